This design comes from an exercise in tuning for small area on the open sky130 flow, not from production work.
RTL that was checked went through simulation tests only; none was proved equivalent to the original.
Order is by start time. A run may have started before the one above it ended, and the first run may already hold edits.
Not every run is shown, and edits may drop behaviour that the tests do not exercise.
The RTL of runs 5, 7, 8 and 10 was laid out without a check of its function.
Power and IR drop assume default switching activity.

File: design/flow/design.v
module etsu_rca #(
    parameter int W = 4
) (
    input  logic [W-1:0] a,
    input  logic [W-1:0] b,
    input  logic         ci,
    output logic [W-1:0] s,
    output logic         co
);
    logic [W:0] c;
    assign c[0] = ci;
    for (genvar i = 0; i < W; i++) begin : g_fa
        assign s[i]   = a[i] ^ b[i] ^ c[i];
        assign c[i+1] = (a[i] & b[i]) | (a[i] & c[i]) | (b[i] & c[i]);
    end
    assign co = c[W];
endmodule
module envelope_transient_shaper_unit
#(
    parameter int SAMPLE_BITS = 24,
    localparam int TDATA_W = ((2 * SAMPLE_BITS + 7) / 8) * 8
) (
    input  logic                   aclk,
    input  logic                   aresetn,
    input  logic                   cfg_wr_en,
    input  logic [1:0]             cfg_index,
    input  logic [22:0]            cfg_wdata,
    input  logic                   s_tvalid,
    output logic                   s_tready,
    input  logic [TDATA_W-1:0]     s_tdata,
    input  logic                   s_tuser,
    output logic                   m_tvalid,
    input  logic                   m_tready,
    output logic [TDATA_W-1:0]     m_tdata,
    output logic                   m_tuser
);
    logic [22:0] thr_reg;
    logic [15:0] att_reg;
    logic [15:0] sus_reg;
    logic        two_reg;
    always_ff @(posedge aclk) begin
        if (!aresetn) begin
            thr_reg <= 23'd8389;
            att_reg <= 16'd4096;
            sus_reg <= 16'd4096;
            two_reg <= 1'b1;
        end else if (cfg_wr_en) begin
            case (cfg_index)
                2'd0: thr_reg <= cfg_wdata;
                2'd1: att_reg <= cfg_wdata[15:0];
                2'd2: sus_reg <= cfg_wdata[15:0];
                default: two_reg <= cfg_wdata[0];
            endcase
        end
    end
    localparam logic [1:0] S_CLR = 2'd0, S_IDLE = 2'd1, S_ENV = 2'd2, S_MUL = 2'd3;
    logic [1:0] st_reg;
    logic [4:0] cnt_reg;
    logic [2:0] ph_reg;
    logic       vld_reg;
    logic       trn_reg;    
    logic       tru_reg;    
    wire in_env  = (st_reg == S_ENV);
    wire in_mul  = (st_reg == S_MUL);
    wire in_clr  = (st_reg == S_CLR);
    wire c0      = (cnt_reg == 5'd0);
    wire out_free = !vld_reg || m_tready;
    wire env_done = in_env && (cnt_reg == 5'd13);
    wire env_cmp  = in_env && (cnt_reg == 5'd12);
    wire mul_last = in_mul && (cnt_reg == 5'd16);
    wire blk      = s_tuser;
    assign s_tready = mul_last;
    always_ff @(posedge aclk) begin
        ph_reg <= aresetn ? ph_reg + 3'd1 : 3'd0;
        if (!aresetn) begin
            st_reg  <= S_CLR;
            cnt_reg <= 5'd0;
            vld_reg <= 1'b0;
        end else begin
            if (mul_last) vld_reg <= 1'b1;
            else if (m_tready) vld_reg <= 1'b0;
            case (st_reg)
                S_CLR: begin
                    cnt_reg <= cnt_reg + 5'd1;
                    if (cnt_reg == 5'd7) st_reg <= S_IDLE;
                end
                S_IDLE: begin
                    cnt_reg <= 5'd0;
                    if (s_tvalid && ph_reg == 3'd7) st_reg <= S_ENV;
                end
                S_ENV: begin
                    if (!env_done) cnt_reg <= cnt_reg + 5'd1;
                    else if (out_free) begin
                        cnt_reg <= 5'd0;
                        st_reg  <= S_MUL;
                    end
                end
                default: begin
                    cnt_reg <= cnt_reg + 5'd1;
                    if (mul_last) st_reg <= S_IDLE;
                end
            endcase
        end
    end
    logic [3:0] ev [8];
    logic       ev_wr;
    logic [3:0] ev_wd;
    always_ff @(posedge aclk) begin
        for (int p = 0; p < 8; p++) begin
            if (p == 3 && ev_wr) ev[p] <= ev_wd;
            else ev[p] <= ev[(p + 1) % 8];
        end
    end
    wire [2:0]  dsel = cnt_reg[2:0];
    wire        lv_in = in_env && (cnt_reg <= 5'd5);
    logic [3:0] dig_l, dig_r;
    always_comb begin
        dig_l = 4'd0;
        dig_r = 4'd0;
        for (int k = 0; k < 6; k++) begin
            if (dsel == 3'(k)) begin
                dig_l = s_tdata[4*k +: 4];
                dig_r = s_tdata[24 + 4*k +: 4];
            end
        end
    end
    wire        sgn_l = s_tdata[23];
    wire        sgn_r = two_reg ? s_tdata[47] : s_tdata[23];
    wire [3:0]  dig_r2 = two_reg ? dig_r : dig_l;
    logic       cy_l, cy_r, cy_v, cy_d, cy_t, cy_1, cy_2, cy_3, cy_e, cy_c;
    logic [3:0] lva;        
    logic [2:0] lvb;        
    logic       dsr;        
    logic [1:0] tsr;        
    logic [3:0] t2a, t2b;   
    logic       ysr;        
    logic       y14;
    wire first = in_env && c0;
    wire [3:0] ml = lv_in ? (dig_l ^ {4{sgn_l}}) : 4'd0;
    wire [3:0] mr = lv_in ? (dig_r2 ^ {4{sgn_r}}) : 4'd0;
    wire [3:0] mag_l, mag_r, lvd;
    wire       co_l, co_r, co_v;
    etsu_rca #(4) u_ml (.a(ml), .b(4'd0), .ci(cy_l | (first & sgn_l)), .s(mag_l), .co(co_l));
    etsu_rca #(4) u_mr (.a(mr), .b(4'd0), .ci(cy_r | (first & sgn_r)), .s(mag_r), .co(co_r));
    etsu_rca #(4) u_lv (.a(mag_l), .b(mag_r), .ci(cy_v), .s(lvd), .co(co_v));
    wire [3:0] lev = {lva[0], lvb};
    wire       pv_ok = in_env && !blk;
    wire [3:0] pv0 = (pv_ok && cnt_reg <= 5'd7) ? ev[0] : 4'd0;
    wire [3:0] dd;
    wire       co_d;
    etsu_rca #(4) u_d (.a(lev), .b(~pv0), .ci(cy_d | first), .s(dd), .co(co_d));
    wire [3:0] td;
    wire       co_t;
    etsu_rca #(4) u_t (.a(dd), .b({dd[2:0], dsr}), .ci(cy_t), .s(td), .co(co_t));
    wire [3:0] t2 = {td[1:0], tsr};
    wire [3:0] y1, y2, y3;
    wire       co_1, co_2, co_3;
    etsu_rca #(4) u_y1 (.a(dd), .b(t2),  .ci(cy_1), .s(y1), .co(co_1));
    etsu_rca #(4) u_y2 (.a(y1), .b(t2a), .ci(cy_2), .s(y2), .co(co_2));
    etsu_rca #(4) u_y3 (.a(y2), .b(t2b), .ci(cy_3), .s(y3), .co(co_3));
    wire [3:0] qd = {y3[2:0], ysr};
    wire       q0 = (cnt_reg == 5'd4);
    wire [3:0] pv4 = pv_ok ? ev[4] : 4'd0;
    wire [3:0] ed;
    wire       co_e;
    etsu_rca #(4) u_e (.a(pv4), .b(qd), .ci(q0 ? y14 : cy_e), .s(ed), .co(co_e));
    assign ev_wr = in_clr || (in_env && cnt_reg >= 5'd4 && cnt_reg <= 5'd11);
    assign ev_wd = in_clr ? 4'd0 : ed;
    logic [3:0] td_thr;
    always_comb begin
        td_thr = 4'd0;
        case (cnt_reg)
            5'd6:  td_thr = thr_reg[3:0];
            5'd7:  td_thr = thr_reg[7:4];
            5'd8:  td_thr = thr_reg[11:8];
            5'd9:  td_thr = thr_reg[15:12];
            5'd10: td_thr = thr_reg[19:16];
            5'd11: td_thr = {1'b0, thr_reg[22:20]};
            default: td_thr = 4'd0;
        endcase
    end
    wire [3:0] cd;
    wire       co_c;
    etsu_rca #(4) u_c (.a(qd), .b(~td_thr), .ci(q0 ? y14 : cy_c), .s(cd), .co(co_c));
    always_ff @(posedge aclk) begin
        if (!in_env) begin
            cy_l <= 1'b0; cy_r <= 1'b0; cy_v <= 1'b0; cy_d <= 1'b0; cy_t <= 1'b0;
            cy_1 <= 1'b0; cy_2 <= 1'b0; cy_3 <= 1'b0;
            lva <= 4'd0; lvb <= 3'd0; dsr <= 1'b0; tsr <= 2'd0;
            t2a <= 4'd0; t2b <= 4'd0; ysr <= 1'b0;
        end else begin
            cy_l <= co_l; cy_r <= co_r; cy_v <= co_v; cy_d <= co_d; cy_t <= co_t;
            cy_1 <= co_1; cy_2 <= co_2; cy_3 <= co_3;
            lva <= lvd; lvb <= lva[3:1]; dsr <= dd[3]; tsr <= td[3:2];
            t2a <= t2; t2b <= t2a; ysr <= y3[3];
        end
        cy_e <= co_e;
        cy_c <= co_c;
        if (in_env && cnt_reg == 5'd3) y14 <= y3[2];
        if (env_cmp) trn_reg <= !blk && !cd[3];
    end
    logic [15:0] gsel;
    always_comb begin
        if (blk) gsel = 16'd4096;
        else gsel = trn_reg ? att_reg : sus_reg;
    end
    wire       mstep = in_mul && (cnt_reg <= 5'd15);
    wire       gbit  = mstep && gsel[cnt_reg[3:0]];
    wire       rnd   = in_mul && (cnt_reg == 5'd11);
    wire       mfirst = in_mul && c0;
    logic      bdel;
    wire [23:0] xl = s_tdata[23:0];
    wire [23:0] xr = s_tdata[47:24];
    logic [10:0] lo_l, lo_r;    
    logic [11:0] hi_l, hi_r;    
    logic        mb_l, mb_r;    
    logic        cl_l, cl_r;    
    logic [3:0]  pl_l, pl_r;    
    wire [12:0] ha_l = mfirst ? 13'd0 : {hi_l[11], hi_l};
    wire [12:0] ha_r = mfirst ? 13'd0 : {hi_r[11], hi_r};
    wire [12:0] hb_l = (bdel && !mfirst) ? {xl[23], xl[23:12]} : 13'd0;
    wire [12:0] hb_r = (bdel && !mfirst) ? {xr[23], xr[23:12]} : 13'd0;
    wire [12:0] hs_l, hs_r;
    wire        hco_l, hco_r;
    etsu_rca #(13) u_hl (.a(ha_l), .b(hb_l), .ci(cl_l & !mfirst), .s(hs_l), .co(hco_l));
    etsu_rca #(13) u_hr (.a(ha_r), .b(hb_r), .ci(cl_r & !mfirst), .s(hs_r), .co(hco_r));
    wire [11:0] la_l = mfirst ? 12'd0 : {hs_l[0], lo_l};
    wire [11:0] la_r = mfirst ? 12'd0 : {hs_r[0], lo_r};
    wire [11:0] lb_l = gbit ? xl[11:0] : 12'd0;
    wire [11:0] lb_r = gbit ? xr[11:0] : 12'd0;
    wire [11:0] ls_l, ls_r;
    wire        lco_l, lco_r;
    etsu_rca #(12) u_ll (.a(la_l), .b(lb_l), .ci(rnd), .s(ls_l), .co(lco_l));
    etsu_rca #(12) u_lr (.a(la_r), .b(lb_r), .ci(rnd), .s(ls_r), .co(lco_r));
    always_ff @(posedge aclk) begin
        if (in_mul) begin
            bdel <= gbit;
            hi_l <= hs_l[12:1];
            hi_r <= hs_r[12:1];
            mb_l <= hs_l[0];
            mb_r <= hs_r[0];
            if (mstep) begin
                lo_l <= ls_l[11:1];
                lo_r <= ls_r[11:1];
                cl_l <= lco_l;
                cl_r <= lco_r;
                pl_l <= {ls_l[0], pl_l[3:1]};
                pl_r <= {ls_r[0], pl_r[3:1]};
            end
        end
        if (mul_last) tru_reg <= trn_reg;
    end
    function automatic logic [23:0] clamp(input logic [27:0] r);
        if ((&r[27:23]) || !(|r[27:23])) clamp = r[23:0];
        else clamp = r[27] ? 24'h800000 : 24'h7FFFFF;
    endfunction
    assign m_tvalid = vld_reg;
    assign m_tdata  = {clamp({hi_r, mb_r, lo_r, pl_r}), clamp({hi_l, mb_l, lo_l, pl_l})};
    assign m_tuser  = tru_reg;
endmodule
File: design/flow/run.sh
#!/bin/bash
# synth_recipe.tcl (not shown) runs the flow's synth.tcl, then flattens the netlist and writes it again
# the make line also repeats each setting of config.mk as NAME=value (left out here)
make -C /OpenROAD-flow-scripts/flow DESIGN_CONFIG=/design/flow/config.mk WORK_HOME=/design/flow/orfs CLKGATE_MAP_FILE= SYNTH_SCRIPT=/design/flow/synth_recipe.tcl finish
File: design/flow/config.mk
export PLATFORM = sky130hd
export DESIGN_NAME = envelope_transient_shaper_unit
export DESIGN_NICKNAME = envelope_transient_shaper_unit
export VERILOG_FILES = /design/flow/design.v
export SDC_FILE = /design/flow/constraint.sdc
export NUM_CORES = 4
export LEC_CHECK = 0
export CAP_MARGIN = 20
export CORE_MARGIN = 2
export CORE_UTILIZATION = 40
export SLEW_MARGIN = 20
File: design/flow/constraint.sdc
create_clock -name core_clock -period 9.0 [get_ports {aclk}]
set_input_delay 1.8000 -clock core_clock [delete_from_list [all_inputs] [get_ports {aclk}]]
set_output_delay 1.8000 -clock core_clock [all_outputs]
set_load 0.01 [all_outputs]
==> flow_metrics.py, run 1 <==
metrics = {
    "clock_tree": {
        "post_cts_buffers": 0,
        "cts.clk_slew.worst_paths_ns": 0.08,
        "cts_resized": 0,
        "htreeDepth": 4,
        "cts_tree": "done",
        "ctsLongestPathBuffers": 2,
        "cts_root_buf": "clkbuf_16",
        "cts.sinks": 190,
        "cts_made_buffers": 17,
        "cts-hold-fix-buffers": 0,
        "clk-insertion-delay-late_ns": 0.43,
    },
    "logic_synthesis": {
        "synthesis.area_um2": 10300,
        "yosysWarnings": 2,
        "syn-instance-count": 1005,
        "ys_types": 54,
        "synth_nets": 1184,
        "synth-edff-count": 62,
        "yosysMostFrequentCell": "nand2_1",
        "ys_seq_area_share_pct": 42.9,
        "synthTopCellsByCount": "nand2_1, dfxtp_1, fa_1",
        "synthArstFlopShare_pct": 0,
        "synth_seq_cells": 190,
        "yosys.area.top_type": "dfxtp_1",
        "synth_top_cell_area_share_pct": 24.8,
        "synth-main-ff-cell": "dfxtp_1",
        "syn_avg_cell_area_um2": 10.3,
        "yosys-top-cells-area": "dfxtp_1, edfxtp_1, fa_1",
    },
    "floorplanning": {
        "core_um2": 25300,
        "dieWidth_um": 165,
        "initial_core_util_pct": 40.9,
        "io_pins": 130,
        "dieArea_um2": 27100,
        "rows": 58,
        "die_y_um": 165,
    },
    "grt": {
        "grt_max_degree": 68,
        "grt_overflow_total": 0,
        "grt_pass1_wl_um": 39600,
        "grt_pass1_vias": 7320,
        "grt.total_usage_pct": 19.0,
        "grt_antenna_before_repair": 1,
    },
    "route": {
        "postRouteAntennaNets": 0,
        "wirelength_um": 24700,
        "drc_errors": 0,
        "drtIter0Drc": 427,
        "avgViaCountPerCell": 5.03,
        "vias": 7278,
        "avgRoutedWirePerCell_um": 17.0,
        "dr.pass1.iters": 6,
    },
    "power_and_ir_drop": {
        "switchingPower_mw": 0.545,
        "p_per_area_nw_per_um2": 158,
        "p_leak_nw": 5.15,
        "p_comb_share_pct": 14.7,
        "fin_total_pwr_mw": 1.97,
        "power_frac_seq_pct": 46.7,
        "ir_drop_mv": 0.108,
        "pwr-share-clk_pct": 38.6,
        "p_int_mw": 1.42,
        "p_sw_share_pct": 27.7,
    },
    "placed_design": {
        "post-dp-hpwl_um": 18100,
        "place.gp.congestion": 0.799,
        "portBuffers": 129,
        "placed_area_um2": 11900,
    },
    "sta": {
        "rsz0062_at_grt": "no",
        "worst_pin_slew_ns": 0.982,
        "slew_headroom_pct": 34.5,
        "period_needed_ns": 7.84,
        "hold_viol_final": 0,
        "final-max-slew-violation-count": 0,
        "setup_violations": 0,
        "clock.fmax_mhz": 128,
        "skew_ns": 0.0110,
        "tns_ns": 0,
        "timing.final.crit_share_pct": 87.1,
    },
    "layout": {
        "final_nets": 1282,
        "fillerInstances": 2346,
        "drive_gt1_share_pct": 7.08,
        "largest_register_ffs": 32,
        "syn_to_final_growth_pct": 20.8,
        "stdcell_area_um2": 12500,
    },
    "setup_path": {
        "worstPathRequired_ns": 9.30,
        "cp.arrival_ns": 8.14,
        "crit_type": "primary input to flip-flop",
        "end_kind": "flip-flop",
        "critPathMaxFanout": 6,
        "critPathLaunchType": "primary input",
    },
    "run_status": {
        "outcome": "finished clean",
    },
    "worst_hold_path": {
        "hold_class": "flip-flop to flip-flop",
    },
    "flow_run": {
        "maxCapViolCount": 0,
    },
}
[path summary, 6_finish.rpt]
check        startpoint        to  slack [ns]  cells after the start
max reg2reg   st_reg[0]  hi_l[10]        1.41                     18
min reg2reg    ev[5][3]  ev[4][3]        0.32                      0
min            ev[5][3]  ev[4][3]        0.32                      0
max             s_tuser  lo_l[10]        1.16                     21
[final cells by class]
class	instances	area, µm²	area share (%)
Multi-Input combinational cell	677	5370	43.1
Sequential cell	190	4420	35.5
Timing Repair Buffer	143	1400	11.2
Clock buffer	19	443	3.55
Tap cell	330	413	3.31
Inverter	74	278	2.23
Clock inverter	13	144	1.15
Antenna cell	1	2.50	0.0201
[power by group through the flow]
stage / logic (mW) / clock network (mW) / registers [mW]
final: 0.289 / 0.758 / 0.919
after global routing: 0.319 / 0.810 / 0.922
after CTS: 0.290 / 0.777 / 0.918
after detailed placement: 0.287 / 0 / 0.938
after global placement: 0.288 / 0 / 0.938
after floorplan: 0.195 / 0 / 0.921
[worst max-delay path, stage by stage]
cell and delay [ns]:
clkdlybuf4s50_1 0.50, nor2_1 0.13, a221oi_1 0.09, a21oi_1 0.18, o32ai_1 0.10, o21a_2 0.27
and2_4 0.17, fa_1 0.40, fa_1 0.41, fa_1 0.39, fa_1 0.39, fa_1 0.40
fa_1 0.39, fa_1 0.39, fa_1 0.41, fa_1 0.40, fa_1 0.40, fa_1 0.37
inv_1 0.07, fa_1 0.40, inv_1 0.07
[logic make-up after synthesis]
family	synth area share [%]
AND/OR/NAND/NOR	18.3
flip-flops	42.9
buffers and inverters	5.26
adder cells (fa/ha/maj)	17.9
multiplexers	3.14
XOR/XNOR	0.509
AO/OA/AOI/OAI	12.1
[per-layer routing]
layer	wire [µm]	global-route usage, %	vias to the layer above
met5	0	0	-
met4	177	3.40	0
met3	1440	4.34	12
met2	11400	30.4	193
met1	11600	26.8	3548
li1	-	-	3525
[layout by cell type (no fill, tap or decap), types with 7 or more instances in the layout]
master	count
nand3b_1	7
dfxtp_1	128
clkbuf_16	17
clkdlybuf4s50_1	129
o21ai_0	14
edfxtp_1	62
and2_4	16
nand3_1	20
mux2i_1	11
a21boi_0	49
a21o_1	47
inv_1	73
buf_4	14
a21oi_1	26
fa_1	79
ha_1	21
nor2_1	27
nor2b_1	12
and3_1	24
nand2_1	158
o22ai_1	8
and2_1	75
[per-stage QoR]
stage	std cells	utilization [%]	setup WS, ns	hold slack (ns)
2_1_floorplan	1005	-	1.20	0.310
3_3_place_gp	1414	47.0	0.920	0.310
3_5_place_dp	1414	47.0	0.791	0.312
4_1_cts	1446	49.4	1.19	0.318
5_1_grt	1446	49.4	0.931	0.327
6_report	1447	49.4	1.16	0.320
==> run 2, diff against run 1 <==
--- a/design/flow/design.v
+++ b/design/flow/design.v
@@ -151,5 +151,6 @@
     etsu_rca #(4) u_d (.a(lev), .b(~pv0), .ci(cy_d | first), .s(dd), .co(co_d));
+    wire [3:0] dg = in_env ? dd : 4'd0;
     wire [3:0] td;
     wire       co_t;
-    etsu_rca #(4) u_t (.a(dd), .b({dd[2:0], dsr}), .ci(cy_t), .s(td), .co(co_t));
+    etsu_rca #(4) u_t (.a(dg), .b({dg[2:0], dsr}), .ci(cy_t), .s(td), .co(co_t));
     wire [3:0] t2 = {td[1:0], tsr};
@@ -157,3 +158,3 @@
     wire       co_1, co_2, co_3;
-    etsu_rca #(4) u_y1 (.a(dd), .b(t2),  .ci(cy_1), .s(y1), .co(co_1));
+    etsu_rca #(4) u_y1 (.a(dg), .b(t2),  .ci(cy_1), .s(y1), .co(co_1));
     etsu_rca #(4) u_y2 (.a(y1), .b(t2a), .ci(cy_2), .s(y2), .co(co_2));
@@ -185,13 +186,6 @@
     always_ff @(posedge aclk) begin
-        if (!in_env) begin
-            cy_l <= 1'b0; cy_r <= 1'b0; cy_v <= 1'b0; cy_d <= 1'b0; cy_t <= 1'b0;
-            cy_1 <= 1'b0; cy_2 <= 1'b0; cy_3 <= 1'b0;
-            lva <= 4'd0; lvb <= 3'd0; dsr <= 1'b0; tsr <= 2'd0;
-            t2a <= 4'd0; t2b <= 4'd0; ysr <= 1'b0;
-        end else begin
-            cy_l <= co_l; cy_r <= co_r; cy_v <= co_v; cy_d <= co_d; cy_t <= co_t;
-            cy_1 <= co_1; cy_2 <= co_2; cy_3 <= co_3;
-            lva <= lvd; lvb <= lva[3:1]; dsr <= dd[3]; tsr <= td[3:2];
-            t2a <= t2; t2b <= t2a; ysr <= y3[3];
-        end
+        cy_l <= co_l; cy_r <= co_r; cy_v <= co_v; cy_d <= co_d; cy_t <= co_t;
+        cy_1 <= co_1; cy_2 <= co_2; cy_3 <= co_3;
+        lva <= lvd; lvb <= lva[3:1]; dsr <= dg[3]; tsr <= td[3:2];
+        t2a <= t2; t2b <= t2a; ysr <= y3[3];
         cy_e <= co_e;
@@ -201,9 +195,17 @@
     end
-    logic [15:0] gsel;
-    always_comb begin
-        if (blk) gsel = 16'd4096;
-        else gsel = trn_reg ? att_reg : sus_reg;
-    end
-    wire       mstep = in_mul && (cnt_reg <= 5'd15);
-    wire       gbit  = mstep && gsel[cnt_reg[3:0]];
+    wire [3:0] gi = cnt_reg[3:0];
+    function automatic logic mux16(input logic [15:0] v, input logic [3:0] i);
+        logic [7:0] m8;
+        logic [3:0] m4;
+        logic [1:0] m2;
+        m8 = i[0] ? {v[15], v[13], v[11], v[9], v[7], v[5], v[3], v[1]}
+                  : {v[14], v[12], v[10], v[8], v[6], v[4], v[2], v[0]};
+        m4 = i[1] ? {m8[7], m8[5], m8[3], m8[1]} : {m8[6], m8[4], m8[2], m8[0]};
+        m2 = i[2] ? {m4[3], m4[1]} : {m4[2], m4[0]};
+        mux16 = i[3] ? m2[1] : m2[0];
+    endfunction
+    wire       att_b = mux16(att_reg, gi);
+    wire       sus_b = mux16(sus_reg, gi);
+    wire       mstep = in_mul && !cnt_reg[4];
+    wire       gbit  = mstep && (blk ? (gi == 4'd12) : (trn_reg ? att_b : sus_b));
     wire       rnd   = in_mul && (cnt_reg == 5'd11);
==> design/flow/flow/run.sh (new file) <==
#!/bin/bash
# The standard layout (standard.sh), with the port buffers made from the
# smallest buffer cell.
set -e
export BUFFER_PORTS_ARGS="-buffer_cell sky130_fd_sc_hd__buf_1"
bash standard.sh > standard.log 2>&1
==> design/flow/standard.sh (new file) <==
#!/bin/bash
# synth_recipe.tcl (not shown) runs the flow's synth.tcl, then flattens the netlist and writes it again
# the make line also repeats each setting of config.mk as NAME=value (left out here)
make -C /OpenROAD-flow-scripts/flow DESIGN_CONFIG=/design/flow/config.mk WORK_HOME=/design/flow/orfs CLKGATE_MAP_FILE= SYNTH_SCRIPT=/design/flow/synth_recipe.tcl "${@:-finish}"
removed: design/flow/run.sh
==> run 2 against run 1 <==
Sequential power decreased by 2%. Largest cell class unchanged. Clock-buffer cell count increased by 1. Sequential cell count unchanged. Critical endpoint unchanged. Setup slack improved by 0.0087 ns. Final cell count decreased by 2.7%.
==> flow_metrics.py, run 2 <==
metrics = {
    "run_status": {
        "outcome": "finished clean",
    },
    "setup_path": {
        "worstPathRequired_ns": 9.30,
        "crit_family": "adder cells",
        "worstPathCellList": "mux4_1 > mux4_2 > mux2i_1 > a21oi_2 > and2_4 > fa_1 > fa_1 > fa_1 > fa_1 > fa_1 > fa_1 > fa_1 > fa_1 > fa_1 > fa_1 > fa_1 > inv_1 > fa_1 > inv_1",
        "crit_slowest_cell": "dfxtp_1",
        "critPathLaunchType": "flip-flop",
        "max_stage_delay_ns": 0.68,
        "cp_common_cell": "fa_1",
        "critPathMaxFanout": 14,
        "crit_type": "flip-flop to flip-flop",
        "cp.arrival_ns": 8.14,
        "end_kind": "flip-flop",
        "crit_buf_inv": 2,
    },
    "logic_synthesis": {
        "yosysWarnings": 2,
        "ys_types": 58,
        "synth_top_cell_area_share_pct": 25.4,
        "synth-main-ff-cell": "dfxtp_1",
        "synthesis.area_um2": 10100,
        "syn_avg_cell_area_um2": 10.5,
        "synthTopCellsByCount": "nand2_1, dfxtp_1, fa_1",
        "yosys-top-cells-area": "dfxtp_1, edfxtp_1, fa_1",
        "synthArstFlopShare_pct": 0,
        "synth-edff-count": 62,
        "synth_nets": 1142,
        "syn-instance-count": 964,
        "synth_seq_cells": 190,
        "yosysMostFrequentCell": "nand2_1",
        "yosys.area.top_type": "dfxtp_1",
        "ys_seq_area_share_pct": 43.9,
    },
    "sta": {
        "rsz0062_at_grt": "no",
        "slew_headroom_pct": 41.1,
        "skew_ns": 0.0118,
        "tns_ns": 0,
        "worst_pin_slew_ns": 0.882,
        "clock.fmax_mhz": 128,
        "setup_violations": 0,
        "setup_ws_ns": 1.17,
        "fin_hold_ws_ns": 0.321,
        "final-max-slew-violation-count": 0,
        "period_needed_ns": 7.83,
        "timing.final.crit_share_pct": 87.0,
        "hold_viol_final": 0,
    },
    "layout": {
        "syn_to_final_growth_pct": 13.5,
        "drive_gt1_share_pct": 7.42,
        "final_nets": 1243,
        "finalNonFillerCells": 1408,
        "final_cell_mix": "nand2_1, buf_1, dfxtp_1",
        "antennaDiodeCount": 0,
        "largest_register_ffs": 32,
        "stdcell_area_um2": 11400,
        "final_common_cell": "nand2_1",
        "fin_util_pct": 45.8,
        "fillerInstances": 2446,
    },
    "flow_run": {
        "maxCapViolCount": 0,
    },
    "placed_design": {
        "placed_area_um2": 10800,
        "dp.cells": 1375,
        "place.gp.congestion": 0.863,
        "pre_cts_ws_ns": 0.932,
        "post-dp-hpwl_um": 18200,
        "portBuffers": 129,
    },
    "power_and_ir_drop": {
        "p_sw_share_pct": 25.3,
        "power_frac_seq_pct": 50.4,
        "pwr-share-clk_pct": 41.6,
        "p_leak_nw": 4.73,
        "switchingPower_mw": 0.453,
        "p_int_mw": 1.34,
        "ir_drop_mv": 0.106,
        "p_comb_share_pct": 8.1,
        "fin_total_pwr_mw": 1.79,
        "p_per_area_nw_per_um2": 157,
    },
    "route": {
        "drtIter0Drc": 404,
        "postRouteAntennaNets": 0,
        "drc_errors": 0,
        "dr.pass1.iters": 5,
        "avgRoutedWirePerCell_um": 17.1,
        "vias": 7041,
        "wirelength_um": 24100,
        "avgViaCountPerCell": 5.00,
    },
    "floorplanning": {
        "dieArea_um2": 26500,
        "die_y_um": 163,
        "rows": 58,
        "initial_core_util_pct": 40.4,
        "core_um2": 25000,
        "dieWidth_um": 163,
        "io_pins": 130,
    },
    "clock_tree": {
        "cts.clk_slew.worst_paths_ns": 0.07,
        "cts_resized": 0,
        "htreeDepth": 4,
        "cts-hold-fix-buffers": 0,
        "clk-insertion-delay-late_ns": 0.44,
        "post_cts_buffers": 0,
        "cts_made_buffers": 17,
        "cts_root_buf": "clkbuf_16",
        "cts.sinks": 190,
        "ctsLongestPathBuffers": 2,
        "cts_tree": "done",
    },
    "grt": {
        "grt.total_usage_pct": 18.8,
        "grt_pass1_wl_um": 37800,
        "grt_overflow_total": 0,
        "grt_max_degree": 35,
        "grt_pass1_vias": 7047,
        "grt_antenna_before_repair": 0,
    },
    "worst_hold_path": {
        "hold_class": "flip-flop to flip-flop",
    },
}
run 2: final timing paths:
check	endpoint	slack, ns	depth (start not counted)	start
worst max-delay path	lo_l[10]	1.17	19	cnt_reg[1]
worst min-delay path	ev[2][3]	0.32	0	ev[3][3]
worst max register to register	lo_l[10]	1.17	19	cnt_reg[1]
worst min register to register	ev[2][3]	0.32	0	ev[3][3]
run 2: layout make-up:
type | instances | area [µm²] | share of cell area [%]
Timing Repair Buffer | 141 | 574 | 5.02
Clock inverter | 12 | 114 | 0.995
Clock buffer | 20 | 468 | 4.09
Tap cell | 330 | 413 | 3.61
Sequential cell | 190 | 4420 | 38.7
Inverter | 76 | 285 | 2.49
Multi-Input combinational cell | 639 | 5160 | 45.1
run 2: kinds of logic (layout without fill, tap and decap cells):
| kind of cell | after synthesis | count (layout) | synth area share (%) |
|---|---|---|---|
| AOI/OAI and AO/OA | 170 | 170 | 11.1 |
| DFF | 190 | 190 | 43.9 |
| and+or+nand+nor | 341 | 341 | 17.2 |
| xor gates and xnor gates | 8 | 8 | 0.695 |
| adders and majority gates | 101 | 101 | 18.4 |
| muxes | 19 | 19 | 3.45 |
| buffers and inverters | 135 | 249 | 5.29 |
run 2: power by group through the flow:
stage	Combinational [mW]	Clock [mW]	Sequential, mW
floorplan	0.0995	0	0.917
global placement	0.142	0	0.923
detailed placement	0.143	0	0.923
CTS	0.144	0.764	0.903
global route	0.160	0.798	0.905
finish	0.145	0.746	0.903
run 2: metal layers:
layer  wire, µm  track usage (%)
met1      11100             25.9
met2      11200             30.3
met3       1370             3.18
met4        359             5.63
met5          0                0
==> run 3, diff against run 2 <==
==> design/flow/flow/run.sh (replaced) <==
#!/bin/bash
# The standard layout (standard.sh), with two changes to how it is built:
# the port buffers use the smallest buffer cell, and the clock tree uses a
# strong root buffer with small leaf buffers.
set -e
export BUFFER_PORTS_ARGS="-buffer_cell sky130_fd_sc_hd__buf_1"
export CTS_ARGS="-sink_clustering_enable -repair_clock_nets -root_buf sky130_fd_sc_hd__clkbuf_16 -buf_list sky130_fd_sc_hd__clkbuf_8"
bash standard.sh > standard.log 2>&1
==> run 3 against run 2 <==
Critical path depth unchanged. Via count up 0.53%. Register-to-register slack barely moved. Highest routed layer unchanged.
==> flow_metrics.py, run 3 <==
metrics = {
    "floorplanning": {
        "rows": 58,
        "die_y_um": 163,
        "dieWidth_um": 163,
        "io_pins": 130,
        "dieArea_um2": 26500,
        "initial_core_util_pct": 40.4,
        "core_um2": 25000,
    },
    "setup_path": {
        "critPathMaxFanout": 14,
        "r2r_slack_ns": 1.16,
        "r2r-start": "cnt_reg[1]",
        "worstPathRequired_ns": 9.27,
        "critPathLaunchType": "flip-flop",
        "cp.arrival_ns": 8.10,
        "crit_type": "flip-flop to flip-flop",
        "r2r-end": "lo_l[10]",
        "end_kind": "flip-flop",
        "crit_path_end": "lo_l[10]",
        "r2r_cells": 19,
        "startpoint": "cnt_reg[1]",
    },
    "layout": {
        "drive_gt1_share_pct": 7.42,
        "antennaDiodeCount": 0,
        "finalNonFillerCells": 1408,
        "multiInputGateArea_um2": 5160,
        "stdcell_area_um2": 11300,
        "fin_util_pct": 45.1,
        "final_nets": 1243,
        "final_common_cell": "nand2_1",
        "final_cell_mix": "nand2_1, buf_1, dfxtp_1",
        "largest_register_ffs": 32,
        "syn_to_final_growth_pct": 11.7,
        "fillerInstances": 2460,
        "seq_area_um2": 4420,
    },
    "placed_design": {
        "portBuffers": 129,
        "post-dp-hpwl_um": 18200,
        "placed_area_um2": 10800,
        "dp.cells": 1375,
        "pre_cts_ws_ns": 0.932,
        "place.gp.congestion": 0.863,
    },
    "route": {
        "avgViaCountPerCell": 5.03,
        "drtIter0Drc": 369,
        "drc_errors": 0,
        "postRouteAntennaNets": 0,
        "dr.pass1.iters": 5,
        "vias": 7078,
        "wirelength_um": 24000,
        "avgRoutedWirePerCell_um": 17.0,
    },
    "grt": {
        "grt_use_met2_pct": 30.3,
        "use_met1_pct": 26.1,
        "grt_antenna_before_repair": 0,
        "use_met3_pct": 3.23,
        "grt_pass1_vias": 6955,
        "grt_overflow_total": 0,
        "grt.total_usage_pct": 18.6,
        "grt_pass1_wl_um": 37600,
        "grt_max_degree": 35,
        "grt-busiest-layer": "met2",
    },
    "clock_tree": {
        "cts.clk_slew.worst_paths_ns": 0.10,
        "cts-hold-fix-buffers": 0,
        "clk-insertion-delay-late_ns": 0.40,
        "cts_made_buffers": 17,
        "cts.sinks": 190,
        "post_cts_buffers": 0,
        "ctsLongestPathBuffers": 2,
        "cts_tree": "done",
        "htreeDepth": 4,
        "cts_resized": 0,
        "cts_root_buf": "clkbuf_16",
    },
    "logic_synthesis": {
        "synth-edff-count": 62,
        "synth_top_cell_area_share_pct": 25.4,
        "muxShareOfSynthArea_pct": 3.45,
        "ys_seq_area_share_pct": 43.9,
        "ys_types": 58,
        "synth-compound-area-share_pct": 11.1,
        "synth_seq_cells": 190,
        "synth-main-ff-cell": "dfxtp_1",
        "yosys.area.top_type": "dfxtp_1",
        "synthTopCellsByCount": "nand2_1, dfxtp_1, fa_1",
        "yosysMostFrequentCell": "nand2_1",
        "synthAdderAreaFrac_pct": 18.4,
        "yosys-top-cells-area": "dfxtp_1, edfxtp_1, fa_1",
        "synth_nets": 1142,
        "synthesis.area_um2": 10100,
        "syn-instance-count": 964,
        "synthArstFlopShare_pct": 0,
        "synth-simple-area-share_pct": 17.2,
        "synth_comb_area_leader": "adder cells",
        "syn_avg_cell_area_um2": 10.5,
        "synth_xor_area_share_pct": 0.695,
        "yosysWarnings": 2,
    },
    "sta": {
        "clock.fmax_mhz": 128,
        "setup_violations": 0,
        "slew_headroom_pct": 41.5,
        "skew_ns": 0.0162,
        "setup_ws_ns": 1.16,
        "timing.final.crit_share_pct": 87.1,
        "tns_ns": 0,
        "rsz0062_at_grt": "no",
        "final-max-slew-violation-count": 0,
        "worst_pin_slew_ns": 0.876,
        "fin_hold_ws_ns": 0.330,
        "hold_viol_final": 0,
        "period_needed_ns": 7.84,
    },
    "flow_run": {
        "maxCapViolCount": 0,
    },
    "power_and_ir_drop": {
        "p_leak_nw": 4.65,
        "ir_drop_mv": 0.105,
        "fin_total_pwr_mw": 1.63,
        "p_per_area_nw_per_um2": 145,
    },
    "run_status": {
        "outcome": "finished clean",
    },
    "worst_hold_path": {
        "hold_class": "flip-flop to flip-flop",
    },
}
==> run 3: cell types whose count changed in the layout (fill, tap and decap cells not counted), sizes merged <==
cell / previous run / this run
inv: 83 / 84
clkbuf: 20 / 18
bufinv: 0 / 1
==> run 3: per-layer routing <==
layer / up-vias / share of wire (%)
li1: 3410 / -
met1: 3446 / 47
met2: 206 / 47
met3: 16 / 5.2
met4: 0 / 1.1
met5: - / 0
==> run 3: worst min path at each step <==
stage / from / endpoint / slack, ns / depth (start not counted)
floorplan: ev[1][0] / ev[0][0] / 0.31 / 0
global placement: ev[2][0] / ev[1][0] / 0.31 / 0
detailed placement: ev[5][0] / ev[4][0] / 0.31 / 0
CTS: lva[3] / lvb[2] / 0.33 / 0
global route: ev[3][3] / ev[2][3] / 0.34 / 0
finish: ev[3][3] / ev[2][3] / 0.33 / 0
==> run 3: area by class of cell <==
type                            instances  area share [%]
Clock buffer                           18            2.30
Clock inverter                         14            1.31
Inverter                               76            2.53
Multi-Input combinational cell        639            45.8
Sequential cell                       190            39.3
Tap cell                              330            3.67
Timing Repair Buffer                  141            5.10
==> run 3: power breakdown <==
part	switching (mW)	internal, mW
combinational	0.0854	0.0589
clock	0.334	0.249
sequential	0.0111	0.892
==> run 3: critical path, cell delays in order, from the launching register on <==
cell	delay [ns]
dfxtp_1	0.69
mux4_1	0.61
mux4_2	0.48
mux2i_1	0.23
a21oi_2	0.12
and2_4	0.17
fa_1	0.41
fa_1	0.40
fa_1	0.43
fa_1	0.46
fa_1	0.46
fa_1	0.46
fa_1	0.46
fa_1	0.46
fa_1	0.48
fa_1	0.46
fa_1	0.42
inv_1	0.08
fa_1	0.39
inv_1	0.06
==> run 3: cell families after synthesis <==
family	Yosys count
DFF	190
adders and majority gates	101
buffers and inverters	135
xor gates and xnor gates	8
and+or+nand+nor	341
muxes	19
AOI/OAI and AO/OA	170
==> run 4, diff against run 3 <==
--- a/design/flow/config.mk
+++ b/design/flow/config.mk
@@ -9,3 +9,3 @@
 export CORE_MARGIN = 2
-export CORE_UTILIZATION = 40
+export CORE_UTILIZATION = 65
 export SLEW_MARGIN = 20
==> run 4 against run 3 <==
Sequential share of layout area increased by 0.67 points. Clock skew shrank 0.0053 ns. First-iteration DRC count grew 0.81%. Via count up 0.30%. Setup slack better by 0.045 ns. Register-to-register slack better by 0.05 ns. Critical path depth unchanged. Wire length is 10% lower. Fmax grew 0.58%. Largest power group unchanged. Highest routed layer unchanged.
==> flow_metrics.py, run 4 <==
metrics = {
    "layout": {
        "antennaDiodeCount": 0,
        "drive_gt1_share_pct": 7.41,
        "final_nets": 1245,
        "multiInputGateArea_um2": 5140,
        "largest_register_ffs": 32,
        "final_cell_mix": "nand2_1, buf_1, dfxtp_1",
        "syn_to_final_growth_pct": 9.86,
        "seq_area_um2": 4420,
        "fillerInstances": 1161,
        "final_common_cell": "nand2_1",
    },
    "logic_synthesis": {
        "synth_top_cell_area_share_pct": 25.4,
        "yosysWarnings": 2,
        "synthTopCellsByCount": "nand2_1, dfxtp_1, fa_1",
        "synthArstFlopShare_pct": 0,
        "yosysMostFrequentCell": "nand2_1",
        "synth-main-ff-cell": "dfxtp_1",
        "syn-instance-count": 964,
        "ys_seq_area_share_pct": 43.9,
        "synthesis.area_um2": 10100,
        "synth_nets": 1142,
        "ys_types": 58,
        "syn_avg_cell_area_um2": 10.5,
        "yosys.area.top_type": "dfxtp_1",
        "synth_seq_cells": 190,
        "synth-edff-count": 62,
        "yosys-top-cells-area": "dfxtp_1, edfxtp_1, fa_1",
    },
    "floorplanning": {
        "io_pins": 130,
        "initial_core_util_pct": 66.3,
        "rows": 45,
        "dieWidth_um": 129,
        "core_um2": 15200,
        "die_y_um": 129,
        "dieArea_um2": 16500,
    },
    "clock_tree": {
        "cts_tree": "done",
        "cts.clk_slew.worst_paths_ns": 0.10,
        "post_cts_buffers": 0,
        "clk-insertion-delay-late_ns": 0.40,
        "cts_resized": 0,
        "cts-hold-fix-buffers": 0,
        "ctsLongestPathBuffers": 2,
        "htreeDepth": 4,
        "cts_root_buf": "clkbuf_16",
        "cts.sinks": 190,
        "cts_made_buffers": 17,
    },
    "grt": {
        "grt_max_degree": 52,
        "grt_overflow_total": 0,
        "grt_antenna_before_repair": 0,
        "grt_pass1_vias": 6801,
        "grt_pass1_wl_um": 34300,
        "grt.total_usage_pct": 27.1,
    },
    "setup_path": {
        "max_stage_delay_ns": 0.68,
        "worstPathCellList": "mux4_1 > mux4_2 > mux2i_1 > a21oi_2 > and2_4 > fa_1 > fa_1 > fa_1 > fa_1 > fa_1 > fa_1 > fa_1 > fa_1 > fa_1 > fa_1 > fa_1 > inv_1 > fa_1 > inv_1",
        "r2r-end": "lo_l[10]",
        "r2r-start": "cnt_reg[1]",
        "cp.arrival_ns": 8.06,
        "crit_buf_inv": 2,
        "critPathMaxFanout": 14,
        "crit_family": "adder cells",
        "end_kind": "flip-flop",
        "cp_common_cell": "fa_1",
        "r2r_cells": 19,
        "crit_type": "flip-flop to flip-flop",
        "critPathLaunchType": "flip-flop",
        "r2r_slack_ns": 1.21,
        "crit_slowest_cell": "dfxtp_1",
        "worstPathRequired_ns": 9.27,
    },
    "route": {
        "drc_errors": 0,
        "vias": 7099,
        "postRouteAntennaNets": 0,
        "dr.pass1.iters": 5,
        "wirelength_um": 21500,
        "avgRoutedWirePerCell_um": 17.0,
        "drtIter0Drc": 372,
        "avgViaCountPerCell": 5.60,
    },
    "placed_design": {
        "post-dp-hpwl_um": 15900,
        "portBuffers": 129,
        "place.gp.congestion": 0.824,
    },
    "power_and_ir_drop": {
        "ir_drop_mv": 0.157,
        "p_sw_share_pct": 26.0,
        "p_comb_share_pct": 9.1,
        "switchingPower_mw": 0.419,
        "p_int_mw": 1.19,
        "power_frac_seq_pct": 56.0,
        "p_leak_nw": 4.66,
        "pwr-share-clk_pct": 34.9,
        "p_per_area_nw_per_um2": 145,
    },
    "worst_hold_path": {
        "hold_class": "flip-flop to flip-flop",
        "hold_start": "ev[5][2]",
        "holdPathStages": 0,
        "min_to": "ev[4][2]",
    },
    "run_status": {
        "outcome": "finished clean",
    },
    "sta": {
        "worst_pin_slew_ns": 1.01,
        "skew_ns": 0.0109,
        "timing.final.crit_share_pct": 86.6,
        "rsz0062_at_grt": "no",
        "setup_violations": 0,
        "final-max-slew-violation-count": 0,
        "slew_headroom_pct": 32.1,
        "clock.fmax_mhz": 128,
        "hold_viol_final": 0,
        "fin_hold_ws_ns": 0.333,
        "tns_ns": 0,
        "period_needed_ns": 7.79,
    },
    "flow_run": {
        "maxCapViolCount": 0,
    },
}
## run 4: through the flow
step	util, %	power, mW	instance area [µm²]	worst slack [ns]	std cells
after floorplan	-	1.02	10100	0.461	964
after CTS	72.8	1.62	11100	1.17	1268
final	72.8	1.61	11100	1.21	1268
after global routing	72.8	1.67	11100	0.829	1268
after detailed placement	70.2	1.06	10700	0.858	1236
after global placement	70.2	1.06	10700	0.912	1236
## run 4: how the worst max path moves through the flow
stage	start	endpoint	slack [ns]	depth (start not counted)
after global routing	cnt_reg[1]	lo_l[10]	0.83	19
final	cnt_reg[1]	lo_l[10]	1.21	19
after global placement	s_tuser	lo_l[10]	0.91	19
after detailed placement	s_tuser	lo_l[10]	0.86	19
after CTS	cnt_reg[1]	lo_l[10]	1.17	19
after floorplan	st_reg[0]	hi_l[10]	0.46	20
## run 4: kinds of logic (layout without fill, tap and decap cells)
kind of cell             count (synthesis)  count (layout)  share of synthesized area, %
AND/OR/NAND/NOR                        341             341                          17.2
AO/OA/AOI/OAI                          170             170                          11.1
adder cells (fa/ha/maj)                101             101                          18.4
flip-flops                             190             190                          43.9
multiplexers                            19              19                          3.45
buffers and inverters                  135             251                          5.29
XOR/XNOR                                 8               8                         0.695
## run 4: layout make-up
type                       count  share of cell area, %
inverter                      76                   2.58
multi-input combinational    639                   46.4
clock buffer                  17                   2.21
sequential                   190                   40.0
timing repair buffer         143                   5.32
tap                          188                   2.12
clock inverter                15                   1.39
## run 4: power by group through the flow
stage / combinational, mW / clock (mW) / sequential [mW]
floorplan: 0.0995 / 0 / 0.917
global placement: 0.141 / 0 / 0.922
global route: 0.161 / 0.606 / 0.904
CTS: 0.144 / 0.575 / 0.902
finish: 0.146 / 0.562 / 0.902
detailed placement: 0.142 / 0 / 0.922
## run 4: routing by layer
layer	vias to the layer above	global-route usage (%)	share of wire [%]
li1	3426	-	-
met1	3425	37.5	46
met2	214	44.3	47
met3	34	4.41	5.0
met4	0	9.21	1.9
met5	-	0	0
==> run 5, diff against run 4 <==
--- a/design/flow/design.v
+++ b/design/flow/design.v
@@ -129,3 +129,3 @@
     wire [3:0]  dig_r2 = two_reg ? dig_r : dig_l;
-    logic       cy_l, cy_r, cy_v, cy_d, cy_t, cy_1, cy_2, cy_3, cy_e, cy_c;
+    logic       cy_r, cy_v, cy_d, cy_t, cy_1, cy_2, cy_3, cy_e, cy_c;
     logic [3:0] lva;        
@@ -136,3 +136,2 @@
     logic       ysr;        
-    logic       y14;
     wire first = in_env && c0;
@@ -140,9 +139,8 @@
     wire [3:0] mr = lv_in ? (dig_r2 ^ {4{sgn_r}}) : 4'd0;
-    wire [3:0] mag_l, mag_r, lvd;
-    wire       co_l, co_r, co_v;
-    etsu_rca #(4) u_ml (.a(ml), .b(4'd0), .ci(cy_l | (first & sgn_l)), .s(mag_l), .co(co_l));
+    wire [3:0] mag_r, lvd;
+    wire       co_r, co_v;
     etsu_rca #(4) u_mr (.a(mr), .b(4'd0), .ci(cy_r | (first & sgn_r)), .s(mag_r), .co(co_r));
-    etsu_rca #(4) u_lv (.a(mag_l), .b(mag_r), .ci(cy_v), .s(lvd), .co(co_v));
+    etsu_rca #(4) u_lv (.a(ml), .b(mag_r), .ci(cy_v | (first & sgn_l)), .s(lvd), .co(co_v));
     wire [3:0] lev = {lva[0], lvb};
-    wire       pv_ok = in_env && !blk;
+    wire       pv_ok = !blk;
     wire [3:0] pv0 = (pv_ok && cnt_reg <= 5'd7) ? ev[0] : 4'd0;
@@ -162,3 +160,3 @@
     wire [3:0] qd = {y3[2:0], ysr};
-    wire       q0 = (cnt_reg == 5'd4);
+    wire       y14_at = in_env && (cnt_reg == 5'd3);   
     wire [3:0] pv4 = pv_ok ? ev[4] : 4'd0;
@@ -166,3 +164,3 @@
     wire       co_e;
-    etsu_rca #(4) u_e (.a(pv4), .b(qd), .ci(q0 ? y14 : cy_e), .s(ed), .co(co_e));
+    etsu_rca #(4) u_e (.a(pv4), .b(qd), .ci(cy_e), .s(ed), .co(co_e));
     assign ev_wr = in_clr || (in_env && cnt_reg >= 5'd4 && cnt_reg <= 5'd11);
@@ -184,5 +182,5 @@
     wire       co_c;
-    etsu_rca #(4) u_c (.a(qd), .b(~td_thr), .ci(q0 ? y14 : cy_c), .s(cd), .co(co_c));
-    always_ff @(posedge aclk) begin
-        cy_l <= co_l; cy_r <= co_r; cy_v <= co_v; cy_d <= co_d; cy_t <= co_t;
+    etsu_rca #(4) u_c (.a(qd), .b(~td_thr), .ci(cy_c), .s(cd), .co(co_c));
+    always_ff @(posedge aclk) begin
+        cy_r <= co_r; cy_v <= co_v; cy_d <= co_d; cy_t <= co_t;
         cy_1 <= co_1; cy_2 <= co_2; cy_3 <= co_3;
@@ -190,5 +188,4 @@
         t2a <= t2; t2b <= t2a; ysr <= y3[3];
-        cy_e <= co_e;
-        cy_c <= co_c;
-        if (in_env && cnt_reg == 5'd3) y14 <= y3[2];
+        cy_e <= y14_at ? y3[2] : co_e;
+        cy_c <= y14_at ? y3[2] : co_c;
         if (env_cmp) trn_reg <= !blk && !cd[3];
--- a/design/flow/config.mk
+++ b/design/flow/config.mk
@@ -9,3 +9,3 @@
 export CORE_MARGIN = 2
-export CORE_UTILIZATION = 65
+export CORE_UTILIZATION = 40
 export SLEW_MARGIN = 20
==> run 5 against run 4 <==
Still clean. Cell area rose by 3.6%. Wire length rose by 15%. Critical path depth did not move. Via count rose by 4.8%. Sequential power rose by 0.9%. Synthesized cell count rose by 4.7%. Worst hold slack got worse by 0.0070 ns. Utilization fell by 27 points. Sequential share of layout area fell by 1.8 points. Register-to-register slack got worse by 0.11 ns. First-iteration DRC count rose by 21%. Clock power rose by 12%. Critical path type is now primary input to flip-flop.
==> flow_metrics.py, run 5 <==
metrics = {
    "run_status": {
        "outcome": "finished clean",
    },
    "sta": {
        "period_needed_ns": 7.93,
        "setup_violations": 0,
        "hold_viol_final": 0,
        "timing.final.crit_share_pct": 88.1,
        "slew_headroom_pct": 29.9,
        "tns_ns": 0,
        "skew_ns": 0.0142,
        "clock.fmax_mhz": 126,
        "worst_pin_slew_ns": 1.05,
        "rsz0062_at_grt": "no",
        "final-max-slew-violation-count": 0,
    },
    "grt": {
        "grt_pass1_vias": 7204,
        "grt_pass1_wl_um": 39200,
        "grt_antenna_before_repair": 1,
        "grt.total_usage_pct": 19.1,
        "grt_overflow_total": 0,
        "grt_max_degree": 64,
    },
    "setup_path": {
        "r2r_cells": 20,
        "cp_common_cell": "fa_1",
        "cp.arrival_ns": 8.20,
        "critPathLaunchType": "primary input",
        "end_kind": "flip-flop",
        "worstPathRequired_ns": 9.27,
        "crit_type": "primary input to flip-flop",
        "critPathMaxFanout": 4,
        "worstPathCellList": "buf_1 > a21boi_0 > o211ai_1 > nand3_4 > and2_1 > fa_1 > fa_1 > fa_1 > fa_1 > fa_1 > fa_1 > fa_1 > fa_1 > fa_1 > fa_1 > fa_1 > inv_1 > fa_1 > inv_1",
        "crit_slowest_cell": "fa_1",
        "max_stage_delay_ns": 0.47,
    },
    "layout": {
        "seq_area_um2": 4370,
        "fillerInstances": 2430,
        "final_common_cell": "nand2_1",
        "largest_register_ffs": 32,
        "multiInputGateArea_um2": 5340,
        "fin_util_pct": 45.6,
        "syn_to_final_growth_pct": 11.8,
        "antennaDiodeCount": 0,
        "final_cell_mix": "nand2_1, buf_1, dfxtp_1",
        "drive_gt1_share_pct": 5.80,
        "stdcell_area_um2": 11500,
        "final_nets": 1282,
    },
    "power_and_ir_drop": {
        "switchingPower_mw": 0.535,
        "p_comb_share_pct": 16.3,
        "power_frac_seq_pct": 49.5,
        "pwr-share-clk_pct": 34.3,
        "p_leak_nw": 4.73,
        "ir_drop_mv": 0.104,
        "p_int_mw": 1.31,
        "p_sw_share_pct": 29.1,
        "p_per_area_nw_per_um2": 160,
    },
    "clock_tree": {
        "clk-insertion-delay-late_ns": 0.41,
        "cts_tree": "done",
        "cts_root_buf": "clkbuf_16",
        "cts.clk_slew.worst_paths_ns": 0.10,
        "cts.sinks": 188,
        "cts_made_buffers": 17,
        "cts-hold-fix-buffers": 0,
        "htreeDepth": 4,
        "cts_resized": 0,
        "ctsLongestPathBuffers": 2,
        "post_cts_buffers": 0,
    },
    "route": {
        "drc_errors": 0,
        "avgViaCountPerCell": 5.13,
        "wirelength_um": 24700,
        "dr.pass1.iters": 5,
        "vias": 7440,
        "drtIter0Drc": 450,
        "postRouteAntennaNets": 0,
        "avgRoutedWirePerCell_um": 17.0,
    },
    "placed_design": {
        "post-dp-hpwl_um": 18600,
        "placed_area_um2": 11000,
        "place.gp.congestion": 0.823,
        "portBuffers": 129,
    },
    "logic_synthesis": {
        "yosys.area.top_type": "dfxtp_1",
        "synth_nets": 1183,
        "synth_top_cell_area_share_pct": 24.8,
        "yosys-top-cells-area": "dfxtp_1, edfxtp_1, fa_1",
        "ys_types": 61,
        "yosysMostFrequentCell": "nand2_1",
        "synthesis.area_um2": 10300,
        "synthTopCellsByCount": "nand2_1, dfxtp_1, fa_1, inv_1, and2_1",
        "synthArstFlopShare_pct": 0,
        "synth-edff-count": 61,
        "yosysWarnings": 2,
        "syn_avg_cell_area_um2": 10.2,
        "syn-instance-count": 1009,
        "synth_seq_cells": 188,
        "synth-main-ff-cell": "dfxtp_1",
        "ys_seq_area_share_pct": 42.6,
    },
    "floorplanning": {
        "core_um2": 25200,
        "dieWidth_um": 164,
        "rows": 58,
        "dieArea_um2": 27000,
        "io_pins": 130,
        "initial_core_util_pct": 40.8,
        "die_y_um": 164,
    },
    "flow_run": {
        "maxCapViolCount": 0,
    },
    "worst_hold_path": {
        "hold_class": "flip-flop to flip-flop",
        "holdPathStages": 0,
    },
}
## run 5: cell count changes in the layout (fill, tap and decap cells not counted), moves of 9 or more
cell,previous run,this run
a21boi_1,0,26
nor2b_1,6,17
nand2_1,147,158
o21ai_0,13,4
a21boi_0,1,23
a21oi_1,58,17
and2_1,53,67
and2_4,16,0
## run 5: final cells by class
type                       count  area share, %
timing repair buffer         144           5.28
inverter                      81           2.65
clock buffer                  17           2.14
tap                          330           3.60
multi-input combinational    676           46.5
sequential                   188           38.1
clock inverter                15           1.72
## run 5: power groups by stage
| stage | registers [mW] | clock network, mW | logic [mW] |
|---|---|---|---|
| 6_report | 0.910 | 0.630 | 0.300 |
| 2_1_floorplan | 0.916 | 0 | 0.227 |
| 3_5_place_dp | 0.930 | 0 | 0.297 |
| 5_1_grt | 0.914 | 0.685 | 0.332 |
| 3_3_place_gp | 0.929 | 0 | 0.296 |
| 4_1_cts | 0.910 | 0.649 | 0.299 |
## run 5: worst max-delay path: cells and delay by family
kind	cells	cell delay, ns
compound gates	2	0.40
fa+ha+maj	12	5.38
buf+inv	3	0.29
simple gates	2	0.33
## run 5: worst paths after layout
| check | startpoint | to | slack [ns] |
|---|---|---|---|
| min | ev[7][0] | ev[6][0] | 0.33 |
| min reg2reg | ev[7][0] | ev[6][0] | 0.33 |
| max reg2reg | cnt_reg[0] | lo_l[10] | 1.10 |
| max | s_tuser | lo_l[10] | 1.07 |
## run 5: logic make-up after synthesis
kind of cell	Yosys count	share of synthesized area, %
and+or+nand+nor	360	17.3
AOI/OAI and AO/OA	189	13.4
DFF	188	42.6
buffers and inverters	145	5.65
adders and majority gates	95	17.3
muxes	23	2.90
xor gates and xnor gates	9	0.768
## run 5: per-stage QoR
step,power [mW],setup slack (ns),instances,hold WS (ns)
after global routing,1.93,0.791,1451,0.338
after global placement,1.23,0.678,1417,0.310
final,1.84,1.07,1451,0.326
after detailed placement,1.23,0.633,1417,0.312
after CTS,1.86,1.03,1449,0.330
after floorplan,1.14,0.930,1009,0.310
## run 5: routing by layer
layer  track usage (%)  vias up  part of all wire [%]
met1              26.7     3626                    46
met5                 0        -                 0.028
met4              5.30        2                   1.5
met2              30.2      215                    46
met3              3.69       31                   5.9
li1                  -     3566                     -
==> run 6, diff against run 5 <==
--- a/design/flow/design.v
+++ b/design/flow/design.v
@@ -129,3 +129,3 @@
     wire [3:0]  dig_r2 = two_reg ? dig_r : dig_l;
-    logic       cy_r, cy_v, cy_d, cy_t, cy_1, cy_2, cy_3, cy_e, cy_c;
+    logic       cy_l, cy_r, cy_v, cy_d, cy_t, cy_1, cy_2, cy_3, cy_e, cy_c;
     logic [3:0] lva;        
@@ -136,2 +136,3 @@
     logic       ysr;        
+    logic       y14;
     wire first = in_env && c0;
@@ -139,8 +140,9 @@
     wire [3:0] mr = lv_in ? (dig_r2 ^ {4{sgn_r}}) : 4'd0;
-    wire [3:0] mag_r, lvd;
-    wire       co_r, co_v;
+    wire [3:0] mag_l, mag_r, lvd;
+    wire       co_l, co_r, co_v;
+    etsu_rca #(4) u_ml (.a(ml), .b(4'd0), .ci(cy_l | (first & sgn_l)), .s(mag_l), .co(co_l));
     etsu_rca #(4) u_mr (.a(mr), .b(4'd0), .ci(cy_r | (first & sgn_r)), .s(mag_r), .co(co_r));
-    etsu_rca #(4) u_lv (.a(ml), .b(mag_r), .ci(cy_v | (first & sgn_l)), .s(lvd), .co(co_v));
+    etsu_rca #(4) u_lv (.a(mag_l), .b(mag_r), .ci(cy_v), .s(lvd), .co(co_v));
     wire [3:0] lev = {lva[0], lvb};
-    wire       pv_ok = !blk;
+    wire       pv_ok = in_env && !blk;
     wire [3:0] pv0 = (pv_ok && cnt_reg <= 5'd7) ? ev[0] : 4'd0;
@@ -160,3 +162,3 @@
     wire [3:0] qd = {y3[2:0], ysr};
-    wire       y14_at = in_env && (cnt_reg == 5'd3);   
+    wire       q0 = (cnt_reg == 5'd4);
     wire [3:0] pv4 = pv_ok ? ev[4] : 4'd0;
@@ -164,3 +166,3 @@
     wire       co_e;
-    etsu_rca #(4) u_e (.a(pv4), .b(qd), .ci(cy_e), .s(ed), .co(co_e));
+    etsu_rca #(4) u_e (.a(pv4), .b(qd), .ci(q0 ? y14 : cy_e), .s(ed), .co(co_e));
     assign ev_wr = in_clr || (in_env && cnt_reg >= 5'd4 && cnt_reg <= 5'd11);
@@ -182,5 +184,5 @@
     wire       co_c;
-    etsu_rca #(4) u_c (.a(qd), .b(~td_thr), .ci(cy_c), .s(cd), .co(co_c));
-    always_ff @(posedge aclk) begin
-        cy_r <= co_r; cy_v <= co_v; cy_d <= co_d; cy_t <= co_t;
+    etsu_rca #(4) u_c (.a(qd), .b(~td_thr), .ci(q0 ? y14 : cy_c), .s(cd), .co(co_c));
+    always_ff @(posedge aclk) begin
+        cy_l <= co_l; cy_r <= co_r; cy_v <= co_v; cy_d <= co_d; cy_t <= co_t;
         cy_1 <= co_1; cy_2 <= co_2; cy_3 <= co_3;
@@ -188,4 +190,5 @@
         t2a <= t2; t2b <= t2a; ysr <= y3[3];
-        cy_e <= y14_at ? y3[2] : co_e;
-        cy_c <= y14_at ? y3[2] : co_c;
+        cy_e <= co_e;
+        cy_c <= co_c;
+        if (in_env && cnt_reg == 5'd3) y14 <= y3[2];
         if (env_cmp) trn_reg <= !blk && !cd[3];
==> design/flow/flow/run.sh (replaced) <==
#!/bin/bash
# The standard layout (standard.sh), with two changes to how it is built:
# the port buffers use the smallest buffer cell, and the clock tree uses a
# strong root buffer with small leaf buffers.
set -e
export BUFFER_PORTS_ARGS="-buffer_cell sky130_fd_sc_hd__buf_1"
export CTS_ARGS="-sink_clustering_enable -repair_clock_nets -root_buf sky130_fd_sc_hd__clkbuf_16 -buf_list sky130_fd_sc_hd__clkbuf_16 -sink_clustering_size 30"
bash standard.sh > standard.log 2>&1
==> run 6 against run 5 <==
First-iteration DRC count fell by 17%. Wire length fell by 2.6%. Register-to-register slack improved by 0.06 ns. Sequential share of layout area rose by 0.60 points. Still clean on timing, DRC and antenna. Sequential power fell by 0.8%. Combinational power fell by 52%. Synthesized area fell by 1.8%. Clock skew fell by 0.0011 ns. Non-clock buffer count fell by 3.
==> flow_metrics.py, run 6 <==
metrics = {
    "layout": {
        "seq_area_um2": 4420,
        "antennaDiodeCount": 0,
        "final_common_cell": "nand2_1",
        "largest_register_ffs": 32,
        "fillerInstances": 2447,
        "stdcell_area_um2": 11400,
        "syn_to_final_growth_pct": 13.4,
        "multiInputGateArea_um2": 5160,
        "final_nets": 1243,
        "fin_util_pct": 45.8,
        "final_cell_mix": "nand2_1, buf_1, dfxtp_1",
        "drive_gt1_share_pct": 7.33,
    },
    "logic_synthesis": {
        "synth-edff-count": 62,
        "synth_seq_cells": 190,
        "synth-main-ff-cell": "dfxtp_1",
        "syn_avg_cell_area_um2": 10.5,
        "synthesis.area_um2": 10100,
        "synth_top_cell_area_share_pct": 25.4,
        "yosysWarnings": 2,
        "synthTopCellsByCount": "nand2_1, dfxtp_1, fa_1",
        "syn-instance-count": 964,
        "ys_types": 58,
        "ys_seq_area_share_pct": 43.9,
        "synthArstFlopShare_pct": 0,
        "yosys-top-cells-area": "dfxtp_1, edfxtp_1, fa_1",
        "yosysMostFrequentCell": "nand2_1",
        "yosys.area.top_type": "dfxtp_1",
        "synth_nets": 1142,
    },
    "setup_path": {
        "critPathLaunchType": "flip-flop",
        "crit_family": "adder cells",
        "worstPathCellList": "mux4_1 > mux4_2 > mux2i_1 > a21oi_2 > and2_4 > fa_1 > fa_1 > fa_1 > fa_1 > fa_1 > fa_1 > fa_1 > fa_1 > fa_1 > fa_1 > fa_1 > inv_1 > fa_1 > inv_1",
        "r2r-end": "lo_l[10]",
        "r2r_cells": 19,
        "r2r_slack_ns": 1.16,
        "cp.arrival_ns": 8.14,
        "crit_type": "flip-flop to flip-flop",
        "crit_slowest_cell": "dfxtp_1",
        "worstPathRequired_ns": 9.31,
        "critPathMaxFanout": 14,
        "max_stage_delay_ns": 0.68,
        "crit_buf_inv": 2,
        "r2r-start": "cnt_reg[1]",
        "cp_common_cell": "fa_1",
        "end_kind": "flip-flop",
    },
    "worst_hold_path": {
        "min_to": "ev[2][3]",
        "hold_start": "ev[3][3]",
        "holdPathStages": 0,
        "hold_class": "flip-flop to flip-flop",
    },
    "power_and_ir_drop": {
        "p_comb_share_pct": 8.1,
        "ir_drop_mv": 0.107,
        "p_sw_share_pct": 25.4,
        "p_per_area_nw_per_um2": 156,
        "p_leak_nw": 4.73,
        "power_frac_seq_pct": 50.6,
        "p_int_mw": 1.33,
        "pwr-share-clk_pct": 41.3,
        "switchingPower_mw": 0.453,
    },
    "sta": {
        "setup_violations": 0,
        "worst_pin_slew_ns": 0.865,
        "fin_hold_ws_ns": 0.320,
        "skew_ns": 0.0131,
        "final-max-slew-violation-count": 0,
        "period_needed_ns": 7.84,
        "rsz0062_at_grt": "no",
        "tns_ns": 0,
        "hold_viol_final": 0,
        "timing.final.crit_share_pct": 87.1,
        "clock.fmax_mhz": 128,
        "slew_headroom_pct": 42.3,
    },
    "clock_tree": {
        "cts-hold-fix-buffers": 0,
        "cts_resized": 0,
        "cts_root_buf": "clkbuf_16",
        "htreeDepth": 4,
        "cts_made_buffers": 17,
        "cts.sinks": 190,
        "ctsLongestPathBuffers": 2,
        "cts_tree": "done",
        "cts.clk_slew.worst_paths_ns": 0.07,
        "post_cts_buffers": 0,
        "clk-insertion-delay-late_ns": 0.44,
    },
    "route": {
        "avgViaCountPerCell": 5.05,
        "wirelength_um": 24000,
        "drtIter0Drc": 375,
        "avgRoutedWirePerCell_um": 17.1,
        "dr.pass1.iters": 5,
        "drc_errors": 0,
        "vias": 7114,
        "postRouteAntennaNets": 0,
    },
    "grt": {
        "grt_use_met2_pct": 30.4,
        "grt_pass1_vias": 7052,
        "grt_overflow_total": 0,
        "grt-busiest-layer": "met2",
        "grt_pass1_wl_um": 37800,
        "grt_antenna_before_repair": 0,
        "use_met1_pct": 25.9,
        "grt_max_degree": 35,
        "grt.total_usage_pct": 18.8,
        "use_met3_pct": 3.18,
    },
    "floorplanning": {
        "io_pins": 130,
        "initial_core_util_pct": 40.4,
        "dieWidth_um": 163,
        "dieArea_um2": 26500,
        "die_y_um": 163,
        "core_um2": 25000,
        "rows": 58,
    },
    "placed_design": {
        "post-dp-hpwl_um": 18200,
        "portBuffers": 129,
        "place.gp.congestion": 0.863,
        "placed_area_um2": 10800,
    },
    "flow_run": {
        "maxCapViolCount": 0,
    },
    "run_status": {
        "outcome": "finished clean",
    },
}
## run 6: metal layers
layer	part of all wire (%)	routed length [µm]
met1	46	11000
met2	47	11300
met3	5.5	1320
met4	1.6	376
met5	0	0
## run 6: area by class of cell
type,count,area share (%)
flip-flops and latches,190,38.7
repair buffers,141,5.03
multi-input cells,639,45.1
clock buffers,18,3.94
inverters,76,2.50
clock inverters,14,1.06
well taps,330,3.61
## run 6: power groups by stage
stage / sequential, mW / combinational (mW) / clock, mW
after floorplan: 0.917 / 0.0995 / 0
after global placement: 0.923 / 0.142 / 0
after detailed placement: 0.923 / 0.143 / 0
after CTS: 0.903 / 0.144 / 0.755
after global routing: 0.905 / 0.160 / 0.788
final: 0.903 / 0.144 / 0.737
## run 6: how the worst max path moves through the flow
| stage | startpoint | end | slack, ns | cells after the start |
|---|---|---|---|---|
| finish | cnt_reg[1] | lo_l[10] | 1.16 | 19 |
| floorplan | st_reg[0] | hi_l[10] | 0.46 | 20 |
| detailed placement | s_tuser | lo_l[10] | 0.93 | 19 |
| global route | cnt_reg[1] | hi_r[10] | 0.80 | 19 |
| global placement | s_tuser | lo_l[10] | 0.99 | 19 |
| CTS | cnt_reg[1] | lo_l[10] | 1.13 | 19 |
## run 6: metrics by stage
step                      cells  worst slack (ns)  total power [mW]
after floorplan             964             0.461              1.02
after global placement     1375             0.989              1.06
after detailed placement   1375             0.932              1.07
after CTS                  1407              1.13              1.80
after global routing       1408             0.797              1.85
final                      1408              1.16              1.78
## run 6: worst reg2reg max path, cell delays in order, from the launching register on
cell     delay (ns)
dfxtp_1        0.68
mux4_1         0.62
mux4_2         0.48
mux2i_1        0.23
a21oi_2        0.12
and2_4         0.17
fa_1           0.41
fa_1           0.40
fa_1           0.43
fa_1           0.46
fa_1           0.46
fa_1           0.46
fa_1           0.46
fa_1           0.46
fa_1           0.47
fa_1           0.46
fa_1           0.42
inv_1          0.08
fa_1           0.39
inv_1          0.07
## run 6: logic make-up (layout without fill, tap and decap cells)
kind of cell / count (synthesis) / after routing / share of synthesized area (%)
multiplexers: 19 / 19 / 3.45
buffers and inverters: 135 / 249 / 5.29
flip-flops: 190 / 190 / 43.9
AND/OR/NAND/NOR: 341 / 341 / 17.2
XOR/XNOR: 8 / 8 / 0.695
AO/OA/AOI/OAI: 170 / 170 / 11.1
adder cells (fa/ha/maj): 101 / 101 / 18.4
==> run 7, diff against run 6 <==
--- a/design/flow/design.v
+++ b/design/flow/design.v
@@ -40,16 +40,14 @@
     logic        two_reg;
-    always_ff @(posedge aclk) begin
-        if (!aresetn) begin
-            thr_reg <= 23'd8389;
-            att_reg <= 16'd4096;
-            sus_reg <= 16'd4096;
-            two_reg <= 1'b1;
-        end else if (cfg_wr_en) begin
-            case (cfg_index)
-                2'd0: thr_reg <= cfg_wdata;
-                2'd1: att_reg <= cfg_wdata[15:0];
-                2'd2: sus_reg <= cfg_wdata[15:0];
-                default: two_reg <= cfg_wdata[0];
-            endcase
-        end
+    wire        cfg_ld0 = !aresetn || (cfg_wr_en && cfg_index == 2'd0);
+    wire        cfg_ld1 = !aresetn || (cfg_wr_en && cfg_index == 2'd1);
+    wire        cfg_ld2 = !aresetn || (cfg_wr_en && cfg_index == 2'd2);
+    wire        cfg_ld3 = !aresetn || (cfg_wr_en && cfg_index == 2'd3);
+    wire [22:0] thr_d = aresetn ? cfg_wdata : 23'd8389;
+    wire [15:0] gain_d = aresetn ? cfg_wdata[15:0] : 16'd4096;
+    wire        two_d = aresetn ? cfg_wdata[0] : 1'b1;
+    always_ff @(posedge aclk) begin
+        if (cfg_ld0) thr_reg <= thr_d;
+        if (cfg_ld1) att_reg <= gain_d;
+        if (cfg_ld2) sus_reg <= gain_d;
+        if (cfg_ld3) two_reg <= two_d;
     end
==> design/flow/flow/run.sh (replaced) <==
#!/bin/bash
# The standard layout (standard.sh), with two changes to how it is built:
# the port buffers use the smallest buffer cell, and the clock tree uses a
# strong root buffer with small leaf buffers.
set -e
export BUFFER_PORTS_ARGS="-buffer_cell sky130_fd_sc_hd__buf_1"
export CTS_ARGS="-sink_clustering_enable -repair_clock_nets -root_buf sky130_fd_sc_hd__clkbuf_16 -buf_list sky130_fd_sc_hd__clkbuf_8"
bash standard.sh > standard.log 2>&1
==> run 7 against run 6 <==
Sequential share of layout area is 5.0 points higher. Register-to-register slack worse by 0.16 ns. Clock power is 21% lower. Fmax is 3.3% lower. Clock-buffer cell count is 1 lower. Final cell count is 7.5% lower. Total power is 3.5% higher. Synthesized cell count is 13% lower. Clock skew is 0.0018 ns higher. Non-clock buffer count is 5 higher. Synthesized area is 0.73% higher. Largest power group unchanged.
==> flow_metrics.py, run 7 <==
metrics = {
    "setup_path": {
        "crit_slowest_cell": "fa_1",
        "crit_buf_inv": 3,
        "max_stage_delay_ns": 0.47,
        "r2r_slack_ns": 1.00,
        "cp_common_cell": "fa_1",
        "r2r_cells": 18,
        "critPathMaxFanout": 5,
        "startpoint": "s_tuser",
        "crit_path_end": "lo_l[10]",
        "path_depth": 20,
        "end_kind": "flip-flop",
        "crit_family": "adder cells",
        "worstPathRequired_ns": 9.27,
        "r2r-end": "hi_l[10]",
        "r2r-start": "cnt_reg[0]",
        "crit_type": "primary input to flip-flop",
        "cp.arrival_ns": 8.37,
        "critPathLaunchType": "primary input",
        "worstPathCellList": "buf_1 > nand2b_1 > a221oi_1 > o21ai_1 > and4_1 > and2_4 > fa_1 > fa_1 > fa_1 > fa_1 > fa_1 > fa_1 > fa_1 > fa_1 > fa_1 > fa_1 > fa_1 > inv_1 > fa_1 > inv_1",
    },
    "layout": {
        "largest_register_ffs": 32,
        "final_cell_mix": "buf_1, edfxtp_1, and2_1",
        "syn_to_final_growth_pct": 12.3,
        "drive_gt1_share_pct": 8.85,
        "final_nets": 1137,
        "antennaDiodeCount": 0,
        "final_common_cell": "buf_1",
    },
    "logic_synthesis": {
        "ys_seq_area_share_pct": 49.1,
        "synthArstFlopShare_pct": 0,
        "syn_avg_cell_area_um2": 12.1,
        "syn-instance-count": 839,
        "synth_nets": 1017,
        "synthTopCellsByCount": "edfxtp_1, and2_1, fa_1",
        "yosys.area.top_type": "edfxtp_1",
        "synth-main-ff-cell": "edfxtp_1",
        "ys_types": 62,
        "synth-edff-count": 118,
        "synthesis.area_um2": 10200,
        "yosys-top-cells-area": "edfxtp_1, fa_1, dfxtp_1",
        "yosysWarnings": 2,
        "yosysMostFrequentCell": "edfxtp_1",
        "synth_top_cell_area_share_pct": 34.9,
        "synth_seq_cells": 190,
    },
    "sta": {
        "period_needed_ns": 8.11,
        "setup_ws_ns": 0.895,
        "hold_viol_final": 0,
        "final-max-slew-violation-count": 0,
        "slew_headroom_pct": 37.5,
        "clock.fmax_mhz": 123,
        "worst_pin_slew_ns": 0.922,
        "rsz0062_at_grt": "no",
        "tns_ns": 0,
        "skew_ns": 0.0149,
        "timing.final.crit_share_pct": 90.1,
        "setup_violations": 0,
    },
    "clock_tree": {
        "ctsLongestPathBuffers": 2,
        "cts_root_buf": "clkbuf_16",
        "post_cts_buffers": 0,
        "cts_resized": 0,
        "clk-insertion-delay-late_ns": 0.39,
        "htreeDepth": 4,
        "cts_tree": "done",
        "cts.sinks": 190,
        "cts.clk_slew.worst_paths_ns": 0.10,
        "cts-hold-fix-buffers": 0,
        "cts_made_buffers": 17,
    },
    "placed_design": {
        "post-dp-hpwl_um": 17500,
        "pre_cts_ws_ns": 0.467,
        "place.gp.congestion": 0.795,
        "portBuffers": 129,
    },
    "route": {
        "drtIter0Drc": 480,
        "vias": 6413,
        "wirelength_um": 22400,
        "avgRoutedWirePerCell_um": 17.2,
        "drc_errors": 0,
        "avgViaCountPerCell": 4.93,
        "dr.pass1.iters": 5,
        "postRouteAntennaNets": 0,
    },
    "power_and_ir_drop": {
        "fin_total_pwr_mw": 1.85,
        "p_per_area_nw_per_um2": 162,
        "ir_drop_mv": 0.0891,
        "p_leak_nw": 4.67,
    },
    "run_status": {
        "outcome": "finished clean",
    },
    "floorplanning": {
        "initial_core_util_pct": 40.6,
        "core_um2": 25000,
        "die_y_um": 163,
        "dieWidth_um": 163,
        "dieArea_um2": 26700,
        "rows": 58,
        "io_pins": 130,
    },
    "worst_hold_path": {
        "hold_class": "flip-flop to flip-flop",
    },
    "flow_run": {
        "maxCapViolCount": 0,
    },
    "grt": {
        "grt_overflow_total": 0,
        "grt_pass1_vias": 6714,
        "grt_pass1_wl_um": 35700,
        "grt.total_usage_pct": 17.6,
        "grt_antenna_before_repair": 0,
        "grt_max_degree": 51,
    },
}
[run 7: how the worst min path moves through the flow]
| stage | start | slack (ns) | to | depth (start not counted) |
|---|---|---|---|---|
| floorplan | ev[1][0] | 0.31 | ev[0][0] | 0 |
| global placement | ev[3][0] | 0.31 | ev[2][0] | 0 |
| detailed placement | ev[3][0] | 0.31 | ev[2][0] | 0 |
| CTS | ev[1][0] | 0.33 | ev[0][0] | 0 |
| global route | ev[2][2] | 0.34 | ev[1][2] | 0 |
| finish | ev[1][0] | 0.33 | ev[0][0] | 0 |
[run 7: kinds of logic (layout without fill, tap and decap cells)]
logic type | after synthesis | count (layout) | synth area share (%)
compound gates | 132 | 132 | 8.96
xor+xnor | 5 | 5 | 0.431
fa+ha+maj | 101 | 101 | 18.3
buf+inv | 122 | 255 | 4.90
flops | 190 | 190 | 49.1
mux | 25 | 25 | 3.61
simple gates | 264 | 264 | 14.7
[run 7: final cells by class]
cell class / instances / area, µm²
Fill cell: 2366 / 13600
Sequential cell: 190 / 4980
Multi-Input combinational cell: 527 / 4700
Timing Repair Buffer: 146 / 612
Tap cell: 330 / 413
Inverter: 77 / 289
Clock buffer: 17 / 245
Clock inverter: 15 / 165
[run 7: power by group]
part           switching (mW)  leakage, nW  total, mW  internal (mW)
Combinational           0.167         2.75      0.284          0.117
Sequential             0.0269         1.70      0.981          0.954
Clock                   0.316        0.219      0.581          0.265
[run 7: metrics by stage]
| step | hold slack, ns | util, % | instance area (µm²) | instances |
|---|---|---|---|---|
| final | 0.331 | 45.6 | 11400 | 1302 |
| after global routing | 0.342 | 45.6 | 11400 | 1302 |
| after CTS | 0.334 | 45.5 | 11400 | 1302 |
| after detailed placement | 0.312 | 43.9 | 11000 | 1270 |
| after global placement | 0.310 | 43.9 | 11000 | 1270 |
| after floorplan | 0.310 | - | 10200 | 839 |
[run 7: routing by layer]
| layer | part of all wire [%] | GRT usage, % |
|---|---|---|
| met1 | 45 | 24.1 |
| met4 | 1.4 | 4.14 |
| met3 | 5.8 | 3.96 |
| met2 | 47 | 28.8 |
| met5 | 0 | 0 |
==> run 8, diff against run 7 <==
--- a/design/flow/design.v
+++ b/design/flow/design.v
@@ -40,14 +40,16 @@
     logic        two_reg;
-    wire        cfg_ld0 = !aresetn || (cfg_wr_en && cfg_index == 2'd0);
-    wire        cfg_ld1 = !aresetn || (cfg_wr_en && cfg_index == 2'd1);
-    wire        cfg_ld2 = !aresetn || (cfg_wr_en && cfg_index == 2'd2);
-    wire        cfg_ld3 = !aresetn || (cfg_wr_en && cfg_index == 2'd3);
-    wire [22:0] thr_d = aresetn ? cfg_wdata : 23'd8389;
-    wire [15:0] gain_d = aresetn ? cfg_wdata[15:0] : 16'd4096;
-    wire        two_d = aresetn ? cfg_wdata[0] : 1'b1;
-    always_ff @(posedge aclk) begin
-        if (cfg_ld0) thr_reg <= thr_d;
-        if (cfg_ld1) att_reg <= gain_d;
-        if (cfg_ld2) sus_reg <= gain_d;
-        if (cfg_ld3) two_reg <= two_d;
+    always_ff @(posedge aclk) begin
+        if (!aresetn) begin
+            thr_reg <= 23'd8389;
+            att_reg <= 16'd4096;
+            sus_reg <= 16'd4096;
+            two_reg <= 1'b1;
+        end else if (cfg_wr_en) begin
+            case (cfg_index)
+                2'd0: thr_reg <= cfg_wdata;
+                2'd1: att_reg <= cfg_wdata[15:0];
+                2'd2: sus_reg <= cfg_wdata[15:0];
+                default: two_reg <= cfg_wdata[0];
+            endcase
+        end
     end
@@ -112,3 +114,3 @@
     wire [2:0]  dsel = cnt_reg[2:0];
-    wire        lv_in = in_env && (cnt_reg <= 5'd5);
+    wire        lv_in = in_env && (cnt_reg >= 5'd1) && (cnt_reg <= 5'd6);
     logic [3:0] dig_l, dig_r;
@@ -118,3 +120,3 @@
         for (int k = 0; k < 6; k++) begin
-            if (dsel == 3'(k)) begin
+            if (dsel == 3'(k + 1)) begin
                 dig_l = s_tdata[4*k +: 4];
@@ -128,3 +130,2 @@
     logic       cy_l, cy_r, cy_v, cy_d, cy_t, cy_1, cy_2, cy_3, cy_e, cy_c;
-    logic [3:0] lva;        
     logic [2:0] lvb;        
@@ -136,2 +137,3 @@
     wire first = in_env && c0;
+    wire lfirst = in_env && (cnt_reg == 5'd1);
     wire [3:0] ml = lv_in ? (dig_l ^ {4{sgn_l}}) : 4'd0;
@@ -140,6 +142,6 @@
     wire       co_l, co_r, co_v;
-    etsu_rca #(4) u_ml (.a(ml), .b(4'd0), .ci(cy_l | (first & sgn_l)), .s(mag_l), .co(co_l));
-    etsu_rca #(4) u_mr (.a(mr), .b(4'd0), .ci(cy_r | (first & sgn_r)), .s(mag_r), .co(co_r));
+    etsu_rca #(4) u_ml (.a(ml), .b(4'd0), .ci(cy_l | (lfirst & sgn_l)), .s(mag_l), .co(co_l));
+    etsu_rca #(4) u_mr (.a(mr), .b(4'd0), .ci(cy_r | (lfirst & sgn_r)), .s(mag_r), .co(co_r));
     etsu_rca #(4) u_lv (.a(mag_l), .b(mag_r), .ci(cy_v), .s(lvd), .co(co_v));
-    wire [3:0] lev = {lva[0], lvb};
+    wire [3:0] lev = {lvd[0], lvb};
     wire       pv_ok = in_env && !blk;
@@ -186,3 +188,3 @@
         cy_1 <= co_1; cy_2 <= co_2; cy_3 <= co_3;
-        lva <= lvd; lvb <= lva[3:1]; dsr <= dg[3]; tsr <= td[3:2];
+        lvb <= lvd[3:1]; dsr <= dg[3]; tsr <= td[3:2];
         t2a <= t2; t2b <= t2a; ysr <= y3[3];
==> run 8 against run 7 <==
Sequential power shrank 8.1%. Global-route usage up 1.0 points. Still clean on timing, DRC and antenna. Highest routed layer unchanged. Cell area up 0.44%. Via count up 14%. Clock skew is 0.00057 ns higher.
==> flow_metrics.py, run 8 <==
metrics = {
    "grt": {
        "grt_max_degree": 64,
        "grt_overflow_total": 0,
        "grt_pass1_wl_um": 38400,
        "grt.total_usage_pct": 18.7,
        "grt_antenna_before_repair": 0,
        "grt_pass1_vias": 7325,
    },
    "floorplanning": {
        "dieWidth_um": 164,
        "initial_core_util_pct": 40.6,
        "core_um2": 25200,
        "die_y_um": 164,
        "rows": 58,
        "io_pins": 130,
        "dieArea_um2": 26900,
    },
    "placed_design": {
        "portBuffers": 129,
        "place.gp.congestion": 0.813,
        "pre_cts_ws_ns": 1.44,
        "post-dp-hpwl_um": 18000,
        "dp.cells": 1405,
        "placed_area_um2": 11000,
    },
    "logic_synthesis": {
        "ys_types": 64,
        "synthArstFlopShare_pct": 0,
        "synth-main-ff-cell": "dfxtp_1",
        "synth_nets": 1174,
        "synthesis.area_um2": 10200,
        "syn_avg_cell_area_um2": 10.3,
        "synthTopCellsByCount": "nand2_1, dfxtp_1, fa_1, inv_1, and2_1",
        "synth_seq_cells": 186,
        "yosys.area.top_type": "dfxtp_1",
        "synth_top_cell_area_share_pct": 24.3,
        "yosys-top-cells-area": "dfxtp_1, edfxtp_1, fa_1",
        "synth-edff-count": 62,
        "ys_seq_area_share_pct": 42.5,
        "yosysMostFrequentCell": "nand2_1",
        "syn-instance-count": 996,
        "yosysWarnings": 2,
    },
    "setup_path": {
        "end_kind": "flip-flop",
        "crit_slowest_cell": "dfxtp_1",
        "critPathLaunchType": "flip-flop",
        "crit_family": "adder cells",
        "crit_buf_inv": 2,
        "worstPathRequired_ns": 9.27,
        "critPathMaxFanout": 15,
        "crit_type": "flip-flop to flip-flop",
        "cp_common_cell": "fa_1",
        "max_stage_delay_ns": 0.88,
        "cp.arrival_ns": 7.77,
        "worstPathCellList": "mux4_1 > mux2i_1 > o21ai_1 > a2111oi_2 > nor3_2 > and2_1 > fa_1 > fa_1 > fa_1 > fa_1 > fa_1 > fa_1 > fa_1 > fa_1 > fa_1 > fa_1 > fa_1 > inv_1 > fa_1 > inv_1",
    },
    "sta": {
        "clock.fmax_mhz": 133,
        "hold_viol_final": 0,
        "setup_violations": 0,
        "skew_ns": 0.0155,
        "period_needed_ns": 7.50,
        "final-max-slew-violation-count": 0,
        "worst_pin_slew_ns": 1.04,
        "timing.final.crit_share_pct": 83.4,
        "slew_headroom_pct": 29.8,
        "rsz0062_at_grt": "no",
        "tns_ns": 0,
        "setup_ws_ns": 1.50,
        "fin_hold_ws_ns": 0.321,
    },
    "layout": {
        "final_nets": 1272,
        "fin_util_pct": 45.5,
        "drive_gt1_share_pct": 6.32,
        "antennaDiodeCount": 0,
        "finalNonFillerCells": 1437,
        "final_common_cell": "nand2_1",
        "stdcell_area_um2": 11500,
        "syn_to_final_growth_pct": 12.0,
        "final_cell_mix": "nand2_1, buf_1, dfxtp_1",
        "largest_register_ffs": 32,
    },
    "route": {
        "avgViaCountPerCell": 5.08,
        "wirelength_um": 24100,
        "dr.pass1.iters": 9,
        "vias": 7293,
        "drc_errors": 0,
        "drtIter0Drc": 552,
        "postRouteAntennaNets": 0,
        "avgRoutedWirePerCell_um": 16.8,
    },
    "power_and_ir_drop": {
        "power_frac_seq_pct": 49.1,
        "switchingPower_mw": 0.513,
        "p_sw_share_pct": 27.9,
        "p_per_area_nw_per_um2": 160,
        "p_leak_nw": 4.73,
        "p_comb_share_pct": 15.9,
        "pwr-share-clk_pct": 35.0,
        "fin_total_pwr_mw": 1.84,
        "p_int_mw": 1.32,
        "ir_drop_mv": 0.0844,
    },
    "clock_tree": {
        "cts_resized": 0,
        "ctsLongestPathBuffers": 2,
        "cts_made_buffers": 17,
        "cts.clk_slew.worst_paths_ns": 0.10,
        "cts.sinks": 186,
        "cts-hold-fix-buffers": 0,
        "cts_tree": "done",
        "htreeDepth": 4,
        "clk-insertion-delay-late_ns": 0.40,
        "post_cts_buffers": 0,
        "cts_root_buf": "clkbuf_16",
    },
    "run_status": {
        "outcome": "finished clean",
    },
    "worst_hold_path": {
        "hold_class": "flip-flop to flip-flop",
    },
    "flow_run": {
        "maxCapViolCount": 0,
    },
}
## run 8: cell count changes after synthesis, moves of 18 or more
cell | before | now
nand2_1 | 56 | 161
edfxtp_1 | 118 | 62
dfxtp_1 | 72 | 124
a21boi_0 | 2 | 35
and2_1 | 93 | 73
clkbuf_1 | 34 | 54
o21ai_0 | 22 | 4
## run 8: path summary, 6_finish.rpt
check	cells after the start	endpoint	slack (ns)	start
setup / recovery	20	lo_l[10]	1.50	cnt_reg[0]
hold / removal	0	ev[4][3]	0.32	ev[5][3]
setup reg to reg	20	lo_l[10]	1.50	cnt_reg[0]
hold reg to reg	0	ev[4][3]	0.32	ev[5][3]
## run 8: worst register-to-register path, stage by stage (launching register included)
cell and delay (ns):
dfxtp_1 0.88, mux4_1 0.65, mux2i_1 0.14, o21ai_1 0.10, a2111oi_2 0.42, nor3_2 0.15, and2_1 0.20, fa_1 0.41
fa_1 0.41, fa_1 0.40, fa_1 0.39, fa_1 0.39, fa_1 0.39, fa_1 0.39, fa_1 0.39, fa_1 0.40
fa_1 0.39, fa_1 0.36, inv_1 0.07, fa_1 0.40, inv_1 0.06
## run 8: cell type report
type	instances	area [µm²]
Timing Repair Buffer	142	583
Clock inverter	10	153
Tap cell	330	413
Sequential cell	186	4340
Inverter	82	308
Fill cell	2471	13700
Clock buffer	22	314
Multi-Input combinational cell	665	5340
## run 8: power by group through the flow
stage | clock network [mW] | registers [mW] | logic (mW)
after floorplan | 0 | 0.908 | 0.211
after global placement | 0 | 0.921 | 0.289
after detailed placement | 0 | 0.922 | 0.288
after CTS | 0.660 | 0.902 | 0.290
after global routing | 0.690 | 0.906 | 0.321
final | 0.643 | 0.902 | 0.293
## run 8: layer usage
layer / global-route usage (%) / share of wire [%] / vias to the layer above / wire (µm)
met3: 3.36 / 6.7 / 33 / 1630
met5: 0 / 0 / - / 0
li1: - / - / 3518 / -
met2: 29.7 / 46 / 235 / 11100
met4: 5.90 / 2.0 / 0 / 475
met1: 25.9 / 45 / 3507 / 10900
## run 8: logic make-up (layout without fill, tap and decap cells)
kind of cell / after synthesis / after routing / share of synthesized area, %
AND/OR/NAND/NOR: 353 / 353 / 17.0
XOR/XNOR: 8 / 8 / 0.685
multiplexers: 21 / 21 / 3.14
adder cells (fa/ha/maj): 100 / 100 / 18.0
buffers and inverters: 145 / 256 / 5.58
AO/OA/AOI/OAI: 183 / 183 / 13.2
flip-flops: 186 / 186 / 42.5
==> run 9, diff against run 8 <==
--- a/design/flow/design.v
+++ b/design/flow/design.v
@@ -114,3 +114,3 @@
     wire [2:0]  dsel = cnt_reg[2:0];
-    wire        lv_in = in_env && (cnt_reg >= 5'd1) && (cnt_reg <= 5'd6);
+    wire        lv_in = in_env && (cnt_reg <= 5'd5);
     logic [3:0] dig_l, dig_r;
@@ -120,3 +120,3 @@
         for (int k = 0; k < 6; k++) begin
-            if (dsel == 3'(k + 1)) begin
+            if (dsel == 3'(k)) begin
                 dig_l = s_tdata[4*k +: 4];
@@ -130,2 +130,3 @@
     logic       cy_l, cy_r, cy_v, cy_d, cy_t, cy_1, cy_2, cy_3, cy_e, cy_c;
+    logic [3:0] lva;        
     logic [2:0] lvb;        
@@ -137,3 +138,2 @@
     wire first = in_env && c0;
-    wire lfirst = in_env && (cnt_reg == 5'd1);
     wire [3:0] ml = lv_in ? (dig_l ^ {4{sgn_l}}) : 4'd0;
@@ -142,6 +142,6 @@
     wire       co_l, co_r, co_v;
-    etsu_rca #(4) u_ml (.a(ml), .b(4'd0), .ci(cy_l | (lfirst & sgn_l)), .s(mag_l), .co(co_l));
-    etsu_rca #(4) u_mr (.a(mr), .b(4'd0), .ci(cy_r | (lfirst & sgn_r)), .s(mag_r), .co(co_r));
+    etsu_rca #(4) u_ml (.a(ml), .b(4'd0), .ci(cy_l | (first & sgn_l)), .s(mag_l), .co(co_l));
+    etsu_rca #(4) u_mr (.a(mr), .b(4'd0), .ci(cy_r | (first & sgn_r)), .s(mag_r), .co(co_r));
     etsu_rca #(4) u_lv (.a(mag_l), .b(mag_r), .ci(cy_v), .s(lvd), .co(co_v));
-    wire [3:0] lev = {lvd[0], lvb};
+    wire [3:0] lev = {lva[0], lvb};
     wire       pv_ok = in_env && !blk;
@@ -188,3 +188,3 @@
         cy_1 <= co_1; cy_2 <= co_2; cy_3 <= co_3;
-        lvb <= lvd[3:1]; dsr <= dg[3]; tsr <= td[3:2];
+        lva <= lvd; lvb <= lva[3:1]; dsr <= dg[3]; tsr <= td[3:2];
         t2a <= t2; t2b <= t2a; ysr <= y3[3];
--- a/design/flow/flow/run.sh
+++ b/design/flow/flow/run.sh
@@ -3,3 +3,4 @@
 # the port buffers use the smallest buffer cell, and the clock tree uses a
-# strong root buffer with small leaf buffers.
+# strong root buffer with small leaf buffers; non-critical gates are downsized
+# after global routing (power recovery).
 set -e
@@ -7,2 +8,3 @@
 export CTS_ARGS="-sink_clustering_enable -repair_clock_nets -root_buf sky130_fd_sc_hd__clkbuf_16 -buf_list sky130_fd_sc_hd__clkbuf_8"
+export RECOVER_POWER=100
 bash standard.sh > standard.log 2>&1
==> run 9 against run 8 <==
The layout now fails its checks (capacitance limit, slew limit). Clock power shrank 9.3%. Clock-buffer cell count is 4 lower. Highest routed layer unchanged. Critical endpoint is now hi_l[10]. Final cell count shrank 2.0%.
==> flow_metrics.py, run 9 <==
metrics = {
    "clock_tree": {
        "cts_tree": "done",
        "cts_made_buffers": 17,
        "post_cts_buffers": 0,
        "cts_root_buf": "clkbuf_16",
        "htreeDepth": 4,
        "cts.clk_slew.worst_paths_ns": 0.10,
        "cts-hold-fix-buffers": 0,
        "ctsLongestPathBuffers": 2,
        "cts_resized": 0,
        "clk-insertion-delay-late_ns": 0.40,
        "cts.sinks": 190,
    },
    "setup_path": {
        "crit_family": "adder cells",
        "r2r_slack_ns": 0.93,
        "end_kind": "flip-flop",
        "r2r_cells": 19,
        "critPathMaxFanout": 22,
        "crit_type": "flip-flop to flip-flop",
        "critPathLaunchType": "flip-flop",
        "worstPathCellList": "inv_1 > ha_1 > nand3_1 > clkbuf_1 > and3_1 > fa_1 > inv_1 > fa_1 > inv_1 > fa_1 > fa_1 > fa_1 > fa_1 > fa_1 > fa_1 > fa_1 > fa_1 > fa_1 > fa_1",
        "worstPathRequired_ns": 9.15,
        "max_stage_delay_ns": 0.69,
        "crit_slowest_cell": "ha_1",
        "cp.arrival_ns": 8.22,
        "r2r-end": "hi_l[10]",
        "crit_buf_inv": 4,
        "r2r-start": "cnt_reg[1]",
        "cp_common_cell": "fa_1",
    },
    "route": {
        "drc_errors": 0,
        "wirelength_um": 23900,
        "avgViaCountPerCell": 5.02,
        "vias": 7071,
        "drtIter0Drc": 427,
        "postRouteAntennaNets": 0,
        "avgRoutedWirePerCell_um": 17.0,
        "dr.pass1.iters": 5,
    },
    "logic_synthesis": {
        "synth_top_cell_area_share_pct": 25.4,
        "synthTopCellsByCount": "nand2_1, dfxtp_1, fa_1",
        "ys_types": 58,
        "synth_seq_cells": 190,
        "syn_avg_cell_area_um2": 10.5,
        "synth_nets": 1142,
        "syn-instance-count": 964,
        "yosys-top-cells-area": "dfxtp_1, edfxtp_1, fa_1",
        "yosys.area.top_type": "dfxtp_1",
        "synthesis.area_um2": 10100,
        "ys_seq_area_share_pct": 43.9,
        "synthArstFlopShare_pct": 0,
        "yosysMostFrequentCell": "nand2_1",
        "synth-edff-count": 62,
        "synth-main-ff-cell": "dfxtp_1",
        "yosysWarnings": 2,
    },
    "sta": {
        "slew_headroom_pct": -84.0,
        "setup_violations": 0,
        "final-max-slew-violation-count": 59,
        "worst_pin_slew_ns": 2.73,
        "tns_ns": 0,
        "hold_viol_final": 0,
        "rsz0062_at_grt": "no",
        "timing.final.crit_share_pct": 89.7,
        "period_needed_ns": 8.07,
        "skew_ns": 0.0174,
        "clock.fmax_mhz": 124,
    },
    "grt": {
        "grt_antenna_before_repair": 0,
        "grt_pass1_wl_um": 37600,
        "use_met3_pct": 3.23,
        "grt_use_met2_pct": 30.3,
        "use_met1_pct": 26.1,
        "grt_max_degree": 35,
        "grt-busiest-layer": "met2",
        "grt.total_usage_pct": 18.6,
        "grt_overflow_total": 0,
        "grt_pass1_vias": 6955,
    },
    "floorplanning": {
        "io_pins": 130,
        "die_y_um": 163,
        "initial_core_util_pct": 40.4,
        "core_um2": 25000,
        "dieWidth_um": 163,
        "dieArea_um2": 26500,
        "rows": 58,
    },
    "worst_hold_path": {
        "min_to": "ev[2][3]",
        "hold_start": "ev[3][3]",
        "holdPathStages": 0,
        "hold_class": "flip-flop to flip-flop",
    },
    "layout": {
        "final_cell_mix": "nand2_1, dfxtp_1, buf_1",
        "syn_to_final_growth_pct": 11.3,
        "antennaDiodeCount": 0,
        "final_nets": 1243,
        "final_common_cell": "nand2_1",
        "drive_gt1_share_pct": 6.22,
        "stdcell_area_um2": 11200,
        "fillerInstances": 2468,
        "largest_register_ffs": 32,
    },
    "power_and_ir_drop": {
        "p_per_area_nw_per_um2": 145,
        "p_leak_nw": 4.63,
        "ir_drop_mv": 0.104,
    },
    "placed_design": {
        "portBuffers": 129,
        "placed_area_um2": 10800,
        "place.gp.congestion": 0.863,
        "post-dp-hpwl_um": 18200,
    },
    "run_status": {
        "violations": "capacitance limit, slew limit",
        "outcome": "failed layout checks",
    },
    "flow_run": {
        "maxCapViolCount": 2,
    },
}
run 9: worst register-to-register path, cell delays in order (launching register included):
cell      delay [ns]
dfxtp_1         0.51
inv_1           0.21
ha_1            0.69
nand3_1         0.33
clkbuf_1        0.40
and3_1          0.33
fa_1            0.39
inv_1           0.08
fa_1            0.17
inv_1           0.05
fa_1            0.44
fa_1            0.46
fa_1            0.46
fa_1            0.46
fa_1            0.47
fa_1            0.46
fa_1            0.46
fa_1            0.46
fa_1            0.50
fa_1            0.49
run 9: cell families (layout without fill, tap and decap cells):
group,after synthesis,count (layout),share of synthesized area [%]
xor+xnor,8,8,0.695
fa+ha+maj,101,101,18.4
simple gates,341,341,17.2
compound gates,170,170,11.1
mux,19,19,3.45
buf+inv,135,249,5.29
flops,190,190,43.9
run 9: power by group:
group / switching, mW / internal (mW) / total (mW)
clock: 0.334 / 0.249 / 0.583
sequential: 0.0111 / 0.892 / 0.903
combinational: 0.0847 / 0.0585 / 0.143
run 9: cell type report:
class                      instances  area, µm²  area share, %
sequential                       190       4420           39.4
tap                              330        413           3.68
timing repair buffer             141        559           4.99
multi-input combinational        639       5130           45.7
inverter                          76        285           2.54
clock buffer                      18        259           2.31
clock inverter                    14        148           1.32
run 9: layer usage:
layer,vias to the layer above,part of all wire (%)
li1,3415,-
met1,3423,46
met2,214,47
met3,19,5.6
met4,0,1.1
met5,-,0
run 9: worst max-delay path by stage:
| stage | from | end | slack [ns] | cells after the start |
|---|---|---|---|---|
| floorplan | st_reg[0] | hi_l[10] | 0.46 | 20 |
| global placement | s_tuser | lo_l[10] | 0.99 | 19 |
| detailed placement | s_tuser | lo_l[10] | 0.93 | 19 |
| CTS | cnt_reg[1] | lo_l[10] | 1.15 | 19 |
| global route | cnt_reg[1] | hi_l[10] | 0.44 | 19 |
| finish | cnt_reg[1] | hi_l[10] | 0.93 | 19 |
run 9: per-stage QoR:
step / std cells / hold slack, ns / setup slack, ns / power [mW] / utilization [%]
floorplan: 964 / 0.310 / 0.461 / 1.02 / -
global placement: 1375 / 0.311 / 0.989 / 1.06 / 43.4
detailed placement: 1375 / 0.313 / 0.932 / 1.07 / 43.4
CTS: 1407 / 0.330 / 1.15 / 1.64 / 45.0
global route: 1408 / 0.340 / 0.437 / 1.70 / 44.9
finish: 1408 / 0.328 / 0.927 / 1.63 / 44.9
==> run 10, diff against run 9 <==
--- a/design/flow/design.v
+++ b/design/flow/design.v
@@ -36,3 +36,3 @@
 );
-    logic [22:0] thr_reg;
+    logic [20:0] thr_reg;    
     logic [15:0] att_reg;
@@ -42,3 +42,3 @@
         if (!aresetn) begin
-            thr_reg <= 23'd8389;
+            thr_reg <= 21'd8389;
             att_reg <= 16'd4096;
@@ -48,3 +48,3 @@
             case (cfg_index)
-                2'd0: thr_reg <= cfg_wdata;
+                2'd0: thr_reg <= {|cfg_wdata[22:20], cfg_wdata[19:0]};
                 2'd1: att_reg <= cfg_wdata[15:0];
@@ -129,3 +129,3 @@
     wire [3:0]  dig_r2 = two_reg ? dig_r : dig_l;
-    logic       cy_l, cy_r, cy_v, cy_d, cy_t, cy_1, cy_2, cy_3, cy_e, cy_c;
+    logic       cy_r, cy_v, cy_d, cy_t, cy_1, cy_2, cy_3, cy_e, cy_c;
     logic [3:0] lva;        
@@ -140,9 +140,8 @@
     wire [3:0] mr = lv_in ? (dig_r2 ^ {4{sgn_r}}) : 4'd0;
-    wire [3:0] mag_l, mag_r, lvd;
-    wire       co_l, co_r, co_v;
-    etsu_rca #(4) u_ml (.a(ml), .b(4'd0), .ci(cy_l | (first & sgn_l)), .s(mag_l), .co(co_l));
+    wire [3:0] mag_r, lvd;
+    wire       co_r, co_v;
     etsu_rca #(4) u_mr (.a(mr), .b(4'd0), .ci(cy_r | (first & sgn_r)), .s(mag_r), .co(co_r));
-    etsu_rca #(4) u_lv (.a(mag_l), .b(mag_r), .ci(cy_v), .s(lvd), .co(co_v));
+    etsu_rca #(4) u_lv (.a(ml), .b(mag_r), .ci(cy_v | (first & sgn_l)), .s(lvd), .co(co_v));
     wire [3:0] lev = {lva[0], lvb};
-    wire       pv_ok = in_env && !blk;
+    wire       pv_ok = !blk;
     wire [3:0] pv0 = (pv_ok && cnt_reg <= 5'd7) ? ev[0] : 4'd0;
@@ -178,3 +177,3 @@
             5'd10: td_thr = thr_reg[19:16];
-            5'd11: td_thr = {1'b0, thr_reg[22:20]};
+            5'd11: td_thr = {3'b000, thr_reg[20]};
             default: td_thr = 4'd0;
@@ -186,3 +185,3 @@
     always_ff @(posedge aclk) begin
-        cy_l <= co_l; cy_r <= co_r; cy_v <= co_v; cy_d <= co_d; cy_t <= co_t;
+        cy_r <= co_r; cy_v <= co_v; cy_d <= co_d; cy_t <= co_t;
         cy_1 <= co_1; cy_2 <= co_2; cy_3 <= co_3;
==> design/flow/flow/run.sh (replaced) <==
#!/bin/bash
# The standard layout (standard.sh), with two changes to how it is built:
# the port buffers use the smallest buffer cell, and the clock tree uses a
# strong root buffer with small leaf buffers.
set -e
export BUFFER_PORTS_ARGS="-buffer_cell sky130_fd_sc_hd__buf_1"
export CTS_ARGS="-sink_clustering_enable -repair_clock_nets -root_buf sky130_fd_sc_hd__clkbuf_16 -buf_list sky130_fd_sc_hd__clkbuf_8"
bash standard.sh > standard.log 2>&1
==> run 10 against run 9 <==
The run now finishes clean. Total power up 14%. Clock power grew 6.0%. Critical path depth unchanged. First-iteration DRC count decreased by 5.2%. Register-to-register slack better by 0.38 ns. Setup slack improved by 0.31 ns. Clock skew fell by 0.0039 ns.
==> flow_metrics.py, run 10 <==
metrics = {
    "grt": {
        "grt_overflow_total": 0,
        "grt.total_usage_pct": 18.2,
        "grt_pass1_wl_um": 37500,
        "grt_pass1_vias": 7124,
        "grt_max_degree": 62,
        "grt_antenna_before_repair": 0,
    },
    "setup_path": {
        "r2r_slack_ns": 1.31,
        "r2r_cells": 19,
        "max_stage_delay_ns": 0.46,
        "crit_slowest_cell": "fa_1",
        "worstPathCellList": "buf_1 > or2b_2 > o22ai_1 > a221oi_2 > and3_1 > fa_1 > fa_1 > fa_1 > fa_1 > fa_1 > fa_1 > fa_1 > fa_1 > fa_1 > fa_1 > fa_1 > inv_1 > fa_1 > inv_1",
        "critPathMaxFanout": 3,
        "crit_buf_inv": 3,
        "critPathLaunchType": "primary input",
        "r2r-end": "lo_l[10]",
        "r2r-start": "cnt_reg[0]",
        "crit_family": "adder cells",
        "cp_common_cell": "fa_1",
        "crit_type": "primary input to flip-flop",
        "end_kind": "flip-flop",
        "cp.arrival_ns": 8.04,
        "worstPathRequired_ns": 9.28,
    },
    "clock_tree": {
        "ctsLongestPathBuffers": 2,
        "cts.clk_slew.worst_paths_ns": 0.11,
        "cts.sinks": 187,
        "htreeDepth": 4,
        "post_cts_buffers": 0,
        "clk-insertion-delay-late_ns": 0.40,
        "cts-hold-fix-buffers": 0,
        "cts_tree": "done",
        "cts_resized": 0,
        "cts_root_buf": "clkbuf_16",
        "cts_made_buffers": 17,
    },
    "logic_synthesis": {
        "synth_nets": 1146,
        "yosys.area.top_type": "dfxtp_1",
        "synth-main-ff-cell": "dfxtp_1",
        "synth_comb_area_leader": "adder cells",
        "ys_types": 62,
        "muxShareOfSynthArea_pct": 3.13,
        "yosysMostFrequentCell": "nand2_1",
        "yosysWarnings": 2,
        "synthesis.area_um2": 10100,
        "synthArstFlopShare_pct": 0,
        "synth-simple-area-share_pct": 17.3,
        "synth_seq_cells": 187,
        "yosys-top-cells-area": "dfxtp_1, edfxtp_1, fa_1",
        "syn-instance-count": 972,
        "synth-edff-count": 62,
        "ys_seq_area_share_pct": 43.0,
        "synth_top_cell_area_share_pct": 24.7,
        "synthAdderAreaFrac_pct": 17.8,
        "syn_avg_cell_area_um2": 10.4,
        "synth_xor_area_share_pct": 0.863,
        "synthTopCellsByCount": "nand2_1, dfxtp_1, inv_1",
        "synth-compound-area-share_pct": 12.1,
    },
    "route": {
        "postRouteAntennaNets": 0,
        "vias": 7169,
        "wirelength_um": 23400,
        "avgViaCountPerCell": 5.05,
        "drc_errors": 0,
        "avgRoutedWirePerCell_um": 16.5,
        "drtIter0Drc": 405,
        "dr.pass1.iters": 5,
    },
    "run_status": {
        "outcome": "finished clean",
    },
    "floorplanning": {
        "core_um2": 25000,
        "rows": 58,
        "io_pins": 130,
        "die_y_um": 163,
        "dieArea_um2": 26700,
        "initial_core_util_pct": 40.5,
        "dieWidth_um": 163,
    },
    "layout": {
        "fillerInstances": 2475,
        "largest_register_ffs": 32,
        "final_cell_mix": "nand2_1, buf_1, dfxtp_1",
        "drive_gt1_share_pct": 6.42,
        "final_nets": 1251,
        "final_common_cell": "nand2_1",
        "syn_to_final_growth_pct": 12.1,
        "antennaDiodeCount": 0,
    },
    "worst_hold_path": {
        "holdPathStages": 0,
        "min_to": "ev[2][2]",
        "hold_class": "flip-flop to flip-flop",
        "hold_start": "ev[3][2]",
    },
    "sta": {
        "worst_pin_slew_ns": 1.04,
        "rsz0062_at_grt": "no",
        "tns_ns": 0,
        "slew_headroom_pct": 30.9,
        "clock.fmax_mhz": 129,
        "final-max-slew-violation-count": 0,
        "skew_ns": 0.0135,
        "setup_violations": 0,
        "hold_viol_final": 0,
        "fin_hold_ws_ns": 0.332,
        "timing.final.crit_share_pct": 86.2,
        "period_needed_ns": 7.76,
    },
    "flow_run": {
        "maxCapViolCount": 0,
    },
    "power_and_ir_drop": {
        "p_leak_nw": 4.77,
        "p_per_area_nw_per_um2": 163,
        "ir_drop_mv": 0.0935,
    },
    "placed_design": {
        "place.gp.congestion": 0.812,
        "post-dp-hpwl_um": 17500,
        "portBuffers": 129,
    },
}
-- run 10: changes by cell type after synthesis, moves of 5 or more --
cell | before | now
and2_4 | 16 | 0
a22oi_1 | 9 | 4
a21boi_0 | 1 | 46
nor2b_1 | 7 | 16
and3_1 | 22 | 42
nand2b_1 | 10 | 15
nand2_1 | 147 | 154
nor2_1 | 31 | 25
a21oi_1 | 58 | 21
nand3b_1 | 9 | 2
-- run 10: through the flow --
step / utilization [%] / std cells / power [mW] / area (µm²) / setup slack [ns]
3_5_place_dp: 43.5 / 1387 / 1.25 / 10900 / 0.859
3_3_place_gp: 43.5 / 1387 / 1.25 / 10900 / 0.903
2_1_floorplan: - / 972 / 1.15 / 10100 / 0.454
5_1_grt: 45.4 / 1420 / 1.94 / 11400 / 0.989
4_1_cts: 45.4 / 1419 / 1.87 / 11400 / 1.26
6_report: 45.4 / 1420 / 1.86 / 11400 / 1.24
-- run 10: worst max path at each step --
stage,start,end,cells after the start
detailed placement,s_tuser,lo_l[10],19
global placement,s_tuser,lo_l[10],19
floorplan,st_reg[0],hi_l[10],19
CTS,s_tuser,lo_l[10],19
finish,s_tuser,lo_l[10],19
global route,cnt_reg[0],lo_l[10],19
-- run 10: routing by layer --
layer | GRT usage, % | routed length [µm] | share of wire, %
met2 | 29.0 | 10600 | 46
met1 | 25.7 | 11200 | 48
met4 | 4.75 | 305 | 1.3
met3 | 3.25 | 1270 | 5.4
met5 | 0 | 0 | 0
-- run 10: cell families after synthesis --
| family | Yosys count |
|---|---|
| adder cells (fa/ha/maj) | 97 |
| buffers and inverters | 141 |
| AND/OR/NAND/NOR | 350 |
| AO/OA/AOI/OAI | 168 |
| flip-flops | 187 |
| XOR/XNOR | 10 |
| multiplexers | 19 |
-- run 10: worst reg2reg max path: stages (launching register included) --
cell and delay [ns]:
dfxtp_1 0.84, mux4_1 0.65, a22o_2 0.31, o22ai_1 0.20, a221oi_2 0.13, and3_1 0.26
fa_1 0.41, fa_1 0.39, fa_1 0.41, fa_1 0.40, fa_1 0.39, fa_1 0.40
fa_1 0.46, fa_1 0.46, fa_1 0.46, fa_1 0.46, fa_1 0.42, inv_1 0.09
fa_1 0.40, inv_1 0.06
-- run 10: cell type report --
| class | count | area, µm² | share of cell area (%) |
|---|---|---|---|
| multi-input cells | 644 | 5220 | 45.9 |
| flip-flops and latches | 187 | 4360 | 38.4 |
| clock buffers | 17 | 245 | 2.16 |
| clock inverters | 15 | 215 | 1.89 |
| well taps | 330 | 413 | 3.63 |
| repair buffers | 146 | 613 | 5.39 |
| inverters | 81 | 304 | 2.67 |
-- run 10: power by group --
group          switching [mW]  internal (mW)  total (mW)
combinational           0.188          0.137       0.325
sequential             0.0261          0.886       0.912
clock                   0.360          0.258       0.618

-- separate check: timing with driven ports --
No port has a modelled driver above. Below, the same layouts with a new extraction and two added sets of constraints. Step 1 (the two cells are an assumption about what drives the block):
set clk [get_ports {aclk}]
set_driving_cell -lib_cell sky130_fd_sc_hd__clkbuf_16 $clk
set_driving_cell -lib_cell sky130_fd_sc_hd__buf_2 [delete_from_list [all_inputs] $clk]
Step 2 times the ports against the registers' clock, not the clock port: input delays grow and output delays shrink by t, the midpoint of the rising clock arrivals with the driver on. a / b / c = ideal / step 1 / step 2; a / b = the first two.
run	shift t [ns]	setup slack, ns	hold slack, ns	pins driven straight from the clock port
run 1	0.474	1.157 / 1.163 / 0.689	0.320 / 0.320 / 0.320	1
run 2	0.480	1.166 / 1.166 / 0.885	0.321 / 0.321 / 0.321	1
run 3	0.435	1.162 / 1.162 / 0.917	0.330 / 0.330 / 0.330	1
run 4	0.431	1.207 / 1.207 / 0.868	0.333 / 0.333 / 0.333	1
run 5	0.443	1.069 / 1.053 / 0.611	0.326 / 0.326 / 0.326	1
run 6	0.481	1.163 / 1.163 / 0.879	0.320 / 0.320 / 0.320	1
run 7	0.431	0.895 / 0.904 / 0.473	0.331 / 0.331 / 0.331	1
run 8	0.436	1.497 / 1.497 / 1.375	0.321 / 0.321 / 0.321	1
run 9	0.438	0.927 / 0.927 / 0.877	0.328 / 0.328 / 0.328	1
run 10	0.444	1.240 / 1.268 / 0.824	0.332 / 0.332 / 0.332	1
For run 1, which loses most, drivers alone change the setup slack by +0.006 ns; drivers and shift together by -0.468 ns.
